Source: an optimization exercise on an open RTL-to-GDS flow (aim: small area, a short achievable clock period and few clock cycles). Production flows keep margins and buffers that such runs may drop.
At most, simulation tests tie the RTL to the original design; equivalence was not proved.
Order is by start time. A run may have started before the one above it ended, and the first run may already hold edits.
Some runs may be left out. An edit can pass the tests and still lose a function that they never use.
No functional check of the RTL was part of runs 2 to 5 and 11.

==> flow/design.v <==
`default_nettype none
module sha1md_front (
	input  wire logic         clk,
	input  wire logic         arst_n,
	input  wire logic         push,
	output logic              full,
	input  wire logic [9:0]   item,
	output logic              job_push,
	output logic [519:0]      job,
	input  wire logic         job_full
);
	logic [7:0]   data_byte;
	logic         byte_present;
	logic         message_end;
	logic [511:0] blk_q;
	logic [511:0] blk_d;
	logic [5:0]   cnt_q;
	logic [5:0]   cnt_inc;
	logic         accept;
	logic         blk_full;
	assign data_byte    = item[9:2];
	assign byte_present = item[1];
	assign message_end  = item[0];
	assign full     = job_full;
	assign accept   = push && !job_full;
	assign cnt_inc  = cnt_q + 6'd1;
	assign blk_full = byte_present && (cnt_q == 6'd63);
	always_comb begin
		blk_d = blk_q;
		for (int i = 0; i < 16; i++)
			for (int j = 0; j < 4; j++)
				if (byte_present && cnt_q == 6'(4 * i + j))
					blk_d[32 * i + 8 * (3 - j) +: 8] = data_byte;
	end
	assign job_push = accept && (blk_full || message_end);
	assign job      = {blk_d, (byte_present ? cnt_inc : cnt_q), blk_full, message_end};
	always_ff @(posedge clk or negedge arst_n) begin
		if (!arst_n) begin
			cnt_q <= '0;
		end else if (accept) begin
			if (message_end)
				cnt_q <= '0;
			else if (byte_present)
				cnt_q <= cnt_inc;
		end
	end
	always_ff @(posedge clk) begin
		if (accept)
			blk_q <= blk_d;
	end
endmodule
`default_nettype wire
`default_nettype none
module sha1md_jobq #(
	parameter int DEPTH = 2
) (
	input  wire logic         clk,
	input  wire logic         arst_n,
	input  wire logic         wr_en,
	input  wire logic [519:0] wr_data,
	output logic              full,
	input  wire logic         rd_en,
	output logic [519:0]      rd_data,
	output logic              empty
);
	localparam int PW = (DEPTH > 1) ? $clog2(DEPTH) : 1;
	localparam int CW = $clog2(DEPTH + 1);
	logic [519:0]  mem_q [DEPTH];
	logic [PW-1:0] wr_ptr_q;
	logic [PW-1:0] rd_ptr_q;
	logic [CW-1:0] cnt_q;
	logic          do_wr;
	logic          do_rd;
	assign full    = (cnt_q == CW'(DEPTH));
	assign empty   = (cnt_q == '0);
	assign do_wr   = wr_en && !full;
	assign do_rd   = rd_en && !empty;
	assign rd_data = mem_q[rd_ptr_q];
	always_ff @(posedge clk or negedge arst_n) begin
		if (!arst_n) begin
			wr_ptr_q <= '0;
			rd_ptr_q <= '0;
			cnt_q    <= '0;
		end else begin
			if (do_wr)
				wr_ptr_q <= (wr_ptr_q == PW'(DEPTH - 1)) ? '0 : wr_ptr_q + PW'(1);
			if (do_rd)
				rd_ptr_q <= (rd_ptr_q == PW'(DEPTH - 1)) ? '0 : rd_ptr_q + PW'(1);
			if (do_wr && !do_rd)
				cnt_q <= cnt_q + CW'(1);
			else if (do_rd && !do_wr)
				cnt_q <= cnt_q - CW'(1);
		end
	end
	always_ff @(posedge clk) begin
		if (do_wr)
			mem_q[wr_ptr_q] <= wr_data;
	end
endmodule
`default_nettype wire
`default_nettype none
module sha1md_back (
	input  wire logic         clk,
	input  wire logic         arst_n,
	input  wire logic         job_valid,
	input  wire logic [519:0] job,
	output logic              job_pop,
	input  wire logic         pop,
	output logic              empty,
	output logic [159:0]      digest
);
	localparam logic [159:0] H_INIT = {
		32'hc3d2e1f0, 32'h10325476, 32'h98badcfe, 32'hefcdab89, 32'h67452301
	};
	localparam logic [31:0] K_CH     = 32'h5a827999;
	localparam logic [31:0] K_PAR_LO = 32'h6ed9eba1;
	localparam logic [31:0] K_MAJ    = 32'h8f1bbcdc;
	localparam logic [31:0] K_PAR_HI = 32'hca62c1d6;
	localparam logic [7:0]  PAD_BYTE = 8'h80;
	localparam logic [5:0]  LEN_ROOM = 6'd56;
	localparam logic [1:0] S_IDLE  = 2'd0;
	localparam logic [1:0] S_PAD   = 2'd1;
	localparam logic [1:0] S_ROUND = 2'd2;
	localparam logic [1:0] S_ADD   = 2'd3;
	logic [511:0] job_words;
	logic [5:0]   job_nbytes;
	logic         job_full;
	logic         job_last;
	logic [1:0]   state_q;
	logic [511:0] w_q;
	logic [159:0] chain_q;
	logic [159:0] sum;
	logic [31:0]  a_q, b_q, c_q, d_q, e_q;
	logic [54:0]  blocks_q;
	logic [6:0]   t_q;
	logic [5:0]   p_q;
	logic [63:0]  len_q;
	logic         last_q;
	logic         final_q;
	logic         second_q;
	logic         out_valid_q;
	logic [159:0] out_q;
	logic [63:0]  len;
	logic [511:0] padded;
	logic [511:0] padded_len;
	logic [511:0] tail_blk;
	logic [31:0]  f;
	logic [31:0]  k;
	logic [31:0]  tmp;
	logic [31:0]  w_xor;
	logic [31:0]  w_new;
	logic         out_free;
	logic         emit;
	assign job_words  = job[519:8];
	assign job_nbytes = job[7:2];
	assign job_full   = job[1];
	assign job_last   = job[0];
	assign empty    = !out_valid_q;
	assign digest   = out_q;
	assign out_free = !out_valid_q || pop;
	assign job_pop  = (state_q == S_IDLE) && job_valid;
	assign emit     = (state_q == S_ADD) && final_q && !second_q && out_free;
	assign len   = {blocks_q, p_q, 3'b000};
	assign w_xor = w_q[13*32+:32] ^ w_q[8*32+:32] ^ w_q[2*32+:32] ^ w_q[0+:32];
	assign w_new = {w_xor[30:0], w_xor[31]};
	always_comb begin
		for (int i = 0; i < 16; i++)
			for (int j = 0; j < 4; j++)
				if (6'(4 * i + j) < p_q)
					padded[32 * i + 8 * (3 - j) +: 8] = w_q[32 * i + 8 * (3 - j) +: 8];
				else if (6'(4 * i + j) == p_q)
					padded[32 * i + 8 * (3 - j) +: 8] = PAD_BYTE;
				else
					padded[32 * i + 8 * (3 - j) +: 8] = 8'h00;
		padded_len          = padded;
		padded_len[448+:32] = len[63:32];
		padded_len[480+:32] = len[31:0];
		tail_blk            = '0;
		tail_blk[448+:32]   = len_q[63:32];
		tail_blk[480+:32]   = len_q[31:0];
	end
	always_comb begin
		if (t_q <= 7'd19) begin
			f = (b_q & c_q) | (~b_q & d_q);
			k = K_CH;
		end else if (t_q <= 7'd39) begin
			f = b_q ^ c_q ^ d_q;
			k = K_PAR_LO;
		end else if (t_q <= 7'd59) begin
			f = (b_q & c_q) | (b_q & d_q) | (c_q & d_q);
			k = K_MAJ;
		end else begin
			f = b_q ^ c_q ^ d_q;
			k = K_PAR_HI;
		end
		tmp = {a_q[26:0], a_q[31:27]} + f + e_q + k + w_q[31:0];
	end
	assign sum[0+:32]   = chain_q[0+:32]   + a_q;
	assign sum[32+:32]  = chain_q[32+:32]  + b_q;
	assign sum[64+:32]  = chain_q[64+:32]  + c_q;
	assign sum[96+:32]  = chain_q[96+:32]  + d_q;
	assign sum[128+:32] = chain_q[128+:32] + e_q;
	always_ff @(posedge clk or negedge arst_n) begin
		if (!arst_n) begin
			state_q     <= S_IDLE;
			w_q         <= '0;
			chain_q     <= H_INIT;
			a_q         <= '0;
			b_q         <= '0;
			c_q         <= '0;
			d_q         <= '0;
			e_q         <= '0;
			blocks_q    <= '0;
			t_q         <= '0;
			p_q         <= '0;
			len_q       <= '0;
			last_q      <= 1'b0;
			final_q     <= 1'b0;
			second_q    <= 1'b0;
			out_valid_q <= 1'b0;
			out_q       <= '0;
		end else begin
			if (emit)
				out_valid_q <= 1'b1;
			else if (pop && out_valid_q)
				out_valid_q <= 1'b0;
			case (state_q)
				S_IDLE: begin
					if (job_valid) begin
						w_q      <= job_words;
						p_q      <= job_nbytes;
						last_q   <= job_last;
						final_q  <= 1'b0;
						second_q <= 1'b0;
						if (job_full) begin
							{a_q, b_q, c_q, d_q, e_q} <= {chain_q[0+:32], chain_q[32+:32],
								chain_q[64+:32], chain_q[96+:32], chain_q[128+:32]};
							t_q     <= '0;
							state_q <= S_ROUND;
						end else begin
							state_q <= S_PAD;
						end
					end
				end
				S_PAD: begin
					last_q <= 1'b0;
					if (p_q >= LEN_ROOM) begin
						w_q      <= padded;
						len_q    <= len;
						second_q <= 1'b1;
					end else begin
						w_q     <= padded_len;
						final_q <= 1'b1;
					end
					{a_q, b_q, c_q, d_q, e_q} <= {chain_q[0+:32], chain_q[32+:32],
						chain_q[64+:32], chain_q[96+:32], chain_q[128+:32]};
					t_q     <= '0;
					state_q <= S_ROUND;
				end
				S_ROUND: begin
					w_q <= {w_new, w_q[511:32]};
					e_q <= d_q;
					d_q <= c_q;
					c_q <= {b_q[1:0], b_q[31:2]};
					b_q <= a_q;
					a_q <= tmp;
					t_q <= t_q + 7'd1;
					if (t_q == 7'd79)
						state_q <= S_ADD;
				end
				S_ADD: begin
					if (!final_q || out_free) begin
						if (second_q) begin
							chain_q  <= sum;
							blocks_q <= blocks_q + 55'd1;
							w_q      <= tail_blk;
							second_q <= 1'b0;
							final_q  <= 1'b1;
							{a_q, b_q, c_q, d_q, e_q} <= {sum[0+:32], sum[32+:32],
								sum[64+:32], sum[96+:32], sum[128+:32]};
							t_q      <= '0;
							state_q  <= S_ROUND;
						end else if (final_q) begin
							out_q    <= {sum[0+:32], sum[32+:32], sum[64+:32], sum[96+:32],
								sum[128+:32]};
							chain_q  <= H_INIT;
							blocks_q <= '0;
							final_q  <= 1'b0;
							state_q  <= S_IDLE;
						end else begin
							chain_q  <= sum;
							blocks_q <= blocks_q + 55'd1;
							if (last_q) begin
								p_q     <= '0;
								state_q <= S_PAD;
							end else begin
								state_q <= S_IDLE;
							end
						end
					end
				end
				default: state_q <= S_IDLE;
			endcase
		end
	end
endmodule
`default_nettype wire
`default_nettype none
module sha1_message_digest #(
	parameter int QUEUE_DEPTH = 2
) (
	input  wire logic         clk,
	input  wire logic         arst_n,
	input  wire logic         push,
	output logic              full,
	input  wire logic [9:0]   item,
	output logic              empty,
	input  wire logic         pop,
	output logic [159:0]      digest
);
	logic [519:0] front_job;
	logic [519:0] back_job;
	logic         front_push;
	logic         q_full;
	logic         q_empty;
	logic         back_pop;
	sha1md_front u_front (
		.clk      (clk),
		.arst_n   (arst_n),
		.push     (push),
		.full     (full),
		.item     (item),
		.job_push (front_push),
		.job      (front_job),
		.job_full (q_full)
	);
	sha1md_jobq #(
		.DEPTH (QUEUE_DEPTH)
	) u_jobq (
		.clk     (clk),
		.arst_n  (arst_n),
		.wr_en   (front_push),
		.wr_data (front_job),
		.full    (q_full),
		.rd_en   (back_pop),
		.rd_data (back_job),
		.empty   (q_empty)
	);
	sha1md_back u_back (
		.clk       (clk),
		.arst_n    (arst_n),
		.job_valid (!q_empty),
		.job       (back_job),
		.job_pop   (back_pop),
		.pop       (pop),
		.empty     (empty),
		.digest    (digest)
	);
endmodule
`default_nettype wire
==> flow/run.sh <==
#!/bin/bash
# synth_recipe.tcl (not shown) runs the flow's synth.tcl, then flattens the netlist and writes it again
# the make line also repeats each setting of config.mk as NAME=value (left out here)
make -C /OpenROAD-flow-scripts/flow DESIGN_CONFIG=/design/flow/config.mk WORK_HOME=/design/flow/orfs CLKGATE_MAP_FILE= SYNTH_SCRIPT=/design/flow/synth_recipe.tcl finish
==> flow/config.mk <==
export PLATFORM = sky130hd
export DESIGN_NAME = sha1_message_digest
export DESIGN_NICKNAME = sha1_message_digest
export VERILOG_FILES = /design/flow/design.v
export SDC_FILE = /design/flow/constraint.sdc
export NUM_CORES = 4
export LEC_CHECK = 0
export CAP_MARGIN = 30
export CORE_MARGIN = 2
export CORE_UTILIZATION = 30
export SLEW_MARGIN = 40
==> flow/constraint.sdc <==
create_clock -name core_clock -period 8.0 [get_ports {clk}]
set_input_delay 1.6000 -clock core_clock [delete_from_list [all_inputs] [get_ports {clk}]]
set_output_delay 1.6000 -clock core_clock [all_outputs]
set_load 0.01 [all_outputs]
==> results.txt, run 1 <==
Timing
The setup violation total in the final timing report is 0. Headroom to the max-slew limit came out at 0.398. Across all setup checks in the final design, the least slack found is 874 ps.

The transition time at the pin with the least slew margin is 904 ps. Setup repair after global routing left no endpoint under its margin. The timing-limited maximum frequency is 0.140 GHz.

The final max-slew violation count is 0. The part of the cycle the worst path needs is 0.891. The setup skew after layout is 71.4 ps. Counting I/O delays and the setup requirement, the final critical path takes 7130 ps. The count of final hold-check violations was 0.

Setup path
The signal arrival time at the worst endpoint is 7880 ps. On the critical path the largest part of the delay comes from adder cells. The number of buffers and inverters on the critical path is 4. The delay of the slowest critical-path stage is 550 ps.

STA classifies the critical path endpoint as a register. The maximum fanout along the worst path is 28. The worst register-to-register path has a setup slack of 870 ps. STA puts the critical path data required time at between 8000 and 9000 ps.

The sort of element at the start of the critical path is a register. The critical path start-end classification is register to register. The cell with the biggest individual delay on the critical path is fa_1.

Routing
The ratio of routed vias to standard cells is 5.25. The pre-antenna-repair detailed-routing pass consisted of 9 iterations. The detailed-route wire length is 369000 um.

The remaining routing DRC violations is 0. Dividing the detail-routed wire length by the instance count gives ~24 um. The via count of the routed design is between 80000 and 90000.

The first routing iteration left 7737 violations. The residual antenna-violating net count after detailed routing is 0.

Yosys
Synthesis inferred 2689 register bits. Of the post-synthesis cell area, the dominant cell type holds 0.377. The biggest area contributor in the post-synthesis netlist is edfxtp_1. Of the synthesized area, sequential elements account for 0.609. The most used flip-flop cell after synthesis is edfxtp_1.

The count of flip-flops with a built-in enable after synthesis is 1552. A synthesized cell averages 12.7 um^2. For this run, the number of Yosys warnings is 3.

Yosys attributes the largest share of cell area to edfxtp_1 38%, dfrtp_1 21%, mux2_2 9.4%, nand2_1 3.5%, a22oi_1 2.8%. After synthesis, the share of flip-flops with an asynchronous set or reset is 0.423. The count of cell types in the netlist is 109. Synthesis produced a netlist whose cell count is 9740. The area of the mapped netlist is 123000 um^2.

Clocking
After clock tree synthesis, the repair step resized 0 gates. TritonCTS built the clock tree. The clock tree synthesis step divided the H-tree into 5 levels. The worst-case clock buffer depth is 4.

The total CTS buffers is 290. The sink count of the clock tree is ~2700. The cell at the root of the clock tree is clkbuf_16. The number of buffers inserted by post-CTS setup repair is 0. Clock-pin slew was measured on the worst setup and hold paths at about 60 ps. The clock reaches the later pin of the worst-skew pair after 920 ps. In this run, post-CTS hold repair placed 0 buffers.

Floorplan
The vertical die dimension is 646 um. The initial core utilization is 0.301. The number of rows created at floorplan is 235.

The area of the die is approximately 420000 um^2. The floorplan step defined a core boundary enclosing 410000 um^2. 176 I/O pins were placed. The die is 646 um wide.

Layout
The area of the multi-input gates is 45800 um^2. After routing the design area is 142000 um^2. Summing all flip-flop and latch instances after layout gives about 75000 um^2.

The layout-stage area growth over the synthesis result is 15.0%. The fraction of final layout cells with drive strength greater than 1 is 0.188. For this run, the post-layout net count is 10195. The number of fillers in the final layout is 40066.

Placement
The sum of net half-perimeters after detailed placement is 238000 um. The count of input and output buffers is 175. The total cell area at the placement stage is 132000 um^2. The pre-CTS setup slack is 658 ps.

The final weighted congestion in routability-driven placement is 0.893.

Status
The run finished with no timing, DRC or antenna violations.

GRT
The number of global-route vias before repair is 79620. The maximum number of pins on one net before global-route repair is 161. The total track usage is 0.172. The number of antenna violations at the first check in global routing is 20.

The first-pass GRT wire length is 547000 um. The total overflow left after global routing is 0.

Job
The total of max-cap violations is 0.

Hold path
The path type of the worst min-delay path is register to register.
metal layers:
| layer | global-route usage | wire length [um] | vias up |
|---|---|---|---|
| met5 | 0 | 21 | - |
| met4 | 0.0598 | 13400 | 4 |
| met3 | 0.0261 | 24600 | 596 |
| met2 | 0.271 | 168000 | 2765 |
| met1 | 0.242 | 162000 | 41853 |
| li1 | - | - | 36197 |
through the flow:
stage / cells / hold slack (ps) / util / setup TNS [ps]
4_1_cts: 15507 / 471 / 0.346 / 0
3_3_place_gp: 14957 / 450 / 0.321 / 0
3_5_place_dp: 14975 / 454 / 0.323 / 0
6_report: 15522 / 467 / 0.347 / 0
5_1_grt: 15518 / 490 / 0.346 / 0
2_1_floorplan: 9740 / 435 / - / -4508890
flip-flops by register name, summed over array words and instances (netlist names), 55 cells and up:
| signal | cells |
|---|---|
| u_jobq.mem_q | 1040 |
| u_back.chain_q | 160 |
| u_back.w_q | 512 |
| u_front.blk_q | 512 |
| u_back.blocks_q | 55 |
| u_back.len_q | 61 |
| u_back.out_q | 160 |
cell type report:
class / count / share of cell area
inverter: 239 / 0.00634
multi-input combinational: 6248 / 0.323
timing repair buffer: 359 / 0.0277
clock inverter: 100 / 0.00716
tap: 5451 / 0.0480
clock buffer: 432 / 0.0588
sequential: 2689 / 0.529
antenna: 4 / 0.0000705
synthesized netlist by cell type (119+ instances only):
library cell  count
a22oi_1         464
mux2_2         1031
xnor2_1         210
nand2_1        1156
a31oi_1         141
edfxtp_1       1552
dfrtp_1        1057
o21ai_0         352
fa_1            124
a221oi_1        119
clkbuf_1        484
inv_1           237
a21oi_1         479
ha_1            230
nor2_1          692
worst paths after layout:
| path | startpoint | to | cells after the start |
|---|---|---|---|
| worst max-delay path | u_back.t_q[0] | u_back.a_q[30] | 25 |
| worst min-delay path | u_back.len_q[8] | u_back.len_q[8] | 1 |
| worst max register to register | u_back.t_q[0] | u_back.a_q[30] | 25 |
| worst min register to register | u_back.len_q[8] | u_back.len_q[8] | 1 |
| max in group asynchronous | arst_n | u_back.w_q[275] | 4 |
| min in group asynchronous | arst_n | u_back.chain_q[122] | 1 |
layout by cell type (no fill, tap or decap), drive strengths merged, types with 121 or more instances in the layout:
| master | instances |
|---|---|
| fa | 124 |
| dfrtp | 1057 |
| clkdlybuf4s50 | 166 |
| edfxtp | 1552 |
| mux2 | 1031 |
| a22oi | 464 |
| a31oi | 142 |
| buf | 192 |
| xnor2 | 210 |
| nand2 | 1157 |
| ha | 230 |
| a21oi | 485 |
| nor2 | 693 |
| clkbuf | 433 |
| a221oi | 121 |
| inv | 252 |
| o21ai | 410 |
cells by family after synthesis:
family | synth area share
simple gates | 0.0761
flops | 0.609
compound gates | 0.122
fa+ha+maj | 0.0434
xor+xnor | 0.0230
mux | 0.102
buf+inv | 0.0248
Testbench counts, summed over its fixed seeds: cycles 81,559.
Power of run 1 is not shown: the default activity estimate is doubtful for this run.
==> run 2, diff against run 1 <==
==> flow/design.v (replaced) <==
`default_nettype none
module sha1md_front (
	input  wire logic         clk,
	input  wire logic         arst_n,
	input  wire logic         push,
	output logic              full,
	input  wire logic [9:0]   item,
	output logic              push_w,
	output logic [31:0]       wdata,
	input  wire logic         bst,
	input  wire logic         bst_d,
	input  wire logic         commit,
	output logic              blk_ready,
	output logic              blk_first,
	output logic              blk_last
);
	localparam logic [1:0] S_DATA = 2'd0;
	localparam logic [1:0] S_MARK = 2'd1;
	localparam logic [1:0] S_ZERO = 2'd2;
	logic        s_v;
	logic [9:0]  s_it;
	logic [7:0]  s_byte;
	logic        s_has;
	logic        s_end;
	logic [1:0]  st_q, st_d;
	logic [60:0] cnt_q, cnt_d;
	logic [1:0]  lane;
	logic [7:0]  asm_q [3];
	logic [4:0]  fcnt_q, fcnt_d;
	logic        lenblk_q;
	logic        first_q;
	logic        can_push;
	logic        consume;
	logic        last_push;
	logic        accept;
	logic [31:0] mark_w;
	assign s_byte = s_it[9:2];
	assign s_has  = s_it[1];
	assign s_end  = s_it[0];
	assign lane   = cnt_q[1:0];
	assign blk_ready = fcnt_q[4];
	assign can_push  = !fcnt_q[4] && !bst;
	assign consume   = s_v && (st_q == S_DATA) && !(s_has && lane == 2'd3 && !can_push);
	assign push_w    = (st_q == S_DATA) ? (consume && s_has && lane == 2'd3) : can_push;
	assign last_push = (st_q == S_ZERO) && lenblk_q && fcnt_q[3:0] == 4'd15;
	always_comb begin
		for (int k = 0; k < 4; k++)
			if (2'(k) < lane)
				mark_w[31 - 8 * k -: 8] = asm_q[k];
			else if (2'(k) == lane)
				mark_w[31 - 8 * k -: 8] = 8'h80;
			else
				mark_w[31 - 8 * k -: 8] = 8'h00;
	end
	always_comb begin
		case (st_q)
			S_DATA:  wdata = {asm_q[0], asm_q[1], asm_q[2], s_byte};
			S_MARK:  wdata = mark_w;
			default: wdata = !lenblk_q ? 32'd0 :
				(fcnt_q[3:0] == 4'd14) ? cnt_q[60:29] :
				(fcnt_q[3:0] == 4'd15) ? {cnt_q[28:0], 3'b000} : 32'd0;
		endcase
	end
	always_comb begin
		st_d = st_q;
		case (st_q)
			S_DATA: if (consume && s_end) st_d = S_MARK;
			S_MARK: if (can_push) st_d = S_ZERO;
			default: if (last_push && can_push) st_d = S_DATA;
		endcase
	end
	always_comb begin
		cnt_d = cnt_q;
		if (consume && s_has)
			cnt_d = cnt_q + 61'd1;
		else if (last_push && can_push)
			cnt_d = '0;
	end
	assign fcnt_d = commit ? 5'd0 : push_w ? fcnt_q + 5'd1 : fcnt_q;
	assign accept = push && !full;
	always_ff @(posedge clk or negedge arst_n) begin
		if (!arst_n) begin
			s_v       <= 1'b0;
			full      <= 1'b0;
			st_q      <= S_DATA;
			cnt_q     <= '0;
			fcnt_q    <= '0;
			lenblk_q  <= 1'b0;
			first_q   <= 1'b1;
			blk_first <= 1'b0;
			blk_last  <= 1'b0;
		end else begin
			s_v    <= accept || (s_v && !consume);
			full   <= (accept || (s_v && !consume)) &&
				!(st_d == S_DATA && (cnt_d[1:0] != 2'd3 ||
				(!fcnt_d[4] && !bst_d)));
			st_q   <= st_d;
			fcnt_q <= fcnt_d;
			cnt_q  <= cnt_d;
			if (st_q == S_MARK && can_push)
				lenblk_q <= fcnt_q[3:0] <= 4'd13 || fcnt_q[3:0] == 4'd15;
			else if (st_q == S_ZERO && can_push && fcnt_q[3:0] == 4'd15)
				lenblk_q <= 1'b1;
			if (push_w && fcnt_q[3:0] == 4'd15) begin
				blk_first <= first_q;
				blk_last  <= last_push;
				first_q   <= last_push;
			end
		end
	end
	always_ff @(posedge clk) begin
		if (accept)
			s_it <= item;
		for (int k = 0; k < 3; k++)
			if (consume && s_has && lane == 2'(k))
				asm_q[k] <= s_byte;
	end
endmodule
`default_nettype wire
`default_nettype none
module sha1md_jobq (
	input  wire logic        clk,
	input  wire logic        push_w,
	input  wire logic [31:0] wdata,
	input  wire logic        bst,
	output logic [31:0]      head
);
	logic [511:0] fifo_q;
	assign head = fifo_q[511:480];
	always_ff @(posedge clk) begin
		if (push_w || bst)
			fifo_q <= {fifo_q[479:0], bst ? fifo_q[511:480] : wdata};
	end
endmodule
`default_nettype wire
`default_nettype none
module sha1md_back (
	input  wire logic         clk,
	input  wire logic         arst_n,
	input  wire logic         blk_ready,
	input  wire logic         blk_first,
	input  wire logic         blk_last,
	input  wire logic [31:0]  w_head,
	output logic              bst,
	output logic              bst_d,
	output logic              commit,
	input  wire logic         pop,
	output logic              empty,
	output logic [159:0]      digest
);
	localparam logic [31:0] H0_INIT = 32'h67452301;
	localparam logic [31:0] H1_INIT = 32'hefcdab89;
	localparam logic [31:0] H2_INIT = 32'h98badcfe;
	localparam logic [31:0] H3_INIT = 32'h10325476;
	localparam logic [31:0] H4_INIT = 32'hc3d2e1f0;
	localparam logic [31:0] K_CH     = 32'h5a827999;
	localparam logic [31:0] K_PAR_LO = 32'h6ed9eba1;
	localparam logic [31:0] K_MAJ    = 32'h8f1bbcdc;
	localparam logic [31:0] K_PAR_HI = 32'hca62c1d6;
	logic        run_q;
	logic [6:0]  t_q, t_d;
	logic        nx_q;
	logic        own_q;
	logic        first_q;
	logic        last_q;
	logic        valid_q;
	logic        fch_q, fmaj_q;
	logic [1:0]  kph_q;
	logic        abort;
	logic        take;
	logic        run_d;
	logic [31:0] a_q, b_q, c_q, d_q, pre_q;
	logic [31:0] win_q [16];
	logic [31:0] h0_q;
	logic [31:0] ring_q [4];
	logic [31:0] f, tmp, sched, sum, opnd, xv, k_next, p1, p4, h_init;
	logic        t79, ring_step;
	assign empty  = !valid_q;
	assign digest = {h0_q, ring_q[0], ring_q[1], ring_q[2], ring_q[3]};
	assign t79    = (t_q == 7'd79);
	assign abort  = run_q && t_q == 7'd75 && own_q && valid_q;
	assign take   = t_q == 7'd78 && nx_q;
	assign commit = (take && (!blk_first || (!valid_q && !(run_q && last_q)))) ||
		(own_q && run_q && t_q <= 7'd75 && !valid_q);
	always_comb begin
		t_d   = t_q;
		run_d = run_q;
		if (!run_q) begin
			if (t_q == 7'd75) begin
				if (blk_ready)
					t_d = 7'd76;
			end else if (t79) begin
				t_d   = 7'd0;
				run_d = 1'b1;
			end else begin
				t_d = t_q + 7'd1;
			end
		end else if (abort) begin
			run_d = 1'b0;
		end else if (t79) begin
			if (nx_q) begin
				t_d = 7'd0;
			end else begin
				t_d   = 7'd75;
				run_d = 1'b0;
			end
		end else begin
			t_d = t_q + 7'd1;
		end
	end
	assign bst_d = (t_q == 7'd77 && blk_ready) || (t_q == 7'd78 && nx_q) || (t79 && nx_q) ||
		(run_q && t_q <= 7'd12);
	always_ff @(posedge clk or negedge arst_n) begin
		if (!arst_n) begin
			run_q   <= 1'b0;
			t_q     <= 7'd75;
			nx_q    <= 1'b0;
			own_q   <= 1'b0;
			first_q <= 1'b0;
			last_q  <= 1'b0;
			valid_q <= 1'b0;
			bst     <= 1'b0;
			fch_q   <= 1'b0;
			fmaj_q  <= 1'b0;
			kph_q   <= 2'd0;
		end else begin
			run_q <= run_d;
			t_q   <= t_d;
			bst   <= bst_d;
			nx_q  <= (t_q == 7'd77) ? blk_ready : (t_q == 7'd78) ? nx_q : 1'b0;
			if (take && !commit)
				own_q <= 1'b1;
			else if (commit || abort)
				own_q <= 1'b0;
			if (t79 && nx_q) begin
				first_q <= blk_first;
				last_q  <= blk_last;
			end
			if (run_q && t79 && last_q)
				valid_q <= 1'b1;
			else if (pop)
				valid_q <= 1'b0;
			fch_q  <= t_d <= 7'd19;
			fmaj_q <= t_d >= 7'd40 && t_d <= 7'd59;
			kph_q  <= (t_d >= 7'd79 || t_d <= 7'd18) ? 2'd0 :
				(t_d <= 7'd38) ? 2'd1 : (t_d <= 7'd58) ? 2'd2 : 2'd3;
		end
	end
	always_comb begin
		if (fch_q)
			f = (b_q & c_q) | (~b_q & d_q);
		else if (fmaj_q)
			f = (b_q & c_q) | (b_q & d_q) | (c_q & d_q);
		else
			f = b_q ^ c_q ^ d_q;
		tmp = {a_q[26:0], a_q[31:27]} + f + pre_q;
	end
	always_comb begin
		case (kph_q)
			2'd0:    k_next = K_CH;
			2'd1:    k_next = K_PAR_LO;
			2'd2:    k_next = K_MAJ;
			default: k_next = K_PAR_HI;
		endcase
		if (t79)
			p1 = blk_first ? H4_INIT : ring_q[2];
		else
			p1 = d_q;
		p4 = (run_q && t_q == 7'd78) ? (first_q ? H0_INIT : h0_q) : 32'd0;
	end
	always_comb begin
		case (t_q[1:0])
			2'd0:    h_init = H4_INIT;  
			2'd1:    h_init = H3_INIT;  
			2'd2:    h_init = H2_INIT;  
			default: h_init = H1_INIT;  
		endcase
		opnd = (run_q && first_q) ? h_init : ring_q[3];
		xv   = !run_q ? 32'd0 : t79 ? a_q : {a_q[1:0], a_q[31:2]};
		sum  = opnd + xv;
	end
	assign ring_step = t_q >= 7'd76 && (run_q || !blk_first);
	assign sched = win_q[2] ^ win_q[7] ^ win_q[13] ^ win_q[15];
	always_ff @(posedge clk) begin
		win_q[0] <= bst ? w_head : {sched[30:0], sched[31]};
		for (int i = 1; i < 16; i++)
			win_q[i] <= win_q[i-1];
		pre_q <= p1 + k_next + win_q[0] + p4;
		if (run_q && !(t79 && blk_first))
			a_q <= tmp;
		else
			a_q <= blk_first ? H0_INIT : h0_q;
		if (t79) begin
			b_q <= blk_first ? H1_INIT : sum;
			c_q <= blk_first ? H2_INIT : ring_q[0];
			d_q <= blk_first ? H3_INIT : ring_q[1];
		end else begin
			b_q <= a_q;
			c_q <= {b_q[1:0], b_q[31:2]};
			d_q <= c_q;
		end
		if (run_q && t79)
			h0_q <= tmp;
		if (ring_step) begin
			ring_q[0] <= sum;
			ring_q[1] <= ring_q[0];
			ring_q[2] <= ring_q[1];
			ring_q[3] <= ring_q[2];
		end
	end
endmodule
`default_nettype wire
`default_nettype none
module sha1_message_digest (
	input  wire logic         clk,
	input  wire logic         arst_n,
	input  wire logic         push,
	output logic              full,
	input  wire logic [9:0]   item,
	output logic              empty,
	input  wire logic         pop,
	output logic [159:0]      digest
);
	logic        push_w;
	logic [31:0] wdata;
	logic [31:0] w_head;
	logic        bst;
	logic        bst_d;
	logic        commit;
	logic        blk_ready;
	logic        blk_first;
	logic        blk_last;
	sha1md_front u_front (
		.clk       (clk),
		.arst_n    (arst_n),
		.push      (push),
		.full      (full),
		.item      (item),
		.push_w    (push_w),
		.wdata     (wdata),
		.bst       (bst),
		.bst_d     (bst_d),
		.commit    (commit),
		.blk_ready (blk_ready),
		.blk_first (blk_first),
		.blk_last  (blk_last)
	);
	sha1md_jobq u_jobq (
		.clk    (clk),
		.push_w (push_w),
		.wdata  (wdata),
		.bst    (bst),
		.head   (w_head)
	);
	sha1md_back u_back (
		.clk       (clk),
		.arst_n    (arst_n),
		.blk_ready (blk_ready),
		.blk_first (blk_first),
		.blk_last  (blk_last),
		.w_head    (w_head),
		.bst       (bst),
		.bst_d     (bst_d),
		.commit    (commit),
		.pop       (pop),
		.empty     (empty),
		.digest    (digest)
	);
endmodule
`default_nettype wire
==> results.txt, run 2 <==
Yosys
The fraction of the yosys area taken by sequential cells is 0.690. In the synthesized netlist the dominant register cell turns out to be edfxtp_1. Of the post-synthesis cell area, the part taken by muxes is 0.00942.

The synthesized area per cell is 13.5 um^2. By instance count, the leading cell after synthesis is edfxtp_1. The synthesized design contains ~700 enable-type register cells.

Counting flops and latches in the post-synthesis netlist gives 1470. Synthesis produced a netlist whose cell count is 3969. In the post-synthesis netlist, the biggest area contributors are edfxtp_1 40%, dfxtp_1 25%, fa_1 4.6%, dfrtp_1 4.1%, ha_1 3.3%. By count the netlist is led by 706 x edfxtp_1, 672 x dfxtp_1, 339 x nand2_1. Summed over all instances, the cell type with the most area after synthesis is edfxtp_1. Of the post-synthesis cell area, the dominant cell type holds 0.396. After synthesis, the netlist uses 90 different library cells. Of the total synthesized cell area, the portion taken by AND, OR, NAND and NOR gates is 0.0732. The dominant combinational cell family by area after synthesis is compound AO/OA/AOI/OAI gates. The total of warnings raised by yosys is 6. For this run, asynchronously set or reset flops after synthesis account for 0.0626.

The area of the mapped netlist is 53500 um^2. The fraction of the mapped netlist area in compound gates is 0.0887. The post-synthesis xor/xnor area fraction is 0.0306. Of the total synthesized cell area, the portion taken by full adders, half adders and majority gates is 0.0789.

Hold path
The tightest min-delay check is of the register to register type.

Status
The run finished with no timing, DRC or antenna violations.

Floorplan
The placeable core region is 178000 um^2. The die is 426 um tall. The number of rows created at floorplan is 155. The area of the die is 182000 um^2. During I/O placement, the number of pins put on the boundary was 176.

In this run the horizontal extent of the chip is 426 um. The initial core utilization is 0.301.

Routing
In this run, the number of DRC markers left after iteration 0 of detailed routing was between 2000 and 2500. The via count of the routed design is 30433. The residual antenna-violating net count after detailed routing is 0. Using the TritonRoute via totals, the vias-per-cell ratio works out to 4.56. For this block, the routed nets add up to between 100000 and 150000 um of wire.

The number of search-and-repair iterations in the first detailed-routing pass is 7. For this run, design rule violations remaining after detail routing come to 0. The mean routed wirelength per cell is 19.4 um.

Placement
The final weighted congestion in routability-driven placement is 0.887. The sum of net half-perimeters after detailed placement is 91400 um. The count of input and output buffers is 175.

Timing
Setup violations remaining at the end of the flow were counted as 0. The final max-slew violation count is 0. The max-slew headroom at the worst pin is 0.410. The part of the cycle the worst path needs is 0.764.

For this run, the top clock speed supported by timing is between 0.15 and 0.2 GHz. The setup skew after layout is approximately 24 ps. Setup repair after global routing left no endpoint under its margin.

Setup total negative slack on the finished layout was measured at 0 ps. For the pin with the worst max-slew slack, the measured transition is 881 ps. The clock period minus worst slack is 6120 ps. The count of final hold-check violations is 0.

Clocking
The worst-case clock buffer depth is 3. The clock transition at the registers of the reported paths is 60 ps. The clock tree from TritonCTS is done. In this run the clock root is driven by a clkbuf_16. The sink count of the clock tree is 1470.

The total CTS buffers is 145. The clock latency on the worst-skew pair is roughly 770 ps. After clock tree synthesis, the setup repair step added 0 buffers.

CTS built an H-tree with a depth of 4. The number of buffers inserted by hold repair at cts is 0. The number of resized instances in the post-cts repair step is 0.

Layout
The most common cell after layout, fill and taps aside is edfxtp_1. Relative to the synthesized area, the layout overhead comes to 18.0%. The number of fillers in the final layout is between 15000 and 20000. The net count reported at finish is 4479. In the layout the commonest cells are 706 x edfxtp_1, 672 x dfxtp_1, 338 x nand2_1. The fraction of final layout cells with drive strength greater than 1 is 0.0803. The largest registers in the layout are u_back.win_q x512, u_jobq.fifo_q x512, u_back.ring_q x128.

Setup path
Along the worst path, the maximum fanout reaches 56. The signal arrival time at the worst endpoint is 6760 ps. At the worst endpoint, the required time is ~8700 ps. The endpoint type of the worst setup path is a register. The setup path with the least slack is of type register to register. STA classifies the critical path startpoint as a register.

GRT
For this run, the total global-route usage over all layers was measured as 0.141. After global routing the overflow that remains totals 0. The maximum number of pins on one net before global-route repair is about 130. The first global-routing pass estimated 192000 um of wire. The number of global-route vias before repair is between 30000 and 40000. The number of antenna violations at the first check in global routing is 1.

Job
The total of max-cap violations is 0.
run 2: cell types whose count changed after synthesis, moves of 381 or more:
cell / before / now
a22oi_1: 464 / 5
clkbuf_1: 484 / 103
dfrtp_1: 1057 / 87
dfxtp_1: 0 / 672
edfxtp_1: 1552 / 706
mux2_2: 1031 / 27
nand2_1: 1156 / 339
nor2_1: 692 / 192
run 2: final timing paths:
kind	end	from	cells after the start	slack, ps
min in group asynchronous	u_front.full	arst_n	1	780
max in group asynchronous	u_back.bst	arst_n	2	6190
max reg2reg	u_back.pre_q[29]	u_back.t_q[0]	19	1880
max	u_back.pre_q[29]	u_back.t_q[0]	19	1880
min	u_back.win_q[11][20]	u_back.win_q[10][20]	0	310
min reg2reg	u_back.win_q[11][20]	u_back.win_q[10][20]	0	310
run 2: cells by family (layout without fill, tap and decap cells):
logic type / count (synthesis) / count (layout)
mux: 47 / 47
buf+inv: 400 / 754
simple gates: 843 / 843
fa+ha+maj: 264 / 264
other cells: 0 / 2
xor+xnor: 187 / 187
compound gates: 758 / 758
flops: 1470 / 1470
run 2: area by class of cell:
| cell class | count | area, um^2 | share of cell area |
|---|---|---|---|
| flip-flops and latches | 1470 | 37000 | 0.585 |
| well taps | 2355 | 2950 | 0.0467 |
| clock buffers | 203 | 4310 | 0.0682 |
| multi-input cells | 2099 | 15100 | 0.239 |
| repair buffers | 209 | 2090 | 0.0331 |
| clock inverters | 66 | 694 | 0.0110 |
| inverters | 276 | 1040 | 0.0164 |
| diodes | 2 | 5.00 | 0.0000792 |
run 2: per-layer routing:
metal / GRT usage / vias to the layer above / wire length (um)
met5: 0 / - / 0
met4: 0.0470 / 0 / 3790
met3: 0.0261 / 176 / 6160
met2: 0.228 / 769 / 60600
met1: 0.190 / 15141 / 58900
li1: - / 14347 / -
run 2: critical path: stages, from the launching register on:
cell      delay (ps)
dfstp_2          610
ha_1             420
nand3_4          580
buf_4            520
buf_4            330
or3_1            330
o21ai_0          210
fa_1             530
fa_1             550
inv_1             40
ha_1             380
o21ai_0          150
nand2b_1         100
a21oi_1           80
o21ai_0          240
o311ai_2         180
a21oi_1          320
a21o_1           170
a21oi_1           70
xnor2_1          130
run 2: through the flow:
| stage | worst slack (ps) | hold slack (ps) | cell area, um^2 | utilization | instances |
|---|---|---|---|---|---|
| 6_report | 1880 | 315 | 63200 | 0.355 | 6680 |
| 5_1_grt | 1520 | 316 | 63200 | 0.355 | 6678 |
| 4_1_cts | 1870 | 314 | 63100 | 0.355 | 6678 |
| 3_5_place_dp | 1880 | 312 | 58100 | 0.327 | 6409 |
| 3_3_place_gp | 1890 | 310 | 58000 | 0.326 | 6405 |
| 2_1_floorplan | 108 | 310 | 53500 | - | 3969 |
Power of run 2 is not shown: the default activity estimate is doubtful for this run.
==> run 3, diff against run 2 <==
--- a/flow/design.v
+++ b/flow/design.v
@@ -5,10 +5,10 @@
 	input  wire logic         push,
 	output logic              full,
 	input  wire logic [9:0]   item,
+	input  wire logic [3:0]   phase,
 	output logic              push_w,
+	output logic [3:0]        widx,
 	output logic [31:0]       wdata,
-	input  wire logic         bst,
-	input  wire logic         bst_d,
 	input  wire logic         commit,
 	output logic              blk_ready,
 	output logic              blk_first,
@@ -34,14 +34,23 @@
 	logic        last_push;
 	logic        accept;
 	logic [31:0] mark_w;
+	logic [31:0] pw_q;
+	logic        pw_v;
+	logic        aligned;
+	logic        pw_load;
+	logic        pw_v_d;
+	logic [1:0]  phase_n;
 	assign s_byte = s_it[9:2];
 	assign s_has  = s_it[1];
 	assign s_end  = s_it[0];
 	assign lane   = cnt_q[1:0];
 	assign blk_ready = fcnt_q[4];
-	assign can_push  = !fcnt_q[4] && !bst;
-	assign consume   = s_v && (st_q == S_DATA) && !(s_has && lane == 2'd3 && !can_push);
-	assign push_w    = (st_q == S_DATA) ? (consume && s_has && lane == 2'd3) : can_push;
+	assign widx      = fcnt_q[3:0];
+	assign aligned   = phase[1:0] == fcnt_q[1:0];
+	assign can_push  = !fcnt_q[4] && aligned;
+	assign consume   = s_v && (st_q == S_DATA) && !(s_has && lane == 2'd3 && pw_v && !can_push);
+	assign pw_load   = consume && s_has && lane == 2'd3;
+	assign push_w    = (st_q == S_DATA) ? (pw_v && can_push) : can_push;
 	assign last_push = (st_q == S_ZERO) && lenblk_q && fcnt_q[3:0] == 4'd15;
 	always_comb begin
 		for (int k = 0; k < 4; k++)
@@ -54,8 +63,8 @@
 	end
 	always_comb begin
 		case (st_q)
-			S_DATA:  wdata = {asm_q[0], asm_q[1], asm_q[2], s_byte};
-			S_MARK:  wdata = mark_w;
+			S_DATA:  wdata = pw_q;
+			S_MARK:  wdata = pw_v ? pw_q : mark_w;
 			default: wdata = !lenblk_q ? 32'd0 :
 				(fcnt_q[3:0] == 4'd14) ? cnt_q[60:29] :
 				(fcnt_q[3:0] == 4'd15) ? {cnt_q[28:0], 3'b000} : 32'd0;
@@ -65,7 +74,7 @@
 		st_d = st_q;
 		case (st_q)
 			S_DATA: if (consume && s_end) st_d = S_MARK;
-			S_MARK: if (can_push) st_d = S_ZERO;
+			S_MARK: if (push_w && !pw_v) st_d = S_ZERO;
 			default: if (last_push && can_push) st_d = S_DATA;
 		endcase
 	end
@@ -77,10 +86,13 @@
 			cnt_d = '0;
 	end
 	assign fcnt_d = commit ? 5'd0 : push_w ? fcnt_q + 5'd1 : fcnt_q;
-	assign accept = push && !full;
+	assign accept  = push && !full;
+	assign pw_v_d  = pw_load || (pw_v && !push_w);
+	assign phase_n = phase[1:0] + 2'd1;
 	always_ff @(posedge clk or negedge arst_n) begin
 		if (!arst_n) begin
 			s_v       <= 1'b0;
+			pw_v      <= 1'b0;
 			full      <= 1'b0;
 			st_q      <= S_DATA;
 			cnt_q     <= '0;
@@ -92,12 +104,13 @@
 		end else begin
 			s_v    <= accept || (s_v && !consume);
 			full   <= (accept || (s_v && !consume)) &&
-				!(st_d == S_DATA && (cnt_d[1:0] != 2'd3 ||
-				(!fcnt_d[4] && !bst_d)));
+				!(st_d == S_DATA && (cnt_d[1:0] != 2'd3 || !pw_v_d ||
+				(!fcnt_d[4] && phase_n == fcnt_d[1:0])));
+			pw_v   <= pw_v_d;
 			st_q   <= st_d;
 			fcnt_q <= fcnt_d;
 			cnt_q  <= cnt_d;
-			if (st_q == S_MARK && can_push)
+			if (st_q == S_MARK && push_w && !pw_v)
 				lenblk_q <= fcnt_q[3:0] <= 4'd13 || fcnt_q[3:0] == 4'd15;
 			else if (st_q == S_ZERO && can_push && fcnt_q[3:0] == 4'd15)
 				lenblk_q <= 1'b1;
@@ -111,6 +124,8 @@
 	always_ff @(posedge clk) begin
 		if (accept)
 			s_it <= item;
+		if (pw_load)
+			pw_q <= {asm_q[0], asm_q[1], asm_q[2], s_byte};
 		for (int k = 0; k < 3; k++)
 			if (consume && s_has && lane == 2'(k))
 				asm_q[k] <= s_byte;
@@ -120,16 +135,23 @@
 `default_nettype none
 module sha1md_jobq (
 	input  wire logic        clk,
-	input  wire logic        push_w,
+	input  wire logic [3:0]  phase,
+	input  wire logic        wr,
+	input  wire logic [3:0]  widx,
 	input  wire logic [31:0] wdata,
-	input  wire logic        bst,
 	output logic [31:0]      head
 );
-	logic [511:0] fifo_q;
-	assign head = fifo_q[511:480];
+	logic [31:0] ring_q [16];
+	logic [1:0]  port;
+	assign head = ring_q[15];
+	assign port = 2'((phase - widx) >> 2);
 	always_ff @(posedge clk) begin
-		if (push_w || bst)
-			fifo_q <= {fifo_q[479:0], bst ? fifo_q[511:480] : wdata};
+		for (int i = 0; i < 16; i++) begin
+			if (i % 4 == 0 && wr && port == 2'(i / 4))
+				ring_q[i] <= wdata;
+			else
+				ring_q[i] <= ring_q[(i + 15) % 16];
+		end
 	end
 endmodule
 `default_nettype wire
@@ -141,8 +163,7 @@
 	input  wire logic         blk_first,
 	input  wire logic         blk_last,
 	input  wire logic [31:0]  w_head,
-	output logic              bst,
-	output logic              bst_d,
+	output logic [3:0]        phase,
 	output logic              commit,
 	input  wire logic         pop,
 	output logic              empty,
@@ -169,6 +190,8 @@
 	logic        abort;
 	logic        take;
 	logic        run_d;
+	logic        bst, bst_d;
+	logic        is75_q, is77_q, is78_q, is79_q, ge76_q, le75_q, le12_q;
 	logic [31:0] a_q, b_q, c_q, d_q, pre_q;
 	logic [31:0] win_q [16];
 	logic [31:0] h0_q;
@@ -177,17 +200,17 @@
 	logic        t79, ring_step;
 	assign empty  = !valid_q;
 	assign digest = {h0_q, ring_q[0], ring_q[1], ring_q[2], ring_q[3]};
-	assign t79    = (t_q == 7'd79);
-	assign abort  = run_q && t_q == 7'd75 && own_q && valid_q;
-	assign take   = t_q == 7'd78 && nx_q;
+	assign t79    = is79_q;
+	assign abort  = run_q && is75_q && own_q && valid_q;
+	assign take   = is78_q && nx_q;
 	assign commit = (take && (!blk_first || (!valid_q && !(run_q && last_q)))) ||
-		(own_q && run_q && t_q <= 7'd75 && !valid_q);
+		(own_q && run_q && le75_q && !valid_q);
 	always_comb begin
 		t_d   = t_q;
 		run_d = run_q;
 		if (!run_q) begin
-			if (t_q == 7'd75) begin
-				if (blk_ready)
+			if (is75_q) begin
+				if (blk_ready && phase == 4'd13)
 					t_d = 7'd76;
 			end else if (t79) begin
 				t_d   = 7'd0;
@@ -208,11 +231,12 @@
 			t_d = t_q + 7'd1;
 		end
 	end
-	assign bst_d = (t_q == 7'd77 && blk_ready) || (t_q == 7'd78 && nx_q) || (t79 && nx_q) ||
-		(run_q && t_q <= 7'd12);
+	assign bst_d = (is77_q && blk_ready) || (is78_q && nx_q) || (t79 && nx_q) ||
+		(run_q && le12_q);
 	always_ff @(posedge clk or negedge arst_n) begin
 		if (!arst_n) begin
 			run_q   <= 1'b0;
+			phase   <= 4'd0;
 			t_q     <= 7'd75;
 			nx_q    <= 1'b0;
 			own_q   <= 1'b0;
@@ -223,11 +247,26 @@
 			fch_q   <= 1'b0;
 			fmaj_q  <= 1'b0;
 			kph_q   <= 2'd0;
+			is75_q  <= 1'b1;
+			is77_q  <= 1'b0;
+			is78_q  <= 1'b0;
+			is79_q  <= 1'b0;
+			ge76_q  <= 1'b0;
+			le75_q  <= 1'b1;
+			le12_q  <= 1'b0;
 		end else begin
+			is75_q <= t_d == 7'd75;
+			is77_q <= t_d == 7'd77;
+			is78_q <= t_d == 7'd78;
+			is79_q <= t_d == 7'd79;
+			ge76_q <= t_d >= 7'd76;
+			le75_q <= t_d <= 7'd75;
+			le12_q <= t_d <= 7'd12;
 			run_q <= run_d;
+			phase <= phase + 4'd1;
 			t_q   <= t_d;
 			bst   <= bst_d;
-			nx_q  <= (t_q == 7'd77) ? blk_ready : (t_q == 7'd78) ? nx_q : 1'b0;
+			nx_q  <= is77_q ? blk_ready : is78_q ? nx_q : 1'b0;
 			if (take && !commit)
 				own_q <= 1'b1;
 			else if (commit || abort)
@@ -266,7 +305,7 @@
 			p1 = blk_first ? H4_INIT : ring_q[2];
 		else
 			p1 = d_q;
-		p4 = (run_q && t_q == 7'd78) ? (first_q ? H0_INIT : h0_q) : 32'd0;
+		p4 = (run_q && is78_q) ? (first_q ? H0_INIT : h0_q) : 32'd0;
 	end
 	always_comb begin
 		case (t_q[1:0])
@@ -279,7 +318,7 @@
 		xv   = !run_q ? 32'd0 : t79 ? a_q : {a_q[1:0], a_q[31:2]};
 		sum  = opnd + xv;
 	end
-	assign ring_step = t_q >= 7'd76 && (run_q || !blk_first);
+	assign ring_step = ge76_q && (run_q || !blk_first);
 	assign sched = win_q[2] ^ win_q[7] ^ win_q[13] ^ win_q[15];
 	always_ff @(posedge clk) begin
 		win_q[0] <= bst ? w_head : {sched[30:0], sched[31]};
@@ -324,8 +363,8 @@
 	logic        push_w;
 	logic [31:0] wdata;
 	logic [31:0] w_head;
-	logic        bst;
-	logic        bst_d;
+	logic [3:0]  phase;
+	logic [3:0]  widx;
 	logic        commit;
 	logic        blk_ready;
 	logic        blk_first;
@@ -336,10 +375,10 @@
 		.push      (push),
 		.full      (full),
 		.item      (item),
+		.phase     (phase),
 		.push_w    (push_w),
+		.widx      (widx),
 		.wdata     (wdata),
-		.bst       (bst),
-		.bst_d     (bst_d),
 		.commit    (commit),
 		.blk_ready (blk_ready),
 		.blk_first (blk_first),
@@ -347,9 +386,10 @@
 	);
 	sha1md_jobq u_jobq (
 		.clk    (clk),
-		.push_w (push_w),
+		.phase  (phase),
+		.wr     (push_w),
+		.widx   (widx),
 		.wdata  (wdata),
-		.bst    (bst),
 		.head   (w_head)
 	);
 	sha1md_back u_back (
@@ -359,8 +399,7 @@
 		.blk_first (blk_first),
 		.blk_last  (blk_last),
 		.w_head    (w_head),
-		.bst       (bst),
-		.bst_d     (bst_d),
+		.phase     (phase),
 		.commit    (commit),
 		.pop       (pop),
 		.empty     (empty),
--- a/flow/config.mk
+++ b/flow/config.mk
@@ -5,7 +5,9 @@
 export SDC_FILE = /design/flow/constraint.sdc
 export NUM_CORES = 4
 export LEC_CHECK = 0
-export CAP_MARGIN = 30
+export ABC_CLOCK_PERIOD_IN_PS = 2800
+export CAP_MARGIN = 20
 export CORE_MARGIN = 2
-export CORE_UTILIZATION = 30
-export SLEW_MARGIN = 40
+export CORE_UTILIZATION = 40
+export SETUP_SLACK_MARGIN = 5
+export SLEW_MARGIN = 20
==> results.txt, run 3 <==
Floorplan
The area of the die is about 130000 um^2. Row generation in the floorplan step produced around 130 rows. The die extent in x is approximately 360 um. The initial core utilization is 0.402. The floorplan step defined a core boundary enclosing ~130000 um^2. The number of ports placed on the die boundary is 176. The die is between 300 and 400 um tall.

GRT
The first global-routing pass estimated 199000 um of wire. The total overflow left after global routing is 0. Entering global routing, the biggest net connects 73 pins. The number of antenna violations at the first check in global routing is 3. Across every metal layer, demand over resource in global routing totals 0.202.

The number of global-route vias before repair was 32150.

Clocking
The clock latency on the worst-skew pair is 790 ps. The number of buffers inserted by hold repair at cts is 0. The clock tree from TritonCTS is done. The deepest level of the CTS H-tree is 4. Clock-pin slew was measured on the worst setup and hold paths at 60 ps.

The cell at the root of the clock tree is clkbuf_16. The tree built by TritonCTS fans out to 1514 sinks. The number of clock buffers added by TritonCTS is ~150.

The clock passes through at most 3 buffers.

Yosys
Synthesis produced 4188 cells. Yosys attributes the largest share of cell area to dfxtp_1 46%, edfxtp_1 13%, fa_1 4.8%, dfrtp_1 4.8%, ha_1 3.5%. The number of register bits inferred by synthesis is 1514. The synthesized design contains 226 enable-type register cells. The area of the mapped netlist is between 50000 and 60000 um^2. Ranked by instance count, the synthesized netlist is headed by 1184 x dfxtp_1, 350 x nand2_1, 305 x inv_1. Counting flops with an async set or reset pin after synthesis yields a share of 0.0687. The synthesized area per cell is 12.2 um^2. The proportion of netlist area held by the largest area contributor is 0.464.

For this run, the number of Yosys warnings is 7. Among all flip-flop cells after synthesis, the most frequent one is dfxtp_1. The cell taking the most area after synthesis is dfxtp_1. In this run, distinct cell masters in the synthesized netlist total 81. The fraction of the yosys area taken by sequential cells is 0.648.

The most instantiated library cell after synthesis is dfxtp_1.

Routing
The number of search-and-repair iterations in the first detailed-routing pass is 6. The detailed-route wire length is 134000 um. The detail route stage leaves a number of antenna-violating nets equal to 0.

The mean routed wirelength per cell is 20.4 um. After detailed routing, the number of remaining DRC violations is 0. For this block, the initial DRC count from the detailed router was ~2700. Dividing the detail-routed via count by the number of cells gives 4.98.

The final route contains 32846 vias.

Timing
At the pin with the least slew margin, the transition time is 1010 ps. The setup violation total in the final timing report is 0. The part of the cycle the worst path needs is 0.526. Setup repair after global routing could not meet its margin everywhere. The max-slew headroom at the worst pin is 0.326.

The count of final hold-check violations is 0. Across the routed clock network, the largest skew measured is between 30 and 40 ps. After routing, the total negative slack on setup checks comes to 0 ps. The final max-slew violation count came to 0.

Static timing analysis puts the maximum clock frequency at 0.238 GHz. After layout, the minimum clock period comes to 4210 ps.

Setup path
The cell that appears most often on the critical path is fa_1. Grouping stages by cell kind, the critical path spends the most delay in compound AO/OA/AOI/OAI gates. The count of buffering cells on the critical path with inverters included is 2. The delay of the slowest critical-path stage is roughly 540 ps. STA puts the critical path data arrival time at 4870 ps.

The critical path goes through clkinvlp_4, nand2_8, o22ai_4, fa_1, fa_1, inv_1, ha_4, a211oi_4, o211ai_1, a221oi_2, o21ai_1, a211o_1, a21o_1, a311o_1. STA classifies the critical path endpoint as a register. The maximum fanout along the worst path is 7.

The critical path is of the register to register type. The cell with the biggest individual delay on the critical path is fa_1. The sort of element at the start of the critical path is a register.

Data on the critical path is required at its endpoint by 8670 ps.

Layout
The net count of the finished layout is slightly above 5000. The number of fillers in the final layout is 10884. The largest registers in the layout are u_back.win_q x512, u_jobq.ring_q x512, u_back.ring_q x128. The top cell types in the final layout, fill and taps aside, are 1146 x dfxtp_1, 339 x nand2_1, 294 x inv_1. The utilization after layout is 0.517. In the final layout, the share of cells above drive strength 1 is 0.255. The layout-stage area growth over the synthesis result is 28.6%.

The library cell used most frequently in the layout, excluding fill and tap cells, is dfxtp_1.

Placement
The count of input and output buffers is 175. The sum of net half-perimeters after detailed placement is approximately 90000 um. The final weighted congestion in routability-driven placement is a little under 0.9.

Hold path
The path type of the worst min-delay path is register to register.

Status
The flow ran to the end and the layout has no timing, DRC or antenna violations.

Job
Across the run, the number of max-cap violations was 0.
[run 3: cell type report]
| class | count | area (um^2) | area share |
|---|---|---|---|
| Clock inverter | 60 | 856 | 0.0130 |
| Multi-Input combinational cell | 2230 | 18600 | 0.284 |
| Inverter | 306 | 1160 | 0.0176 |
| Antenna cell | 4 | 10.0 | 0.000152 |
| Sequential cell | 1514 | 33200 | 0.505 |
| Clock buffer | 216 | 4520 | 0.0688 |
| Timing Repair Buffer | 600 | 5270 | 0.0802 |
| Tap cell | 1662 | 2080 | 0.0316 |
[run 3: layer usage]
layer,track usage,routed length [um],vias up
met5,0,13,-
met4,0.0815,4850,2
met3,0.0464,9160,222
met2,0.313,60800,1007
met1,0.274,59600,16095
li1,-,-,15520
[run 3: worst register-to-register path, stage by stage (launching register included)]
cell	delay, ps
dfrtp_2	420
clkinvlp_4	280
nand2_8	230
o22ai_4	120
fa_1	510
fa_1	540
inv_1	70
ha_4	280
a211oi_4	240
o211ai_1	160
a221oi_2	340
o21ai_1	140
a211o_1	290
a21o_1	230
a311o_1	260
[run 3: path summary, 6_finish.rpt]
kind	slack (ps)	cells after the start	to	startpoint
max	3790	14	u_back.pre_q[28]	u_front.blk_first
min	320	0	u_jobq.ring_q[14][23]	u_jobq.ring_q[13][23]
max reg2reg	3790	14	u_back.pre_q[28]	u_front.blk_first
min reg2reg	320	0	u_jobq.ring_q[14][23]	u_jobq.ring_q[13][23]
max in group asynchronous	5850	2	u_back.fch_q	arst_n
min in group asynchronous	900	1	u_front.cnt_q[58]	arst_n
[run 3: stage by stage]
step / cells / hold slack (ps) / cell area [um^2] / setup WS [ps]
floorplan: 4188 / 310 / 51800 / 3810
global placement: 5912 / 310 / 55100 / 2880
detailed placement: 5912 / 312 / 55100 / 2900
CTS: 6500 / 311 / 64100 / 3880
global route: 6588 / 308 / 65700 / 3660
finish: 6592 / 317 / 65700 / 3790
[run 3: logic make-up after synthesis]
kind of cell             Yosys count  share of synthesized area
AO/OA/AOI/OAI                    869                      0.111
XOR/XNOR                         200                     0.0343
adder cells (fa/ha/maj)          267                     0.0835
buffers and inverters            447                     0.0329
flip-flops                      1514                      0.648
multiplexers                      81                     0.0166
AND/OR/NAND/NOR                  810                     0.0742
[run 3: what timing repair did]
action,CTS,global route
resized for setup,1005,219
setup endpoints to repair,349,330
pin swaps,88,96
gates cloned,8,2
setup buffers,304,86
Power of run 3 is not shown: the default activity estimate is doubtful for this run.
==> run 4, diff against run 3 <==
--- a/flow/design.v
+++ b/flow/design.v
@@ -184,7 +184,7 @@
 	logic        own_q;
 	logic        first_q;
 	logic        last_q;
-	logic        valid_q;
+	logic        valid_q;   
 	logic        fch_q, fmaj_q;
 	logic [1:0]  kph_q;
 	logic        abort;
@@ -195,10 +195,12 @@
 	logic [31:0] a_q, b_q, c_q, d_q, pre_q;
 	logic [31:0] win_q [16];
 	logic [31:0] h0_q;
+	logic [31:0] kh_q;
 	logic [31:0] ring_q [4];
-	logic [31:0] f, tmp, sched, sum, opnd, xv, k_next, p1, p4, h_init;
+	logic [31:0] x1, x0;
+	logic [31:0] f, tmp, sched, sum, opnd, xv, k_next, p1, h_init;
 	logic        t79, ring_step;
-	assign empty  = !valid_q;
+	assign valid_q = !empty;
 	assign digest = {h0_q, ring_q[0], ring_q[1], ring_q[2], ring_q[3]};
 	assign t79    = is79_q;
 	assign abort  = run_q && is75_q && own_q && valid_q;
@@ -242,7 +244,7 @@
 			own_q   <= 1'b0;
 			first_q <= 1'b0;
 			last_q  <= 1'b0;
-			valid_q <= 1'b0;
+			empty   <= 1'b1;
 			bst     <= 1'b0;
 			fch_q   <= 1'b0;
 			fmaj_q  <= 1'b0;
@@ -276,9 +278,9 @@
 				last_q  <= blk_last;
 			end
 			if (run_q && t79 && last_q)
-				valid_q <= 1'b1;
+				empty <= 1'b0;
 			else if (pop)
-				valid_q <= 1'b0;
+				empty <= 1'b1;
 			fch_q  <= t_d <= 7'd19;
 			fmaj_q <= t_d >= 7'd40 && t_d <= 7'd59;
 			kph_q  <= (t_d >= 7'd79 || t_d <= 7'd18) ? 2'd0 :
@@ -286,12 +288,17 @@
 		end
 	end
 	always_comb begin
-		if (fch_q)
-			f = (b_q & c_q) | (~b_q & d_q);
-		else if (fmaj_q)
-			f = (b_q & c_q) | (b_q & d_q) | (c_q & d_q);
-		else
-			f = b_q ^ c_q ^ d_q;
+		if (fch_q) begin
+			x1 = c_q;
+			x0 = d_q;
+		end else if (fmaj_q) begin
+			x1 = c_q | d_q;
+			x0 = c_q & d_q;
+		end else begin
+			x1 = ~(c_q ^ d_q);
+			x0 = c_q ^ d_q;
+		end
+		f   = (b_q & x1) | (~b_q & x0);
 		tmp = {a_q[26:0], a_q[31:27]} + f + pre_q;
 	end
 	always_comb begin
@@ -305,7 +312,8 @@
 			p1 = blk_first ? H4_INIT : ring_q[2];
 		else
 			p1 = d_q;
-		p4 = (run_q && is78_q) ? (first_q ? H0_INIT : h0_q) : 32'd0;
+		if (run_q && is78_q)
+			k_next = kh_q;
 	end
 	always_comb begin
 		case (t_q[1:0])
@@ -324,7 +332,8 @@
 		win_q[0] <= bst ? w_head : {sched[30:0], sched[31]};
 		for (int i = 1; i < 16; i++)
 			win_q[i] <= win_q[i-1];
-		pre_q <= p1 + k_next + win_q[0] + p4;
+		pre_q <= p1 + k_next + win_q[0];
+		kh_q  <= K_PAR_HI + (first_q ? H0_INIT : h0_q);
 		if (run_q && !(t79 && blk_first))
 			a_q <= tmp;
 		else
--- a/flow/config.mk
+++ b/flow/config.mk
@@ -5,9 +5,10 @@
 export SDC_FILE = /design/flow/constraint.sdc
 export NUM_CORES = 4
 export LEC_CHECK = 0
-export ABC_CLOCK_PERIOD_IN_PS = 2800
+export ABC_CLOCK_PERIOD_IN_PS = 1800
 export CAP_MARGIN = 20
 export CORE_MARGIN = 2
-export CORE_UTILIZATION = 40
+export CORE_UTILIZATION = 50
 export SETUP_SLACK_MARGIN = 5
 export SLEW_MARGIN = 20
+export TNS_END_PERCENT = 0
==> results.txt, run 4 <==
Status
The flow ran to the end and the layout has no timing, DRC or antenna violations.

Clocking
The clock tree from TritonCTS is done. Clock tree synthesis inserted a total of 150 buffers. Hold repair after CTS inserted 0 buffers. The worst-case clock buffer depth is 3.

The deepest level of the CTS H-tree is 4. The clock latency on the worst-skew pair is 760 ps. The cell at the root of the clock tree is clkbuf_16. After clock tree synthesis, the clock-pin slew on the worst setup and hold paths is 60 ps. The sink count of the clock tree is 1546.

GRT
Summed over all layers, the global routing overflow is 0. The number of antenna violations at the first check in global routing was 2. The first global-routing pass estimated 187000 um of wire. Entering global routing, the biggest net connects 74 pins. The number of global-route vias before repair is 30787. The total track usage is 0.232.

Setup path
The total stage count of the critical path is 14. The endpoint type of the worst setup path is a register. In this run the worst setup path begins at u_back.t_q[0]. STA puts the critical path data required time at 8520 ps.

In this design, the stage delay of the slowest critical-path cell is between 500 and 600 ps. The critical path start-end classification is register to register. The cell with the biggest individual delay on the critical path is dfstp_2. The cell occurring most often along the worst timing path is ha_1. The count of buffering cells on the critical path with inverters included is 1. The signal arrival time at the worst endpoint is ~4800 ps. The worst reg2reg path startpoint is u_back.t_q[0]. Of all nets on the critical path, the largest fanout is 6. Traced cell by cell, the critical path runs through ha_1, and3_1, a21o_1, ha_1, fa_1, a211oi_1, o21bai_1, o21ai_1, a21oi_2, o21ai_2, o311a_1, nor3_1, xor2_1, buf_4. The top cell family by delay on the critical path is compound AO/OA/AOI/OAI gates.

Measured in cells, the most critical reg-to-reg path has a length of 14. The sort of element at the start of the critical path is a register.

Timing
The setup violation total in the final timing report is 0. Dividing the final minimum period by the clock period gives 0.539. Setup repair after global routing could not meet its margin everywhere.

Setup total negative slack on the finished layout was measured at 0 ps. Measured against its own limit, the worst slew margin works out to 0.242. The clock period could shrink to approximately 4300 ps. The transition time at the pin with the least slew margin is 1140 ps. The timing-limited maximum frequency is 0.232 GHz.

For the final database, setup skew stands at 33.8 ps. The count of final hold-check violations came to 0. The final max-slew violation count came to 0.

Floorplan
The placeable core region is 103000 um^2. The initial utilization of the core area, before any placement, comes to 0.503. The vertical die dimension is 326 um. The die extent in x is roughly 330 um. The number of rows created at floorplan is 118. The number of ports placed on the die boundary is 176. The area of the die is 107000 um^2.

Yosys
The total of warnings raised by yosys is 7. The share of the Yosys chip area taken by registers is 0.649. After synthesis the netlist holds a flip-flop and latch count of 1546. After synthesis, the largest family of logic cells by area is compound AO/OA/AOI/OAI gates.

Dividing the synthesized area by the synthesized cell count gives ~12 um^2. Among all flip-flop cells after synthesis, the most frequent one is dfxtp_1. After synthesis the cells add up to ~52000 um^2. By area the synthesized netlist is led by dfxtp_1 47%, edfxtp_1 13%, dfrtp_1 4.6%, ha_1 4.3%, xnor2_1 3.2%. Of the total synthesized cell area, the portion taken by full adders, half adders and majority gates is 0.0683. The fraction of synthesis flops using an asynchronous set or reset pin is 0.0673. Of the total synthesized cell area, the portion taken by XOR and XNOR cells is 0.0436. Sorting the synthesized cells by how often they occur yields 1216 x dfxtp_1, 378 x nand2_1, 349 x inv_1. In this run, distinct cell masters in the synthesized netlist total 79. After synthesis, the share of cell area in mux cells is 0.0133.

The fraction of the mapped netlist area in compound gates was 0.118. Of the total synthesized cell area, the portion taken by AND, OR, NAND and NOR gates is 0.0718. The proportion of netlist area held by the largest area contributor is 0.468. Yosys mapped a number of flops with a built-in enable equal to 226. The number of standard cells after synthesis is 4413. The cell taking the most area after synthesis is dfxtp_1.

The most instantiated library cell after synthesis is dfxtp_1.

Placement
After legalization and detailed placement, the total HPWL measured 88600 um. Routability-driven placement finished with a final weighted congestion of 0.910. The total cell area at the placement stage is about 55000 um^2.

The count of buffers added on input and output ports is 175.

Hold path
The worst hold path was traced through 0 stages. The worst hold path begins at u_back.win_q[14][31]. The min-delay analysis places its worst path in the category register to register.

Routing
After detailed routing, the average wire length per cell comes to 20.4 um. The number of search-and-repair iterations in the first detailed-routing pass is 6. The via count of the routed design is approximately 32000. After the first detailed-routing iteration, the DRC count stood at ~2600. Wires add up to 125000 um.

The residual antenna-violating net count after detailed routing is 0. The remaining routing DRC violations is 0. After detailed routing, the number of vias per cell comes to 5.22.

Layout
Summing all non-filler instances in the final layout gives an area of 60800 um^2. After the last flow step, the layout net total stands at ~5000. The number of fillers in the final layout is 8649.

Leaving out fill and tap cells, the most frequent cell in the layout is dfxtp_1. The largest registers in the layout are u_back.win_q x512, u_jobq.ring_q x512, u_back.ring_q x128. The fraction of final layout cells with drive strength greater than 1 is 0.0815. The area growth from synthesis to layout is 17.0%.

Leaving out fill and tap cells, the most frequent cells in the layout are 1206 x dfxtp_1, 374 x nand2_1, 344 x inv_1.

Job
Across the run, the number of max-cap violations was 0.
run 4: cell families after synthesis:
group / count (synthesis)
buf+inv: 492
fa+ha+maj: 245
xor+xnor: 259
mux: 67
compound gates: 956
flops: 1546
simple gates: 848
run 4: timing repair:
item | in CTS | in global routing
setup buffers | 4 | 12
cloned | 1 | 0
setup endpoints to repair | 514 | 532
resized for setup | 30 | 52
pin swaps | 3 | 32
hold endpoints to repair | 0 | 0
run 4: area by class of cell:
cell class,count,area (um^2),share of cell area
inverters,349,1310,0.0215
well taps,1380,1730,0.0284
clock inverters,57,764,0.0126
clock buffers,212,4330,0.0712
flip-flops and latches,1546,33800,0.555
diodes,1,2.50,0.0000411
multi-input cells,2375,16700,0.275
repair buffers,220,2170,0.0357
run 4: worst reg2reg max path, cell delays in order (launching register included):
cell      delay, ps
dfstp_2         560
ha_1            390
and3_1          550
a21o_1          210
ha_1            220
fa_1            260
a211oi_1        100
o21bai_1        270
o21ai_1         220
a21oi_2         280
o21ai_2         140
o311a_1         380
nor3_1          230
xor2_1          100
buf_4           150
run 4: per-stage QoR:
step / hold slack (ps) / std cells / utilization / setup slack [ps]
2_1_floorplan: 310 / 4413 / - / 4050
5_1_grt: 307 / 6139 / 0.588 / 3560
4_1_cts: 292 / 6127 / 0.586 / 3770
3_5_place_dp: 312 / 5853 / 0.535 / 3390
6_report: 296 / 6140 / 0.588 / 3690
3_3_place_gp: 310 / 5852 / 0.534 / 3420
run 4: path summary, 6_finish.rpt:
path | end | slack (ps)
setup reg to reg | u_back.ring_q[0][28] | 3690
max in group asynchronous | u_back.is79_q | 5750
setup / recovery | u_back.ring_q[0][28] | 3690
min in group asynchronous | u_front.cnt_q[6] | 850
hold reg to reg | u_back.win_q[15][31] | 300
hold / removal | u_back.win_q[15][31] | 300
run 4: metal layers:
layer | vias to the layer above | global-route usage | part of all wire
met2 | 878 | 0.349 | 0.44
met4 | 0 | 0.0857 | 0.032
met1 | 15491 | 0.328 | 0.46
met5 | - | 0 | 0
met3 | 215 | 0.0537 | 0.066
li1 | 15470 | - | -
Power of run 4 is not shown: the default activity estimate is doubtful for this run.
==> run 5, diff against run 4 <==
--- a/flow/config.mk
+++ b/flow/config.mk
@@ -5,10 +5,10 @@
 export SDC_FILE = /design/flow/constraint.sdc
 export NUM_CORES = 4
 export LEC_CHECK = 0
-export ABC_CLOCK_PERIOD_IN_PS = 1800
+export ABC_CLOCK_PERIOD_IN_PS = 2400
 export CAP_MARGIN = 20
 export CORE_MARGIN = 2
 export CORE_UTILIZATION = 50
 export SETUP_SLACK_MARGIN = 5
 export SLEW_MARGIN = 20
-export TNS_END_PERCENT = 0
+export TNS_END_PERCENT = 5
==> results.txt, run 5 <==
Yosys
The cell taking the most area after synthesis is dfxtp_1. The area of the mapped netlist is 52000 um^2. The post-synthesis xor/xnor area fraction is 0.0436. Of the total synthesized cell area, the portion taken by full adders, half adders and majority gates is 0.0683. In the post-synthesis netlist, the cell with the most instances is dfxtp_1. By count the netlist is led by 1216 x dfxtp_1, 378 x nand2_1, 349 x inv_1. The count of cell types in the netlist is 79. The total of warnings raised by yosys is 7. The dominant combinational cell family by area after synthesis is compound AO/OA/AOI/OAI gates. The synthesized area per cell is roughly 12 um^2. After synthesis, the share of flip-flops with an asynchronous set or reset is 0.0673. Synthesis inferred 1546 register bits. In the post-synthesis netlist, the biggest area contributors are dfxtp_1 47%, edfxtp_1 13%, dfrtp_1 4.6%, ha_1 4.3%, xnor2_1 3.2%. The fraction of the mapped netlist area in compound gates is 0.118. The proportion of netlist area held by the largest area contributor is 0.468. The most common flop cell mapped by yosys is dfxtp_1. The count of flip-flops with a built-in enable after synthesis is 226. Of the total synthesized cell area, the portion taken by AND, OR, NAND and NOR gates is 0.0718. The multiplexer share of the synthesized area is 0.0133. The number of standard cells after synthesis is 4413. For this run, the register share of the synthesized area comes to 0.649.

Placement
Buffers placed on the I/O ports in this run total 175. The final weighted congestion in routability-driven placement is 0.903. The sum of net half-perimeters after detailed placement is around 88000 um.

Timing
The setup violation total in the final timing report is 0. The final max-slew violation count was 0. For the final database, setup skew stands at 40.2 ps. Hold timing on the final database bottoms out at a slack of a little under 300 ps. The clock period minus worst slack is 4170 ps.

Derived from the worst setup path, the maximum achievable clock frequency is 0.240 GHz. The count of final hold-check violations is 0. Setup repair after global routing could not meet its margin everywhere. At the pin with the least slew margin, the transition time is about 1200 ps.

The part of the cycle the worst path needs is 0.522. Headroom to the max-slew limit came out at 0.225. After routing, the total negative slack on setup checks comes to 0 ps.

GRT
Entering global routing, the biggest net connects 77 pins. The first global-routing pass estimated 192000 um of wire. The number of antenna violations at the first check in global routing came to 2. The residual overflow from global routing is 0. The number of global-route vias before repair is 31592. The total track usage is 0.238.

Routing
The residual antenna-violating net count after detailed routing is 0. The first routing iteration left 2455 violations. The detailed router placed around 33000 vias in this run. In the routed design, unresolved DRC markers number 0. The detailed-route wire length is between 100000 and 150000 um.

The mean routed wirelength per cell is ~20 um. The number of search-and-repair iterations in the first detailed-routing pass is 6. The ratio of routed vias to standard cells is ~5.3.

Clocking
Counting along the longest clock path gives a buffer depth of 3. The clock latency on the worst-skew pair is 780 ps. The sink count of the clock tree is 1546. The number of buffers inserted by hold repair at cts is 0. After clock tree synthesis, the clock-pin slew on the worst setup and hold paths is 60 ps. The H-tree was split into 4 levels. In this run, CTS created clock tree buffers numbering 153. Clock tree synthesis selected as its root buffer the cell clkbuf_16. TritonCTS built the clock tree.

Layout
In the final layout, the share of cells above drive strength 1 is 0.135. In the layout the commonest cells are 1189 x dfxtp_1, 369 x nand2_1, 324 x inv_1. The multi-input combinational cells in the finished layout cover a total of 17700 um^2.

The number of fillers in the final layout is 8381. The repair_antennas step left the layout with diodes totalling 0. The area taken by flip-flops and latches is 33800 um^2. The most common cell after layout, fill and taps aside is dfxtp_1. For this run, the post-layout net count is 4990. The largest registers in the layout are u_back.win_q x512, u_jobq.ring_q x512, u_back.ring_q x128. The layout-stage area growth over the synthesis result is 21.0%.

Floorplan
From bottom edge to top edge, the die measures 326 um. For this configuration, the core starts out at a cell density of 0.503. 176 I/O pins were placed. The placeable core region is approximately 100000 um^2. The die covers 107000 um^2. In this run the core area contains 118 standard-cell rows. In this run the horizontal extent of the chip is 326 um.

Setup path
The endpoint type of the worst setup path is a register. The signal on the critical path passes through inv_1, ha_1, xnor2_1, nor2_1, a211oi_2, a21oi_1, fa_2, ha_4, fa_2, a211oi_2, o21ai_1, o2111ai_2, nor2_4, o31ai_4, nand2_1, a221oi_2, xnor2_1, a22o_1. Data arrives at the worst endpoint at 4830 ps. Along the worst path, the maximum fanout reaches 3. The delay of the slowest critical-path stage is 440 ps.

On the critical path, the stage with the largest delay is an instance of fa_2. The worst setup path is launched from a register. The data required time at the worst endpoint is 8660 ps.

The critical path start-end classification is register to register.

Hold path
The path type of the worst min-delay path is register to register.

Status
The run finished with no timing, DRC or antenna violations.

Job
The total of max-cap violations is 0.
run 5: final timing paths:
check / depth (start not counted) / slack [ps] / to / startpoint
hold / removal: 0 / 300 / u_back.win_q[15][5] / u_back.win_q[14][5]
hold reg to reg: 0 / 300 / u_back.win_q[15][5] / u_back.win_q[14][5]
max in group asynchronous: 2 / 5800 / u_back.is79_q / arst_n
min in group asynchronous: 1 / 850 / u_front.cnt_q[7] / arst_n
setup reg to reg: 18 / 3830 / u_back.a_q[31] / u_back.d_q[0]
setup / recovery: 18 / 3830 / u_back.a_q[31] / u_back.d_q[0]
run 5: what timing repair did:
action                                  CTS  global route
setup buffers                            62            33
gates cloned                              4             1
endpoints found under the setup margin  418           562
pin swaps                                62            62
gates resized for setup                 204           129
run 5: through the flow:
step	instances	setup slack [ps]	area, um^2	util
after floorplan	4413	4050	52100	-
after global placement	5856	2930	55200	0.535
after detailed placement	5856	2890	55200	0.535
after CTS	6208	3900	62100	0.600
after global routing	6242	3710	62900	0.609
final	6242	3830	62900	0.609
run 5: final cells by class:
| class | count | area share |
|---|---|---|
| tap | 1380 | 0.0275 |
| inverter | 349 | 0.0210 |
| clock inverter | 67 | 0.0127 |
| multi-input combinational | 2378 | 0.282 |
| clock buffer | 219 | 0.0723 |
| sequential | 1546 | 0.537 |
| timing repair buffer | 303 | 0.0470 |
run 5: metal layers:
layer	track usage	part of all wire
met4	0.0791	0.027
met2	0.363	0.45
met1	0.339	0.46
met3	0.0487	0.061
met5	0	0
run 5: worst max-delay path, delay by kind of cell (launching register included):
family,cells,cell delay (ps)
buffers and inverters,1,60
XOR/XNOR,2,310
flip-flops,1,350
adder cells (fa/ha/maj),4,1330
AND/OR/NAND/NOR,3,310
AO/OA/AOI/OAI,8,1690
run 5: kinds of logic (layout without fill, tap and decap cells):
logic type                 Yosys count  in the layout
DFF                               1546           1546
AOI/OAI and AO/OA                  956            956
and+or+nand+nor                    848            851
buffers and inverters              492            938
xor gates and xnor gates           259            259
adders and majority gates          245            245
muxes                               67             67
Power of run 5 is not shown: the default activity estimate is doubtful for this run.
==> run 6, diff against run 5 <==
--- a/flow/design.v
+++ b/flow/design.v
@@ -122,7 +122,7 @@
 		end
 	end
 	always_ff @(posedge clk) begin
-		if (accept)
+		if (!s_v || consume)
 			s_it <= item;
 		if (pw_load)
 			pw_q <= {asm_q[0], asm_q[1], asm_q[2], s_byte};
@@ -185,21 +185,21 @@
 	logic        first_q;
 	logic        last_q;
 	logic        valid_q;   
-	logic        fch_q, fmaj_q;
-	logic [1:0]  kph_q;
+	logic [1:0]  kph_q, kph_n;
 	logic        abort;
 	logic        take;
 	logic        run_d;
 	logic        bst, bst_d;
 	logic        is75_q, is77_q, is78_q, is79_q, ge76_q, le75_q, le12_q;
 	logic [31:0] a_q, b_q, c_q, d_q, pre_q;
+	logic [31:0] x1_q, x0_q;
 	logic [31:0] win_q [16];
 	logic [31:0] h0_q;
-	logic [31:0] kh_q;
+	logic [31:0] k_q;   
 	logic [31:0] ring_q [4];
-	logic [31:0] x1, x0;
-	logic [31:0] f, tmp, sched, sum, opnd, xv, k_next, p1, h_init;
-	logic        t79, ring_step;
+	logic [31:0] c_d, dn, d_d, x1_d, x0_d, pre_d, k_next, e0n, h0sel, h0add;
+	logic [31:0] tmp, sched, sched_h, sum, opnd, xv;
+	logic        t79, ring_step, ring_init;
 	assign valid_q = !empty;
 	assign digest = {h0_q, ring_q[0], ring_q[1], ring_q[2], ring_q[3]};
 	assign t79    = is79_q;
@@ -233,6 +233,8 @@
 			t_d = t_q + 7'd1;
 		end
 	end
+	assign kph_n = (t_d >= 7'd79 || t_d <= 7'd18) ? 2'd0 :
+		(t_d <= 7'd38) ? 2'd1 : (t_d <= 7'd58) ? 2'd2 : 2'd3;
 	assign bst_d = (is77_q && blk_ready) || (is78_q && nx_q) || (t79 && nx_q) ||
 		(run_q && le12_q);
 	always_ff @(posedge clk or negedge arst_n) begin
@@ -246,8 +248,6 @@
 			last_q  <= 1'b0;
 			empty   <= 1'b1;
 			bst     <= 1'b0;
-			fch_q   <= 1'b0;
-			fmaj_q  <= 1'b0;
 			kph_q   <= 2'd0;
 			is75_q  <= 1'b1;
 			is77_q  <= 1'b0;
@@ -281,75 +281,84 @@
 				empty <= 1'b0;
 			else if (pop)
 				empty <= 1'b1;
-			fch_q  <= t_d <= 7'd19;
-			fmaj_q <= t_d >= 7'd40 && t_d <= 7'd59;
-			kph_q  <= (t_d >= 7'd79 || t_d <= 7'd18) ? 2'd0 :
-				(t_d <= 7'd38) ? 2'd1 : (t_d <= 7'd58) ? 2'd2 : 2'd3;
+			kph_q  <= kph_n;
 		end
 	end
 	always_comb begin
-		if (fch_q) begin
-			x1 = c_q;
-			x0 = d_q;
-		end else if (fmaj_q) begin
-			x1 = c_q | d_q;
-			x0 = c_q & d_q;
+		if (t79) begin
+			c_d = blk_first ? H2_INIT : ring_q[0];
+			dn  = blk_first ? H3_INIT : ring_q[1];
 		end else begin
-			x1 = ~(c_q ^ d_q);
-			x0 = c_q ^ d_q;
+			c_d = {b_q[1:0], b_q[31:2]};
+			dn  = c_q;
 		end
-		f   = (b_q & x1) | (~b_q & x0);
-		tmp = {a_q[26:0], a_q[31:27]} + f + pre_q;
+		d_d = is78_q ? e0n : dn;
+		case (kph_q)
+			2'd0: begin
+				x1_d = c_d;
+				x0_d = dn;
+			end
+			2'd2: begin
+				x1_d = c_d | dn;
+				x0_d = c_d & dn;
+			end
+			default: begin
+				x1_d = ~(c_d ^ dn);
+				x0_d = c_d ^ dn;
+			end
+		endcase
 	end
 	always_comb begin
-		case (kph_q)
+		case (kph_n)
 			2'd0:    k_next = K_CH;
 			2'd1:    k_next = K_PAR_LO;
 			2'd2:    k_next = K_MAJ;
 			default: k_next = K_PAR_HI;
 		endcase
-		if (t79)
-			p1 = blk_first ? H4_INIT : ring_q[2];
-		else
-			p1 = d_q;
-		if (run_q && is78_q)
-			k_next = kh_q;
+		h0sel = first_q ? H0_INIT : h0_q;
+		e0n   = blk_first ? H4_INIT : ring_q[1];
+		h0add = is77_q ? h0sel : 32'd0;
 	end
 	always_comb begin
-		case (t_q[1:0])
-			2'd0:    h_init = H4_INIT;  
-			2'd1:    h_init = H3_INIT;  
-			2'd2:    h_init = H2_INIT;  
-			default: h_init = H1_INIT;  
-		endcase
-		opnd = (run_q && first_q) ? h_init : ring_q[3];
-		xv   = !run_q ? 32'd0 : t79 ? a_q : {a_q[1:0], a_q[31:2]};
-		sum  = opnd + xv;
+		opnd = ring_q[3];
+		xv   = t79 ? a_q : {a_q[1:0], a_q[31:2]};
 	end
 	assign ring_step = ge76_q && (run_q || !blk_first);
+	assign ring_init = run_q && is75_q && first_q && !(own_q && valid_q);
+	sha1md_round u_add_a (.a5({a_q[26:0], a_q[31:27]}), .b(b_q), .x1(x1_q), .x0(x0_q),
+		.pre(pre_q), .s(tmp));
+	sha1md_add3 u_add_pre (.x(d_q), .y(k_q), .z(win_q[0]), .s(pre_d));
+	sha1md_add2 u_add_w (.x({sched[30:0], sched[31]}), .y(h0add), .s(sched_h));
+	sha1md_add2 u_add_ring (.x(opnd), .y(xv), .s(sum));
 	assign sched = win_q[2] ^ win_q[7] ^ win_q[13] ^ win_q[15];
 	always_ff @(posedge clk) begin
-		win_q[0] <= bst ? w_head : {sched[30:0], sched[31]};
+		win_q[0] <= bst ? w_head : sched_h;
 		for (int i = 1; i < 16; i++)
 			win_q[i] <= win_q[i-1];
-		pre_q <= p1 + k_next + win_q[0];
-		kh_q  <= K_PAR_HI + (first_q ? H0_INIT : h0_q);
+		pre_q <= pre_d;
+		k_q   <= k_next;
+		x1_q  <= x1_d;
+		x0_q  <= x0_d;
+		c_q   <= c_d;
+		d_q   <= d_d;
 		if (run_q && !(t79 && blk_first))
 			a_q <= tmp;
-		else
+		else if (t79)
 			a_q <= blk_first ? H0_INIT : h0_q;
-		if (t79) begin
+		else
+			a_q <= 32'd0;
+		if (t79)
 			b_q <= blk_first ? H1_INIT : sum;
-			c_q <= blk_first ? H2_INIT : ring_q[0];
-			d_q <= blk_first ? H3_INIT : ring_q[1];
-		end else begin
+		else
 			b_q <= a_q;
-			c_q <= {b_q[1:0], b_q[31:2]};
-			d_q <= c_q;
-		end
 		if (run_q && t79)
 			h0_q <= tmp;
-		if (ring_step) begin
+		if (ring_init) begin
+			ring_q[0] <= H1_INIT;
+			ring_q[1] <= H2_INIT;
+			ring_q[2] <= H3_INIT;
+			ring_q[3] <= H4_INIT;
+		end else if (ring_step) begin
 			ring_q[0] <= sum;
 			ring_q[1] <= ring_q[0];
 			ring_q[2] <= ring_q[1];
@@ -358,6 +367,81 @@
 	end
 endmodule
 `default_nettype wire
+`default_nettype none
+module sha1md_round (
+	input  wire logic [31:0] a5,
+	input  wire logic [31:0] b,
+	input  wire logic [31:0] x1,
+	input  wire logic [31:0] x0,
+	input  wire logic [31:0] pre,
+	output logic [31:0]      s
+);
+	logic [31:0] u, v;
+	assign u = a5 ^ pre;
+	assign v = a5 & pre;
+	sha1md_csa u_csa (.u(u), .v(v), .b(b), .x1(x1), .x0(x0), .s(s));
+endmodule
+module sha1md_csa (
+	input  wire logic [31:0] u,
+	input  wire logic [31:0] v,
+	input  wire logic [31:0] b,
+	input  wire logic [31:0] x1,
+	input  wire logic [31:0] x0,
+	output logic [31:0]      s
+);
+	logic [31:0] f, sv, cv;
+	assign f  = (b & x1) | (~b & x0);
+	assign sv = u ^ f;
+	assign cv = v | (u & f);
+	sha1md_add2 u_add (.x(sv), .y({cv[30:0], 1'b0}), .s(s));
+endmodule
+module sha1md_add3 (
+	input  wire logic [31:0] x,
+	input  wire logic [31:0] y,
+	input  wire logic [31:0] z,
+	output logic [31:0]      s
+);
+	logic [31:0] sv, cv;
+	assign sv = x ^ y ^ z;
+	assign cv = (x & y) | (x & z) | (y & z);
+	sha1md_add2 u_add (.x(sv), .y({cv[30:0], 1'b0}), .s(s));
+endmodule
+module sha1md_add2 (
+	input  wire logic [31:0] x,
+	input  wire logic [31:0] y,
+	output logic [31:0]      s
+);
+	logic [31:0] g, p, c;
+	assign g = x & y;
+	assign p = x ^ y;
+	sha1md_pfx u_pfx (.g(g), .p(p), .c(c));
+	assign s = p ^ {c[30:0], 1'b0};
+endmodule
+module sha1md_pfx (
+	input  wire logic [31:0] g,
+	input  wire logic [31:0] p,
+	output logic [31:0]      c
+);
+	logic [31:0] gl [6];
+	logic [31:0] pl [6];
+	always_comb begin
+		gl[0] = g;
+		pl[0] = p;
+		for (int l = 0; l < 5; l++) begin
+			for (int i = 0; i < 32; i++) begin
+				if (((i >> l) & 1) == 1) begin
+					gl[l + 1][i] = gl[l][i] | (pl[l][i] & gl[l][((i >> l) << l) - 1]);
+					pl[l + 1][i] = pl[l][i] & pl[l][((i >> l) << l) - 1];
+				end else begin
+					gl[l + 1][i] = gl[l][i];
+					pl[l + 1][i] = pl[l][i];
+				end
+			end
+		end
+		c = gl[5];
+	end
+endmodule
+`default_nettype wire
 `default_nettype none
 module sha1_message_digest (
 	input  wire logic         clk,
--- a/flow/config.mk
+++ b/flow/config.mk
@@ -5,10 +5,11 @@
 export SDC_FILE = /design/flow/constraint.sdc
 export NUM_CORES = 4
 export LEC_CHECK = 0
-export ABC_CLOCK_PERIOD_IN_PS = 2400
+export ABC_CLOCK_PERIOD_IN_PS = 1800
 export CAP_MARGIN = 20
 export CORE_MARGIN = 2
 export CORE_UTILIZATION = 50
 export SETUP_SLACK_MARGIN = 5
 export SLEW_MARGIN = 20
-export TNS_END_PERCENT = 5
+export SYNTH_HIERARCHICAL = 1
+export TNS_END_PERCENT = 0
==> results.txt, run 6 <==
Timing
Of the available clock period, the critical path in the final layout requires 0.421. Clock skew on the completed layout was measured at around 24 ps. The clock period minus worst slack is 3370 ps. The final max-slew violation count was 0. In this run the tightest slew margin relative to its limit is 0.248. The timing-limited maximum frequency is 0.297 GHz.

Setup repair after global routing could not meet its margin everywhere. Setup violations remaining at the end of the flow were counted as 0. The count of final hold-check violations is 0.

The setup TNS after final layout is 0 ps. The transition time at the pin with the least slew margin is 1120 ps. The worst path meets setup with between 4000 and 5000 ps of slack.

Setup path
The data required time at the worst endpoint is 8640 ps. Data on the critical path arrives at its endpoint at 4010 ps. The maximum fanout along the worst path is 3. In this design, the largest share of critical-path delay is due to compound AO/OA/AOI/OAI gates. The sort of element at the start of the critical path is a register. The delay of the slowest critical-path stage is 360 ps. The critical path is of the register to register type. The cell with the biggest individual delay on the critical path is mux2_2. Traced cell by cell, the critical path runs through mux2_2, ha_1, or2_2, ha_1, a21o_4, a31o_4, a31oi_4, o21bai_1, a21o_1, a21o_1, a21o_1, xor2_1, a22o_1.

The count of buffering cells on the critical path with inverters included is 0. The cell that appears most often on the critical path is a21o_1. The endpoint type of the worst setup path is a register.

Floorplan
The initial core utilization is 0.504. From left edge to right edge, the die measures 333 um. The initialized floorplan defines 120 standard-cell rows. The vertical die dimension is between 300 and 400 um. The number of ports placed on the die boundary is ~180.

In this run the standard cell core region covers between 100000 and 150000 um^2. The die covers 111000 um^2.

GRT
The number of global-route vias before repair is 31258. Entering global routing, the biggest net connects 97 pins. The residual overflow from global routing is 0. The first global-routing pass estimated 190000 um of wire. The number of antenna violations at the first check in global routing is 8.

For this run, the total global-route usage over all layers was measured as 0.223.

Routing
The detailed-routing wirelength on met1 is 59800 um. The mean routed wirelength per cell is between 15 and 20 um. The routed design uses 55200 um of met2 wire. The met3 wire length is around 6000 um. In this run, the number of DRC markers left after iteration 0 of detailed routing was 2151. The ratio of routed vias to standard cells is 5.21. The via count of the routed design is 32605. The residual antenna-violating net count after detailed routing is 0. The remaining routing DRC violations is 0.

The highest layer used for signal routing is met5. The detailed-route wire length is roughly 120000 um. For this run, the detailed router's first-pass iteration total came to 6.

Clocking
TritonCTS built the clock tree. For the worst-skew pair, the clock arrives at the later sink with an insertion delay of 760 ps. In this run, CTS created clock tree buffers numbering approximately 160. The cell at the root of the clock tree is clkbuf_16. The worst-case clock buffer depth is 3. The number of buffers inserted by hold repair at cts is 0. Clock-pin slew was measured on the worst setup and hold paths at 60 ps. The sink count of the clock tree is 1589. The deepest level of the CTS H-tree is 4.

Placement
The total cell area at the placement stage is 57000 um^2. The sum of net half-perimeters after detailed placement is between 80000 and 90000 um. The pre-CTS setup slack is 3820 ps. The number of placed instances, taps included, is 5912. The final weighted congestion in routability-driven placement is 0.854. Buffers placed on the I/O ports in this run total 175.

Hold path
The path class of the tightest hold or removal check is register to register.

Yosys
The number of standard cells after synthesis is approximately 4500. The synthesized area per cell is 12.0 um^2. For this run, the number of Yosys warnings is 18. The area of the mapped netlist is 54000 um^2.

Job
Max-cap violations in this run came to 0.

Layout
Leaving out fill and tap cells, the most frequent cells in the layout are 1319 x dfxtp_1, 417 x nand2_1, 258 x ha_1. The layout-stage area growth over the synthesis result is 17.5%. The fraction of final layout cells with drive strength greater than 1 is 0.172.

For this run, the post-layout net count is 5049. The total non-filler cell area in the finished layout is ~63000 um^2. The largest registers in the layout are u_back.win_q x512, u_jobq.ring_q x512, u_back.ring_q x128. After the flow finishes, the layout carries non-filler instances totaling 6256. Leaving out fill and tap cells, the most frequent cell in the layout is dfxtp_1.

Status
The run finished with no timing, DRC or antenna violations.
[run 6: final timing paths]
check	startpoint	end	slack (ps)	cells past startpoint
hold / removal	u_jobq.ring_q[6][28]	u_jobq.ring_q[7][28]	310	0
hold reg to reg	u_jobq.ring_q[6][28]	u_jobq.ring_q[7][28]	310	0
max in group asynchronous	arst_n	u_back.kph_q[1]	5860	2
setup / recovery	u_back.b_q[0]	u_back.a_q[15]	4630	13
setup reg to reg	u_back.b_q[0]	u_back.a_q[15]	4630	13
min in group asynchronous	arst_n	u_front.cnt_q[17]	890	1
[run 6: layout make-up]
class | count | area, um^2
inverters | 141 | 534
fillers | 8807 | 43600
clock inverters | 59 | 817
repair buffers | 265 | 2530
well taps | 1403 | 1760
multi-input cells | 2574 | 19800
clock buffers | 224 | 4590
diodes | 1 | 2.50
flip-flops and latches | 1589 | 33400
[run 6: metal layers]
layer / vias up / global-route usage
met4: 2 / 0.0594
met2: 746 / 0.347
met1: 15833 / 0.320
li1: 15867 / -
met5: - / 0
met3: 157 / 0.0367
[run 6: worst register-to-register path, cell delays in order, from the launching register on]
cell and delay, ps:
dfxtp_1 340, mux2_2 360, ha_1 180, or2_2 320, ha_1 220, a21o_4 200, a31o_4 260, a31oi_4 250
o21bai_1 140, a21o_1 220, a21o_1 200, a21o_1 190, xor2_1 150, a22o_1 210
[run 6: timing repair]
action / in CTS / in global routing
resized for setup: 177 / 47
cloned: 4 / 2
pin swaps: 17 / 29
setup endpoints to repair: 610 / 594
setup buffers: 47 / 7
[run 6: metrics by stage]
stage | hold slack, ps | util
global placement | 310 | 0.532
floorplan | 310 | -
detailed placement | 312 | 0.532
finish | 313 | 0.592
global route | 319 | 0.592
CTS | 313 | 0.590
Testbench counts for the RTL of run 6, summed over its fixed seeds: cycles 79,557.
Power of run 6 is not shown: the default activity estimate is doubtful for this run.
==> run 7, diff against run 6 <==
--- a/flow/design.v
+++ b/flow/design.v
@@ -196,6 +196,7 @@
 	logic [31:0] win_q [16];
 	logic [31:0] h0_q;
 	logic [31:0] k_q;   
+	logic        xsel_q;
 	logic [31:0] ring_q [4];
 	logic [31:0] c_d, dn, d_d, x1_d, x0_d, pre_d, k_next, e0n, h0sel, h0add;
 	logic [31:0] tmp, sched, sched_h, sum, opnd, xv;
@@ -253,6 +254,7 @@
 			is77_q  <= 1'b0;
 			is78_q  <= 1'b0;
 			is79_q  <= 1'b0;
+			xsel_q  <= 1'b0;
 			ge76_q  <= 1'b0;
 			le75_q  <= 1'b1;
 			le12_q  <= 1'b0;
@@ -261,6 +263,7 @@
 			is77_q <= t_d == 7'd77;
 			is78_q <= t_d == 7'd78;
 			is79_q <= t_d == 7'd79;
+			xsel_q <= run_d && t_d == 7'd79;
 			ge76_q <= t_d >= 7'd76;
 			le75_q <= t_d <= 7'd75;
 			le12_q <= t_d <= 7'd12;
@@ -321,7 +324,7 @@
 	end
 	always_comb begin
 		opnd = ring_q[3];
-		xv   = t79 ? a_q : {a_q[1:0], a_q[31:2]};
+		xv   = xsel_q ? a_q : {a_q[1:0], a_q[31:2]};
 	end
 	assign ring_step = ge76_q && (run_q || !blk_first);
 	assign ring_init = run_q && is75_q && first_q && !(own_q && valid_q);
@@ -392,7 +395,7 @@
 	logic [31:0] f, sv, cv;
 	assign f  = (b & x1) | (~b & x0);
 	assign sv = u ^ f;
-	assign cv = v | (u & f);
+	assign cv = (v | u) & (v | f);
 	sha1md_add2 u_add (.x(sv), .y({cv[30:0], 1'b0}), .s(s));
 endmodule
 module sha1md_add3 (
@@ -429,9 +432,9 @@
 		pl[0] = p;
 		for (int l = 0; l < 5; l++) begin
 			for (int i = 0; i < 32; i++) begin
-				if (((i >> l) & 1) == 1) begin
-					gl[l + 1][i] = gl[l][i] | (pl[l][i] & gl[l][((i >> l) << l) - 1]);
-					pl[l + 1][i] = pl[l][i] & pl[l][((i >> l) << l) - 1];
+				if (i >= (1 << l)) begin
+					gl[l + 1][i] = gl[l][i] | (pl[l][i] & gl[l][i - (1 << l)]);
+					pl[l + 1][i] = pl[l][i] & pl[l][i - (1 << l)];
 				end else begin
 					gl[l + 1][i] = gl[l][i];
 					pl[l + 1][i] = pl[l][i];
==> results.txt, run 7 <==
Clocking
CTS saw 1590 sinks. The tree is rooted in a clkbuf_16. The clock transition at the registers of the reported paths is 60 ps.

The deepest level of the CTS H-tree is 4. In this run, CTS created clock tree buffers numbering around 160. The number of hold buffers added after CTS was 0. At the later pin of the worst-skew pair, clock insertion delay measures 780 ps.

The worst-case clock buffer depth is 3. TritonCTS built the clock tree.

Layout
Leaving out fill and tap cells, the most frequent cell in the layout is dfxtp_1. After the flow finishes, the layout carries non-filler instances totaling 6630. The top cell types in the final layout, fill and taps aside, are 1325 x dfxtp_1, 454 x nand2_1, 231 x ha_1.

In the final layout, the registers with the most flip-flops are u_back.win_q x512, u_jobq.ring_q x512, u_back.ring_q x128. Of the cells placed in the final design, the portion with a size suffix greater than 1 is 0.166. The layout has 9179 filler cells. For this run, the post-layout net count is 5299. The layout-stage area growth over the synthesis result is 17.5%.

Placement
In this run, placement finished with an instance count of 6264. The sum of net half-perimeters after detailed placement is approximately 96000 um. The congestion estimate from routability-driven global placement came to roughly 0.90. The pre-CTS setup slack is 4140 ps. The count of input and output buffers is around 180.

Timing
The setup violation total in the final timing report is 0. The count of final hold-check violations is 0. The max-slew headroom at the worst pin is 0.236. The worst path meets setup with 4820 ps of slack.

The final max-slew violation count is 0. The part of the cycle the worst path needs is 0.397. The timing-limited maximum frequency is 0.315 GHz. At the pin with the least slew margin, the transition time is 1130 ps. The smallest hold slack is 316 ps.

The clock period minus worst slack is 3180 ps. After routing, the total negative slack on setup checks comes to 0 ps. The setup skew after layout is 42.5 ps. Setup repair after global routing could not meet its margin everywhere.

Hold path
The path type of the worst min-delay path is register to register. The number of instances on the worst hold path is 0. The startpoint of the most critical hold path is u_back.win_q[8][26]. The path with the worst hold slack has its endpoint at u_back.win_q[9][26].

Setup path
The critical path start-end classification is register to register. The reg2reg setup slack is approximately 4800 ps. The worst reg2reg path startpoint is u_back.xsel_q.

The worst flop-to-flop path endpoint is u_back.ring_q[0][28]. The data required time at the worst endpoint is 8710 ps. The endpoint type of the worst setup path is a register.

Of all nets on the critical path, the largest fanout is 22. The depth of the worst register-to-register path is 13. The worst setup path is launched from a register. At the worst endpoint, the arrival time is 3880 ps.

Floorplan
The area of the die is 113000 um^2. The die extent in x is 337 um. The vertical die dimension is about 340 um. The number of rows created at floorplan is roughly 120. 176 I/O pins were placed.

In this run the standard cell core region covers 110000 um^2. The initial core utilization is 0.502.

Yosys
The synthesized area per cell is 11.7 um^2. The number of standard cells after synthesis is between 4000 and 5000. The Yosys step of the flow raised 18 warnings. The area of the mapped netlist is 55300 um^2.

Routing
Using the TritonRoute via totals, the vias-per-cell ratio works out to ~5.2. The detailed-route wire length is 138000 um. The remaining routing DRC violations is 0. After detailed routing, the average wire length per cell comes to 20.9 um. The first detailed-routing pass ran for 5 iterations. For this block, the via count after detailed routing is 34712. The residual antenna-violating net count after detailed routing is 0. The detailed router's first-iteration violation count is 2196.

GRT
The maximum number of pins on one net before global-route repair is 97. Global routing finished with a remaining overflow of 0. The total track usage is 0.242. The number of global-route vias before repair is roughly 33000. The first global-routing pass estimated 207000 um of wire. The number of antenna violations at the first check in global routing is 5.

Job
The total of max-cap violations is 0.

Status
The run finished with no timing, DRC or antenna violations.
-- run 7: worst max path at each step --
stage,endpoint,start
CTS,empty,u_back.empty
detailed placement,u_back.win_q[0][30],u_back.is77_q
global route,u_back.ring_q[0][28],u_back.xsel_q
finish,u_back.ring_q[0][28],u_back.xsel_q
global placement,u_back.win_q[0][30],u_back.is77_q
floorplan,u_back.b_q[30],u_back.xsel_q
-- run 7: critical path: stages (launching register included) --
cell,delay (ps)
dfrtp_2,500
buf_6,160
buf_16,160
o21ai_0,310
ha_1,380
a21oi_1,230
o21ai_0,160
nor2_1,160
o211ai_1,170
a31o_2,320
a21o_1,180
xor2_2,150
nand2_1,70
a21oi_1,140
-- run 7: cell type report --
cell class,count,area (um^2),area share
Clock inverter,65,860,0.0132
Clock buffer,225,4680,0.0720
Inverter,177,664,0.0102
Sequential cell,1590,33500,0.515
Tap cell,1488,1860,0.0286
Multi-Input combinational cell,2798,21000,0.323
Timing Repair Buffer,283,2470,0.0380
Antenna cell,4,10.0,0.000154
-- run 7: timing repair --
| action | 4_1_cts | 5_1_grt |
|---|---|---|
| pin swaps | 9 | 41 |
| endpoints found under the setup margin | 387 | 419 |
| setup buffers | 52 | 15 |
| gates resized for setup | 334 | 93 |
| gates cloned | 3 | 2 |
-- run 7: through the flow --
stage	instance area, um^2	utilization
global placement	58500	0.530
global route	65000	0.590
detailed placement	58500	0.530
floorplan	55300	-
CTS	64400	0.585
finish	65000	0.590
-- run 7: layer usage --
layer / wire [um] / GRT usage / vias up
met3: 6830 / 0.0400 / 215
met2: 63900 / 0.388 / 866
met5: 0 / 0 / -
met4: 5030 / 0.0954 / 0
met1: 62600 / 0.327 / 16784
li1: - / - / 16847
Testbench counts for the RTL of run 7, summed over its fixed seeds: cycles 79,557.
Power of run 7 is not shown: the default activity estimate is doubtful for this run.
==> run 8, diff against run 7 <==
--- a/flow/config.mk
+++ b/flow/config.mk
@@ -9,6 +9,8 @@
 export CAP_MARGIN = 20
 export CORE_MARGIN = 2
 export CORE_UTILIZATION = 50
+export CTS_CLUSTER_DIAMETER = 100
+export CTS_CLUSTER_SIZE = 30
 export SETUP_SLACK_MARGIN = 5
 export SLEW_MARGIN = 20
 export SYNTH_HIERARCHICAL = 1
==> results.txt, run 8 <==
GRT
The first global-routing pass estimated 202000 um of wire. Summed over all layers, the global routing overflow is 0. Entering global routing, the biggest net connects 97 pins. Across every metal layer, demand over resource in global routing totals 0.235. The number of antenna violations at the first check in global routing came to 5.

The number of global-route vias before repair was about 32000.

Floorplan
The number of ports placed on the die boundary is 176. The floorplan step set the die height to approximately 340 um. The initial utilization of the core area, before any placement, comes to 0.502. The floorplan step defined a core boundary enclosing 110000 um^2. Row generation in the floorplan step produced between 100 and 150 rows. Measured along the x axis, the die boundary spans 337 um. The die covers between 100000 and 150000 um^2.

Placement
Detailed placement ended at an HPWL of between 90000 and 100000 um. Port buffering added 175 buffers. The final weighted congestion in routability-driven placement is 0.905. The total cell area at the placement stage is 58500 um^2.

Layout
The layout has 9565 filler cells. Relative to the synthesized area, the layout overhead comes to 10.6%. In the final layout, the registers with the most flip-flops are u_back.win_q x512, u_jobq.ring_q x512, u_back.ring_q x128. The finished cells cover roughly 61000 um^2. The final layout contains 5199 nets. The fraction of final layout cells with drive strength greater than 1 is 0.130. The most common cell after layout, fill and taps aside is dfxtp_1.

In the layout the commonest cells are 1307 x dfxtp_1, 456 x nand2_1, 235 x ha_1.

Timing
The count of final hold-check violations is 0. In the final timing run, aggregate negative setup slack is 0 ps. The smallest clock period supported by the final layout is computed as 3240 ps. For the pin with the worst max-slew slack, the measured transition is 1090 ps.

Timing would allow up to 0.309 GHz. The part of the cycle the worst path needs is 0.405. The final max-slew violation count was 0.

Between clock sinks in the finished design, the worst skew comes to 65.4 ps. Setup violations remaining at the end of the flow were counted as 0. Setup repair after global routing could not meet its margin everywhere.

The worst pin sits at a relative slew slack of 0.264.

Clocking
In this run the deepest clock path goes through 3 buffers. The clock tree synthesis step divided the H-tree into 2 levels. Hold repair after CTS inserted 0 buffers. Clock latency on the worst-skew pair, taken at its later pin, is 750 ps. TritonCTS built the clock tree. For this design, the sink count on the clock tree is around 1600. Clock-pin slew was measured on the worst setup and hold paths at 120 ps. TritonCTS created 60 clock buffers. The cell at the root of the clock tree is clkbuf_16.

Hold path
In this run the worst hold path is classified as register to register.

Routing
The detailed-route wire length is roughly 140000 um. For this run, design rule violations remaining after detail routing come to 0. Summing over every cut layer, the via total after detailed routing is 33849. The ratio of routed vias to standard cells is 5.27. The residual antenna-violating net count after detailed routing is 0. The number of search-and-repair iterations in the first detailed-routing pass is 6.

The first routing iteration left 2328 violations. Dividing the detail-routed wire length by the instance count gives 21.1 um.

Job
The total of max-cap violations is 0.

Setup path
In this design, the largest share of critical-path delay is due to flip-flops. The endpoint type of the worst setup path is a primary output. Walking the worst path, the cells encountered are clkdlybuf4s15_1. Together, buffers and inverters on the worst path number 1. Data on the critical path is required at its endpoint by 6400 ps. The critical path is of the register to primary output type.

The signal arrival time at the worst endpoint is roughly 1600 ps. In this run the worst path has a maximum fanout of 4. The sort of element at the start of the critical path is a register. The delay of the slowest critical-path stage is 530 ps. The cell with the biggest individual delay on the critical path is edfxtp_1.

Status
The flow ran to the end and the layout has no timing, DRC or antenna violations.

Yosys
The area of the mapped netlist is about 55000 um^2. In the synthesized netlist, the number of instances is 4740. Dividing the synthesized area by the synthesized cell count gives between 10 and 15 um^2.

For this run, the number of Yosys warnings is 18.
==> run 8: metrics by stage <==
step / utilization / instances / hold slack (ps) / setup WS [ps]
finish: 0.555 / 6427 / 298 / 4760
global route: 0.555 / 6422 / 299 / 4680
CTS: 0.551 / 6398 / 288 / 4730
detailed placement: 0.530 / 6264 / 312 / 4140
global placement: 0.530 / 6264 / 310 / 4160
floorplan: - / 4742 / 310 / 4980
==> run 8: what timing repair did <==
item	in CTS	in global routing
cloned	3	2
setup buffers	43	22
resized for setup	277	62
endpoints found under the setup margin	390	441
pin swaps	3	38
==> run 8: path summary, 6_finish.rpt <==
kind | startpoint | endpoint | slack, ps | depth (start not counted)
min in group asynchronous | arst_n | u_back.phase[0] | 940 | 1
worst min-delay path | u_back.win_q[14][31] | u_back.win_q[15][31] | 300 | 0
worst max-delay path | u_back.h0_q[15] | digest[143] | 4760 | 1
worst min register to register | u_back.win_q[14][31] | u_back.win_q[15][31] | 300 | 0
worst max register to register | u_back.a_q[31] | u_back.a_q[25] | 4810 | 13
max in group asynchronous | arst_n | u_back.kph_q[1] | 5760 | 2
==> run 8: final cells by class <==
type | count | area [um^2] | share of cell area
Clock inverter | 9 | 160 | 0.00262
Clock buffer | 79 | 1590 | 0.0260
Sequential cell | 1590 | 33500 | 0.548
Antenna cell | 5 | 12.5 | 0.000205
Multi-Input combinational cell | 2798 | 20900 | 0.341
Timing Repair Buffer | 281 | 2480 | 0.0406
Tap cell | 1488 | 1860 | 0.0304
Inverter | 177 | 664 | 0.0109
==> run 8: metal layers <==
layer / vias up / track usage / routed length [um]
li1: 16522 / - / -
met3: 166 / 0.0241 / 5530
met5: - / 0 / 0
met2: 719 / 0.383 / 62200
met4: 0 / 0.0816 / 4960
met1: 16442 / 0.328 / 62700
Power of run 8 is not shown: the default activity estimate is doubtful for this run.
==> run 9, diff against run 8 <==
--- a/flow/config.mk
+++ b/flow/config.mk
@@ -8,7 +8,7 @@
 export ABC_CLOCK_PERIOD_IN_PS = 1800
 export CAP_MARGIN = 20
 export CORE_MARGIN = 2
-export CORE_UTILIZATION = 50
+export CORE_UTILIZATION = 40
 export CTS_CLUSTER_DIAMETER = 100
 export CTS_CLUSTER_SIZE = 30
 export SETUP_SLACK_MARGIN = 5
==> results.txt, run 9 <==
Status
The run finished with no timing, DRC or antenna violations.

Routing
The count of nets left with antenna violations once routing finished came out at 0. The detailed-route wire length is 134000 um. Detailed routing inserted a total of 33830 vias.

The remaining routing DRC violations is 0. For this block, the initial DRC count from the detailed router was ~2200. The ratio of routed vias to standard cells is 5.03. The mean routed wirelength per cell is around 20 um.

The first TritonRoute pass finished after 5 iterations.

Placement
The count of input and output buffers is 175. The final weighted congestion in routability-driven placement is just under 0.9. The pre-CTS setup slack is 3940 ps. Counting tap cells, the placed design contains a total of 6564 instances. The sum of net half-perimeters after detailed placement is 95300 um.

Timing
The count of final hold-check violations is 0. Of the available clock period, the critical path in the final layout requires 0.402. The final max-slew violation count is 0.

Setup repair after global routing could not meet its margin everywhere. The worst pin sits at a relative slew slack of 0.304. In the post-route analysis, the smallest setup slack over all paths is 4780 ps.

The clock period minus worst slack is approximately 3200 ps. The timing-limited maximum frequency is 0.311 GHz. The transition time at the pin with the least slew margin is between 1000 and 1500 ps. Adding up every negative setup slack in the final design gives 0 ps. The setup violation total in the final timing report is 0. The clock arrives with 55.8 ps of skew.

Setup path
Broken down by cell family, the worst path's largest delay share belongs to buffers and inverters. The critical path start-end classification is register to primary output. The signal arrival time at the worst endpoint is approximately 1600 ps. The maximum fanout along the worst path is 3.

For flop-to-flop paths, the worst setup slack is between 4000 and 5000 ps. STA classifies the critical path endpoint as a primary output. The count of buffering cells on the critical path with inverters included is 1.

The signal on the critical path passes through clkdlybuf4s50_1. The worst flop-to-flop path endpoint is u_back.a_q[25]. The worst setup path is launched from a register. The cell with the biggest individual delay on the critical path is clkdlybuf4s50_1.

The depth of the worst register-to-register path is 12. The worst reg2reg path startpoint is u_back.b_q[19]. The largest single stage delay on the critical path is 560 ps. The data required time at the worst endpoint is 6400 ps.

Clocking
Hold repair after CTS inserted 0 buffers. The clock transition at the registers of the reported paths is 110 ps. Counting every sink on the clock net gives between 1500 and 2000. The worst-case clock buffer depth is 3. TritonCTS built the clock tree. The total CTS buffers is 66. The cell at the root of the clock tree is clkbuf_16. At the later pin of the worst-skew pair, clock insertion delay measures 730 ps. The deepest level of the CTS H-tree is 3.

Floorplan
During I/O placement, the number of pins put on the boundary was 176. The die extent in x is between 300 and 400 um. Measured along the y axis, the die boundary spans 376 um. In this run the core area contains 136 standard-cell rows.

The placeable core region is between 100000 and 150000 um^2. The initial core utilization is 0.403. The area of the die is 141000 um^2.

GRT
The number of antenna violations at the first check in global routing is 10. The residual overflow from global routing is 0. The number of global-route vias before repair is 32419. The total track usage is 0.186.

The first-pass GRT wire length is ~200000 um. Entering global routing, the biggest net connects 84 pins.

Hold path
The number of instances on the worst hold path is 0. The path type of the worst min-delay path is register to register. The sink of the worst hold path is u_back.win_q[6][28]. The startpoint of the most critical hold path is u_back.win_q[5][28].

Layout
The largest registers in the layout are u_back.win_q x512, u_jobq.ring_q x512, u_back.ring_q x128. The layout has 12714 filler cells. The post-route non-filler standard cell count is approximately 6700. The area growth from synthesis to layout is 11.1%. The most common cell after layout, fill and taps aside is dfxtp_1. The utilization after layout is 0.448. In the final layout, the share of cells above drive strength 1 is 0.126. The net count of the finished layout is a little over 5000.

In the layout the commonest cells are 1290 x dfxtp_1, 456 x nand2_1, 245 x ha_1.

Job
The total of max-cap violations is 0.

Yosys
For this run, the number of Yosys warnings is 18. Summing every instance area after synthesis gives 55300 um^2. After technology mapping, the gate count stands at 4740. Averaged over all synthesized cells, the footprint is around 12 um^2.
## run 9: repair_timing
action                                  4_1_cts  5_1_grt
cloned                                        1        1
setup buffers                                32        8
endpoints found under the setup margin      448      458
gates resized for setup                     315       37
pin swaps                                     2        9
## run 9: worst max path at each step
stage,from,to,cells past startpoint,slack (ps)
after CTS,u_back.ring_q[3][3],digest[3],1,4730
final,u_back.ring_q[3][3],digest[3],1,4780
after global placement,u_back.is77_q,u_back.win_q[0][25],11,3990
after floorplan,u_back.xsel_q,u_back.b_q[30],13,4980
after global routing,u_front.fcnt_q[1],u_jobq.ring_q[12][25],8,4690
after detailed placement,u_back.is77_q,u_back.win_q[0][25],11,3940
## run 9: area by class of cell
class                           instances  area (um^2)  share of cell area
Clock inverter                         17          253             0.00411
Clock buffer                           87         1750              0.0285
Timing Repair Buffer                  249         2250              0.0366
Tap cell                             1794         2240              0.0365
Inverter                              177          664              0.0108
Sequential cell                      1590        33600               0.547
Antenna cell                            9         22.5            0.000366
Multi-Input combinational cell       2797        20700               0.337
## run 9: stage by stage
step	instance area [um^2]	hold slack, ps
2_1_floorplan	55300	310
3_3_place_gp	58800	310
3_5_place_dp	58800	312
4_1_cts	61200	304
5_1_grt	61400	308
6_report	61500	306
## run 9: per-layer routing
layer / track usage / wire (um)
met5: 0 / 0
met4: 0.0449 / 3190
met3: 0.0292 / 6370
met2: 0.290 / 58400
met1: 0.271 / 65800
Power of run 9 is not shown: the default activity estimate is doubtful for this run.
==> run 10, diff against run 9 <==
--- a/flow/config.mk
+++ b/flow/config.mk
@@ -6,12 +6,12 @@
 export NUM_CORES = 4
 export LEC_CHECK = 0
 export ABC_CLOCK_PERIOD_IN_PS = 1800
-export CAP_MARGIN = 20
+export CAP_MARGIN = 10
 export CORE_MARGIN = 2
-export CORE_UTILIZATION = 40
+export CORE_UTILIZATION = 50
 export CTS_CLUSTER_DIAMETER = 100
 export CTS_CLUSTER_SIZE = 30
 export SETUP_SLACK_MARGIN = 5
-export SLEW_MARGIN = 20
+export SLEW_MARGIN = 10
 export SYNTH_HIERARCHICAL = 1
 export TNS_END_PERCENT = 0
==> results.txt, run 10 <==
Timing
After routing, the total negative slack on setup checks comes to 0 ps. The timing-limited maximum frequency is between 0.3 and 0.4 GHz. The slack of the critical path is approximately 4800 ps. The routed design could run at a clock period as short as 3240 ps. The transition time at the pin with the least slew margin is 1090 ps. The setup violation total in the final timing report is 0.

Setup repair after global routing could not meet its margin everywhere. The count of final hold-check violations was 0. On the final layout, the worst clock skew is between 60 and 70 ps.

The final max-slew violation count is 0. The worst pin sits at a relative slew slack of 0.264. The part of the cycle the worst path needs is 0.405.

Routing
In this run, the number of DRC markers left after iteration 0 of detailed routing was 2328. The ratio of routed vias to standard cells is ~5.3. In this run the remaining antenna-violating nets after routing total 0.

The detailed-route wire length is 135000 um. The via count of the routed design is 33849. The first detailed-routing pass took 6 iterations. The remaining routing DRC violations is 0. Dividing the detail-routed wire length by the instance count gives 21.1 um.

Yosys
The area of the mapped netlist is around 55000 um^2. After technology mapping, the gate count stands at ~4700. The total of warnings raised by yosys is 18.

Dividing the synthesized area by the synthesized cell count gives 11.7 um^2.

Setup path
The worst setup path is launched from a register. The cell with the biggest individual delay on the critical path is edfxtp_1. The delay of the slowest critical-path stage is around 530 ps. The signal on the critical path passes through clkdlybuf4s15_1.

Broken down by cell family, the worst path's largest delay share belongs to flip-flops. The worst setup path is captured at a primary output. The signal arrival time at the worst endpoint is 1640 ps.

At the worst endpoint, the required time is 6400 ps. In this run the worst path has a maximum fanout of 4. The number of buffers and inverters on the critical path is 1. The critical path start-end classification is register to primary output.

Floorplan
The area of the die is 113000 um^2. The number of ports placed on the die boundary is 176. The floorplan has 122 rows. The placeable core region is 110000 um^2. The initial utilization of the core area, before any placement, comes to 0.502. The die is ~340 um tall.

The die extent in x is 337 um.

Clocking
The total CTS buffers is 60. The worst-case clock buffer depth is 3. The deepest level of the CTS H-tree is 2.

Clock latency on the worst-skew pair, taken at its later pin, is 750 ps. TritonCTS built the clock tree. After clock tree synthesis, the clock-pin slew on the worst setup and hold paths is 120 ps. The number of buffers inserted by hold repair at cts is 0. Clock tree synthesis selected as its root buffer the cell clkbuf_16. The sink count of the clock tree is 1590.

GRT
The number of global-route vias before repair was 31678. The first-pass GRT wire length is 202000 um. The number of antenna violations at the first check in global routing came to 5. Global routing finished with a remaining overflow of 0. In the global route stage, overall resource usage came out at 0.235. Entering global routing, the biggest net connects 97 pins.

Placement
Buffers placed on the I/O ports in this run total 175. The pre-CTS setup slack is 4140 ps. The final weighted congestion in routability-driven placement is a little over 0.9. The sum of net half-perimeters after detailed placement is 96300 um.

Layout
The layout-stage area growth over the synthesis result is 10.6%. The net count reported at finish is 5199. The largest registers in the layout are u_back.win_q x512, u_jobq.ring_q x512, u_back.ring_q x128. The top cell types in the final layout, fill and taps aside, are 1307 x dfxtp_1, 456 x nand2_1, 235 x ha_1. Leaving out fill and tap cells, the most frequent cell in the layout is dfxtp_1. The fraction of final layout cells with drive strength greater than 1 is 0.130.

At the end of the flow the core is filled with cells to 0.555.

Job
The total of max-cap violations is 0.

Status
The flow ran to the end and the layout has no timing, DRC or antenna violations.

Hold path
In this run the worst hold path is classified as register to register.
-- run 10: stage by stage --
step | cell area (um^2) | std cells | hold slack [ps]
final | 61200 | 6427 | 298
after global routing | 61200 | 6422 | 299
after CTS | 60700 | 6398 | 288
after detailed placement | 58500 | 6264 | 312
after global placement | 58500 | 6264 | 310
after floorplan | 55300 | 4742 | 310
-- run 10: final timing paths --
kind | startpoint | end | slack [ps] | depth (start not counted)
setup / recovery | u_back.h0_q[15] | digest[143] | 4760 | 1
hold / removal | u_back.win_q[14][31] | u_back.win_q[15][31] | 300 | 0
setup reg to reg | u_back.a_q[31] | u_back.a_q[25] | 4810 | 13
hold reg to reg | u_back.win_q[14][31] | u_back.win_q[15][31] | 300 | 0
max in group asynchronous | arst_n | u_back.kph_q[1] | 5760 | 2
min in group asynchronous | arst_n | u_back.phase[0] | 940 | 1
-- run 10: what timing repair did --
item                                    in CTS  in global routing
pin swaps                                    3                 38
gates cloned                                 3                  2
setup buffers                               43                 22
gates resized for setup                    277                 62
endpoints found under the setup margin     390                441
-- run 10: area by class of cell --
cell class,instances,area (um^2)
Inverter,177,664
Antenna cell,5,12.5
Fill cell,9565,49000
Clock buffer,79,1590
Clock inverter,9,160
Multi-Input combinational cell,2798,20900
Sequential cell,1590,33500
Timing Repair Buffer,281,2480
Tap cell,1488,1860
-- run 10: per-layer routing --
metal / part of all wire / GRT usage / vias up / wire, um
met4: 0.037 / 0.0816 / 0 / 4960
met1: 0.46 / 0.328 / 16442 / 62700
met5: 0 / 0 / - / 0
met3: 0.041 / 0.0241 / 166 / 5530
li1: - / - / 16522 / -
met2: 0.46 / 0.383 / 719 / 62200
Power of run 10 is not shown: the default activity estimate is doubtful for this run.
==> run 11, diff against run 10 <==
--- a/flow/design.v
+++ b/flow/design.v
@@ -196,10 +196,11 @@
 	logic [31:0] win_q [16];
 	logic [31:0] h0_q;
 	logic [31:0] k_q;   
+	logic [31:0] kh_q;  
 	logic        xsel_q;
 	logic [31:0] ring_q [4];
-	logic [31:0] c_d, dn, d_d, x1_d, x0_d, pre_d, k_next, e0n, h0sel, h0add;
-	logic [31:0] tmp, sched, sched_h, sum, opnd, xv;
+	logic [31:0] c_d, dn, d_d, x1_d, x0_d, pre_d, k_next, e0n, h0sel;
+	logic [31:0] tmp, sched, sum, opnd, xv;
 	logic        t79, ring_step, ring_init;
 	assign valid_q = !empty;
 	assign digest = {h0_q, ring_q[0], ring_q[1], ring_q[2], ring_q[3]};
@@ -319,8 +320,9 @@
 			default: k_next = K_PAR_HI;
 		endcase
 		h0sel = first_q ? H0_INIT : h0_q;
+		if (is77_q)
+			k_next = kh_q;
 		e0n   = blk_first ? H4_INIT : ring_q[1];
-		h0add = is77_q ? h0sel : 32'd0;
 	end
 	always_comb begin
 		opnd = ring_q[3];
@@ -331,15 +333,15 @@
 	sha1md_round u_add_a (.a5({a_q[26:0], a_q[31:27]}), .b(b_q), .x1(x1_q), .x0(x0_q),
 		.pre(pre_q), .s(tmp));
 	sha1md_add3 u_add_pre (.x(d_q), .y(k_q), .z(win_q[0]), .s(pre_d));
-	sha1md_add2 u_add_w (.x({sched[30:0], sched[31]}), .y(h0add), .s(sched_h));
 	sha1md_add2 u_add_ring (.x(opnd), .y(xv), .s(sum));
 	assign sched = win_q[2] ^ win_q[7] ^ win_q[13] ^ win_q[15];
 	always_ff @(posedge clk) begin
-		win_q[0] <= bst ? w_head : sched_h;
+		win_q[0] <= bst ? w_head : {sched[30:0], sched[31]};
 		for (int i = 1; i < 16; i++)
 			win_q[i] <= win_q[i-1];
 		pre_q <= pre_d;
 		k_q   <= k_next;
+		kh_q  <= K_PAR_HI + h0sel;
 		x1_q  <= x1_d;
 		x0_q  <= x0_d;
 		c_q   <= c_d;
--- a/flow/config.mk
+++ b/flow/config.mk
@@ -6,12 +6,12 @@
 export NUM_CORES = 4
 export LEC_CHECK = 0
 export ABC_CLOCK_PERIOD_IN_PS = 1800
-export CAP_MARGIN = 10
+export CAP_MARGIN = 20
 export CORE_MARGIN = 2
 export CORE_UTILIZATION = 50
 export CTS_CLUSTER_DIAMETER = 100
 export CTS_CLUSTER_SIZE = 30
 export SETUP_SLACK_MARGIN = 5
-export SLEW_MARGIN = 10
+export SLEW_MARGIN = 20
 export SYNTH_HIERARCHICAL = 1
 export TNS_END_PERCENT = 0
==> results.txt, run 11 <==
Timing
In the final timing run, aggregate negative setup slack is 0 ps. The final max-slew violation count is 0. Setup violations remaining at the end of the flow were counted as 0.

On the final layout, the worst clock skew is ~29 ps. For the finished layout, the period the worst path requires is 3370 ps. For the pin with the worst max-slew slack, the measured transition is 993 ps. The count of final hold-check violations came to 0. The max-slew headroom at the worst pin is 0.331. The part of the cycle the worst path needs is 0.421.

Setup repair after global routing could not meet its margin everywhere. Timing would allow up to just under 0.3 GHz.

Setup path
The endpoint type of the worst setup path is a primary output. The reg2reg setup slack is 4720 ps. STA puts the critical path data required time at 6400 ps. The top cell family by delay on the critical path is buffers and inverters. At the worst endpoint, the arrival time is around 1800 ps.

The critical path goes through clkdlybuf4s50_1. Together, buffers and inverters on the worst path number 1. The critical path start-end classification is register to primary output. The maximum fanout along the worst path is 4.

The worst flop-to-flop path endpoint is u_back.a_q[30]. On the critical path, the stage with the largest delay is an instance of clkdlybuf4s50_1. The delay of the slowest critical-path stage is 610 ps. The worst reg2reg path startpoint is u_back.a_q[15]. STA classifies the critical path startpoint as a register.

The most critical setup path has its startpoint at u_back.ring_q[0][18]. The depth of the worst register-to-register path is 12.

Floorplan
The initial utilization of the core area, before any placement, comes to 0.503. After floorplanning, the core was divided into 122 placement rows. Measured along the x axis, the die boundary spans 337 um.

The area of the die is 114000 um^2. The total area inside the core boundary comes to roughly 110000 um^2. The vertical die dimension is around 340 um. The number of ports placed on the die boundary is 176.

Routing
The count of nets left with antenna violations once routing finished came out at 0. The number of search-and-repair iterations in the first detailed-routing pass is 5. In this run, the number of DRC markers left after iteration 0 of detailed routing was 2822. The remaining routing DRC violations is 0.

The routed design has 134000 um of wire. The via count of the routed design is 33919. The ratio of routed vias to standard cells is 5.27.

The mean routed wirelength per cell is 20.8 um.

Placement
Routability-driven placement finished with a final weighted congestion of ~0.90. In this run the tool buffered the top-level ports with 175 buffer cells. The sum of net half-perimeters after detailed placement is around 94000 um.

Clocking
The clock transition at the registers of the reported paths is 120 ps. Buffers inserted to repair hold after CTS numbered 0. Clock tree synthesis selected as its root buffer the cell clkbuf_16.

TritonCTS built the clock tree. Buffers inserted during clock tree synthesis total 67. The H-tree generated during clock tree synthesis spans 3 levels. The clock latency on the worst-skew pair is between 600 and 700 ps. The sink count of the clock tree is 1641. The clock passes through at most 3 buffers.

GRT
The total track usage is 0.234. The first global-routing pass estimated 201000 um of wire. Entering global routing, the biggest net connects 87 pins. The number of antenna violations at the first check in global routing came to 6.

Summed over all layers, the global routing overflow is 0. The number of global-route vias before repair is 32162.

Layout
Compared with the post-synthesis result, the final layout area differs by 10.2%. The library cell used most frequently in the layout, excluding fill and tap cells, is dfxtp_1. After the last flow step, the layout net total stands at 5176. The number of fillers in the final layout is 9440. The largest registers in the layout are u_back.win_q x512, u_jobq.ring_q x512, u_back.ring_q x128. Of the cells placed in the final design, the portion with a size suffix greater than 1 is 0.0994. The library cells used most frequently in the layout, excluding fill and tap cells, are 1388 x dfxtp_1, 537 x nand2_1, 235 x a21oi_1.

Hold path
The worst hold path passes through 0 cells. The worst hold path begins at u_jobq.ring_q[10][8]. The path with the worst hold slack has its endpoint at u_jobq.ring_q[11][8]. The min-delay analysis places its worst path in the category register to register.

Yosys
The number of standard cells after synthesis is 4794. The area of the mapped netlist is between 50000 and 60000 um^2. For this run, the number of Yosys warnings is 18.

The synthesized area per cell is 11.6 um^2.

Status
The run finished with no timing, DRC or antenna violations.

Job
The total of max-cap violations is 0.
==> run 11: metal layers <==
metal / vias up / share of wire / track usage
li1: 16518 / - / -
met1: 16381 / 0.49 / 0.353
met2: 866 / 0.42 / 0.339
met3: 154 / 0.067 / 0.0463
met4: 0 / 0.026 / 0.0640
met5: - / 0 / 0
==> run 11: timing repair <==
| action | in CTS | in global routing |
|---|---|---|
| pin swaps | 0 | 11 |
| gates cloned | 0 | 1 |
| resized for setup | 26 | 92 |
| setup endpoints to repair | 519 | 515 |
| setup buffers | 15 | 20 |
==> run 11: through the flow <==
step,instance area (um^2),worst slack [ps],cells,utilization,hold WS (ps)
5_1_grt,61200,4590,6437,0.555,338
3_3_place_gp,58600,4320,6300,0.531,310
2_1_floorplan,55500,4980,4794,-,310
6_report,61200,4630,6440,0.555,324
3_5_place_dp,58600,4320,6300,0.531,312
4_1_cts,60700,4520,6416,0.550,329
==> run 11: worst max-delay path by stage <==
stage	endpoint	slack (ps)	cells after the start
global placement	u_back.k_q[4]	4320	10
CTS	u_back.k_q[4]	4520	13
finish	digest[114]	4630	1
global route	u_back.k_q[4]	4590	11
floorplan	u_back.b_q[30]	4980	13
detailed placement	u_back.k_q[4]	4320	10
==> run 11: area by class of cell <==
cell class	instances	area, um^2	area share
inverters	180	684	0.0112
well taps	1488	1860	0.0304
clock buffers	87	1830	0.0298
multi-input cells	2786	19800	0.324
flip-flops and latches	1641	34500	0.563
diodes	3	7.51	0.000123
repair buffers	241	2350	0.0384
clock inverters	14	185	0.00303
==> run 11: worst reg2reg max path: stages (launching register included) <==
cell	delay (ps)
dfxtp_2	470
ha_1	300
xnor2_1	140
ha_1	390
a21o_1	260
or3_1	330
a211oi_2	230
o22ai_2	160
a21o_1	210
a21o_1	210
xor2_2	160
nand2_1	60
o21ai_0	170
Power of run 11 is not shown: the default activity estimate is doubtful for this run.
==> run 12, diff against run 11 <==
--- a/flow/design.v
+++ b/flow/design.v
@@ -196,11 +196,10 @@
 	logic [31:0] win_q [16];
 	logic [31:0] h0_q;
 	logic [31:0] k_q;   
-	logic [31:0] kh_q;  
 	logic        xsel_q;
 	logic [31:0] ring_q [4];
-	logic [31:0] c_d, dn, d_d, x1_d, x0_d, pre_d, k_next, e0n, h0sel;
-	logic [31:0] tmp, sched, sum, opnd, xv;
+	logic [31:0] c_d, dn, d_d, x1_d, x0_d, pre_d, k_next, e0n, h0sel, h0add;
+	logic [31:0] tmp, sched, sched_h, sum, opnd, xv;
 	logic        t79, ring_step, ring_init;
 	assign valid_q = !empty;
 	assign digest = {h0_q, ring_q[0], ring_q[1], ring_q[2], ring_q[3]};
@@ -320,9 +319,8 @@
 			default: k_next = K_PAR_HI;
 		endcase
 		h0sel = first_q ? H0_INIT : h0_q;
-		if (is77_q)
-			k_next = kh_q;
 		e0n   = blk_first ? H4_INIT : ring_q[1];
+		h0add = is77_q ? h0sel : 32'd0;
 	end
 	always_comb begin
 		opnd = ring_q[3];
@@ -333,15 +331,15 @@
 	sha1md_round u_add_a (.a5({a_q[26:0], a_q[31:27]}), .b(b_q), .x1(x1_q), .x0(x0_q),
 		.pre(pre_q), .s(tmp));
 	sha1md_add3 u_add_pre (.x(d_q), .y(k_q), .z(win_q[0]), .s(pre_d));
+	sha1md_add2 u_add_w (.x({sched[30:0], sched[31]}), .y(h0add), .s(sched_h));
 	sha1md_add2 u_add_ring (.x(opnd), .y(xv), .s(sum));
 	assign sched = win_q[2] ^ win_q[7] ^ win_q[13] ^ win_q[15];
 	always_ff @(posedge clk) begin
-		win_q[0] <= bst ? w_head : {sched[30:0], sched[31]};
+		win_q[0] <= bst ? w_head : sched_h;
 		for (int i = 1; i < 16; i++)
 			win_q[i] <= win_q[i-1];
 		pre_q <= pre_d;
 		k_q   <= k_next;
-		kh_q  <= K_PAR_HI + h0sel;
 		x1_q  <= x1_d;
 		x0_q  <= x0_d;
 		c_q   <= c_d;
--- a/flow/config.mk
+++ b/flow/config.mk
@@ -11,6 +11,7 @@
 export CORE_UTILIZATION = 50
 export CTS_CLUSTER_DIAMETER = 100
 export CTS_CLUSTER_SIZE = 30
+export PLACE_DENSITY = 0.72
 export SETUP_SLACK_MARGIN = 5
 export SLEW_MARGIN = 20
 export SYNTH_HIERARCHICAL = 1
==> results.txt, run 12 <==
Clocking
CTS saw 1590 sinks. The clock tree from TritonCTS is done. The clock latency on the worst-skew pair is 740 ps. The cell at the root of the clock tree is clkbuf_16. In this run, CTS created clock tree buffers numbering 60. The H-tree was split into 2 levels. The longest clock path from root to sink contains 3 buffers. Clock-pin slew was measured on the worst setup and hold paths at 120 ps.

Timing
The part of the cycle the worst path needs is 0.404. At the pin with the least slew margin, the transition time is 973 ps. Timing would allow up to 0.309 GHz.

The final max-slew violation count is 0. The smallest hold slack is between 300 and 400 ps. The clock period minus worst slack is 3230 ps. The max-slew headroom at the worst pin is 0.351.

Setup repair after global routing could not meet its margin everywhere. The setup TNS after final layout is 0 ps. Setup violations remaining at the end of the flow were counted as 0. The setup skew after layout is 33.7 ps. The count of final hold-check violations is 0.

Routing
After detailed routing, the number of remaining DRC violations is 0. After detailed routing, the wire length on met1 is 59800 um. The number of search-and-repair iterations in the first detailed-routing pass is 5.

The via count of the routed design is approximately 35000. Wire segments on met2 add up to 61000 um in the final route. Detailed routing placed a total of 7150 um of wire on met3. Dividing the detail-routed wire length by the instance count gives approximately 21 um. The highest layer used for signal routing is met5. In this run the remaining antenna-violating nets after routing total 0. The detailed router's first-iteration violation count is 2672. The ratio of routed vias to standard cells is 5.39. The detailed-route wire length is about 130000 um.

Floorplan
The placeable core region is 110000 um^2. The number of ports placed on the die boundary is 176. The die extent in x is 337 um. The die is between 300 and 400 um tall. The floorplan step defined a die boundary enclosing approximately 110000 um^2. The initial core utilization is 0.502. After floorplanning, the core was divided into ~120 placement rows.

Setup path
The worst setup path is of the register to primary output kind. For the worst setup path, the data arrival time is 1630 ps. STA classifies the critical path endpoint as a primary output. The worst reg2reg path startpoint is u_back.first_q. The maximum fanout along the worst path is 2. The endpoint identified for the worst register-to-register timing path is u_back.win_q[0][28]. The cell with the biggest individual delay on the critical path is clkdlybuf4s50_1.

The count of buffering cells on the critical path with inverters included is 1. The cell family contributing the most delay on the critical path is buffers and inverters. STA puts the critical path data required time at 6400 ps. For the worst flop-to-flop path, the logic depth is 14. The worst setup path is launched from a register. The reg2reg setup slack is 4800 ps. The delay of the slowest critical-path stage is ~530 ps. Walking the worst path, the cells encountered are clkdlybuf4s50_1.

Layout
The area of the multi-input gates is 21000 um^2. The net count of the finished layout is roughly 5200. The total non-filler cell area in the finished layout is 61400 um^2. The sequential cells in the finished layout cover a total of about 34000 um^2. The fraction of final layout cells with drive strength greater than 1 is 0.132. The filler cells instantiated in the layout total 9308.

From synthesis to final layout, the design area changed by 10.9%. Excluding fillers, the count of instances in the completed layout stands at 6413. The most common cell after layout, fill and taps aside is dfxtp_1. The largest registers in the layout are u_back.win_q x512, u_jobq.ring_q x512, u_back.ring_q x128.

In the layout the commonest cells are 1300 x dfxtp_1, 455 x nand2_1, 225 x a21oi_1.

Placement
The total cell area at the placement stage is a little under 60000 um^2. The HPWL after detailed placement is 93200 um. The final weighted congestion in routability-driven placement is 0.906. Once placement completed, the tool counted placed cells totaling 6257. The count of input and output buffers is 175.

GRT
The first global-routing pass estimated 197000 um of wire. The total track usage is 0.227. The residual overflow from global routing is 0.

The number of antenna violations at the first check in global routing was 16. Entering global routing, the biggest net connects 97 pins. The number of global-route vias before repair is around 33000.

Hold path
The path type of the worst min-delay path is register to register. The worst hold path was traced through 0 stages. The sink of the worst hold path is u_back.win_q[2][11].

The startpoint identified for the worst hold timing path is u_back.win_q[1][11].

Job
The total of max-cap violations is 0.

Yosys
The total of warnings raised by yosys is 18. In this run the cell area of the synthesized design comes to 55300 um^2. The number of standard cells after synthesis is 4740. The synthesized area per cell is 11.7 um^2.

Status
The run finished with no timing, DRC or antenna violations.
==> run 12: final cells by class <==
class | instances | area share
Sequential cell | 1590 | 0.547
Multi-Input combinational cell | 2796 | 0.343
Timing Repair Buffer | 273 | 0.0408
Tap cell | 1488 | 0.0303
Clock buffer | 78 | 0.0261
Inverter | 177 | 0.0108
Clock inverter | 10 | 0.00226
Antenna cell | 1 | 0.0000408
==> run 12: timing repair <==
| action | CTS | global route |
|---|---|---|
| setup endpoints to repair | 384 | 488 |
| resized for setup | 311 | 83 |
| setup buffers | 44 | 16 |
| hold buffers | 0 | 0 |
| pin swaps | 15 | 32 |
| gates cloned | 3 | 3 |
==> run 12: how the worst max path moves through the flow <==
stage                               from        endpoint  cells after the start
global route               u_back.xsel_q  u_back.b_q[28]                     13
global placement           u_back.xsel_q  u_back.b_q[25]                     12
detailed placement         u_back.xsel_q  u_back.b_q[25]                     12
CTS                 u_back.ring_q[3][27]      digest[27]                      1
finish               u_back.ring_q[1][0]      digest[64]                      1
floorplan                  u_back.xsel_q  u_back.b_q[30]                     13
==> run 12: stage by stage <==
| step | worst slack [ps] | util |
|---|---|---|
| after global routing | 4700 | 0.557 |
| after detailed placement | 4550 | 0.530 |
| after floorplan | 4980 | - |
| final | 4770 | 0.557 |
| after global placement | 4590 | 0.530 |
| after CTS | 4730 | 0.551 |
==> run 12: metal layers <==
| metal | GRT usage | vias to the layer above |
|---|---|---|
| met5 | 0 | - |
| met4 | 0.0630 | 6 |
| met3 | 0.0234 | 179 |
| met2 | 0.373 | 972 |
| met1 | 0.319 | 16910 |
| li1 | - | 16492 |
Testbench counts for the RTL of run 12, summed over its fixed seeds: cycles 79,557.
Power of run 12 is not shown: the default activity estimate is doubtful for this run.

-- port drivers added, routing unchanged --
How much do the figures lean on ideal ports? The routed layouts below were timed once more, with nothing changed but the port constraints.
Step 1, drivers: a clkbuf_16 drives clk and a buf_2 each remaining input, both assumed.
Step 2 times the ports against the registers' clock, not the clock port: input delays grow and output delays shrink by t, the midpoint of the rising clock arrivals with the driver on.
Slacks: ideal / step 1 / step 2; pairs: ideal / step 1.
| run | shift t [ns] | setup slack, ns | hold WS [ns] |
|---|---|---|---|
| run 1 | 0.997 | 0.874 / 0.874 / 0.874 | 0.467 / 0.467 / 0.467 |
| run 2 | 0.833 | 1.884 / 1.884 / 1.884 | 0.315 / 0.315 / 0.315 |
| run 3 | 0.838 | 3.795 / 3.795 / 3.795 | 0.317 / 0.317 / 0.317 |
| run 4 | 0.817 | 3.691 / 3.691 / 3.691 | 0.296 / 0.296 / 0.296 |
| run 5 | 0.828 | 3.826 / 3.826 / 3.826 | 0.297 / 0.297 / 0.297 |
| run 6 | 0.817 | 4.629 / 4.594 / 4.629 | 0.313 / 0.313 / 0.313 |
| run 7 | 0.834 | 4.822 / 4.780 / 4.822 | 0.316 / 0.316 / 0.316 |
| run 8 | 0.790 | 4.760 / 4.688 / 4.814 | 0.298 / 0.298 / 0.298 |
| run 9 | 0.778 | 4.780 / 4.707 / 4.796 | 0.306 / 0.306 / 0.306 |
| run 10 | 0.790 | 4.760 / 4.688 / 4.814 | 0.298 / 0.298 / 0.298 |
| run 11 | 0.744 | 4.632 / 4.558 / 4.724 | 0.324 / 0.324 / 0.324 |
| run 12 | 0.790 | 4.766 / 4.700 / 4.805 | 0.323 / 0.323 / 0.323 |
After both steps setup and hold are still met in every run listed.
